From an optimization exercise on the open Yosys and OpenROAD flow, aimed at small area and a short achievable clock period; shortcuts taken in it are not production practice. At most, simulation tests tie the RTL to the original design; equivalence was not proved. The runs stand in the order in which they began. Some may have run side by side, so a run need not build on the results above it, and the first need not be the original design. The series may have gaps, and a smaller design here may also do less where the tests do not look. No functional check of the RTL was part of runs 3 to 6.

==> flow/design.v <==
package mdu_pkg;
  localparam logic [2:0] OP_MULT  = 3'd0;
  localparam logic [2:0] OP_MULTU = 3'd1;
  localparam logic [2:0] OP_DIV   = 3'd2;
  localparam logic [2:0] OP_DIVU  = 3'd3;
  localparam logic [2:0] OP_MTHI  = 3'd4;
  localparam logic [2:0] OP_MTLO  = 3'd5;
  localparam logic [2:0] OP_MFHI  = 3'd6;
  localparam logic [2:0] OP_MFLO  = 3'd7;
  localparam int unsigned MULT_CYCLES_DEF = 5;
  localparam int unsigned DIV_CYCLES_DEF  = 10;
  typedef enum logic [1:0] {
    ST_IDLE,
    ST_MUL_BUSY,
    ST_DIV_BUSY
  } mdu_state_e;
  function automatic logic op_is_multi(
    input logic [2:0] op
  );
    op_is_multi = ~op[2];
  endfunction
endpackage
module mdu_arith (
  input  logic [31:0] a,
  input  logic [31:0] b,
  input  logic        is_signed,
  output logic [63:0] prod,
  output logic [31:0] quot,
  output logic [31:0] rem
);
  logic        a_neg;
  logic        b_neg;
  logic [63:0] a_ext;
  logic [63:0] b_ext;
  logic [31:0] a_mag;
  logic [31:0] b_mag;
  logic [31:0] q_mag;
  logic [31:0] r_mag;
  logic        b_zero;
  assign a_neg = is_signed & a[31];
  assign b_neg = is_signed & b[31];
  assign a_ext = {{32{a_neg}}, a};
  assign b_ext = {{32{b_neg}}, b};
  assign prod  = a_ext * b_ext;
  assign a_mag  = a_neg ? -a : a;
  assign b_mag  = b_neg ? -b : b;
  assign b_zero = (b == 32'd0);
  assign q_mag  = b_zero ? 32'd0 : a_mag / b_mag;
  assign r_mag  = b_zero ? 32'd0 : a_mag % b_mag;
  assign quot = (a_neg ^ b_neg) ? -q_mag : q_mag;
  assign rem  = a_neg ? -r_mag : r_mag;
endmodule
module mdu_ctrl #(
  parameter int unsigned MULT_CYCLES = mdu_pkg::MULT_CYCLES_DEF,
  parameter int unsigned DIV_CYCLES  = mdu_pkg::DIV_CYCLES_DEF
) (
  input  logic        clk,
  input  logic        reset,
  input  logic        start,
  input  logic [2:0]  op,
  input  logic [31:0] rs_val,
  input  logic [31:0] rt_val,
  input  logic        md_req,
  output logic        busy,
  output logic        stall,
  output logic [31:0] hi,
  output logic [31:0] lo,
  output logic [31:0] mdu_out
);
  localparam logic [3:0] MUL_LOAD = 4'(MULT_CYCLES - 1);
  localparam logic [3:0] DIV_LOAD = 4'(DIV_CYCLES - 1);
  mdu_pkg::mdu_state_e  state;
  logic [3:0]  cnt;
  logic [31:0] pend_hi;
  logic [31:0] pend_lo;
  logic        pend_wr;
  logic [63:0] prod;
  logic [31:0] quot;
  logic [31:0] rem;
  logic is_mul;
  logic is_div;
  logic is_mthi;
  logic is_mtlo;
  mdu_arith u_arith (
    .a         (rs_val),
    .b         (rt_val),
    .is_signed (~op[0]),
    .prod      (prod),
    .quot      (quot),
    .rem       (rem)
  );
  assign is_mul  = (op == mdu_pkg::OP_MULT) | (op == mdu_pkg::OP_MULTU);
  assign is_div  = (op == mdu_pkg::OP_DIV)  | (op == mdu_pkg::OP_DIVU);
  assign is_mthi = (op == mdu_pkg::OP_MTHI);
  assign is_mtlo = (op == mdu_pkg::OP_MTLO);
  assign busy    = (state != mdu_pkg::ST_IDLE);
  assign stall   = md_req & (busy | (start & mdu_pkg::op_is_multi(op)));
  assign mdu_out = (op == mdu_pkg::OP_MFHI) ? hi : lo;
  always_ff @(posedge clk or negedge reset) begin
    if (!reset) begin
      state   <= mdu_pkg::ST_IDLE;
      cnt     <= '0;
      pend_hi <= '0;
      pend_lo <= '0;
      pend_wr <= 1'b0;
      hi      <= '0;
      lo      <= '0;
    end else begin
      unique case (state)
        mdu_pkg::ST_IDLE: begin
          if (start) begin
            unique case (1'b1)
              is_mul: begin
                state   <= mdu_pkg::ST_MUL_BUSY;
                cnt     <= MUL_LOAD;
                pend_hi <= prod[63:32];
                pend_lo <= prod[31:0];
                pend_wr <= 1'b1;
              end
              is_div: begin
                state   <= mdu_pkg::ST_DIV_BUSY;
                cnt     <= DIV_LOAD;
                pend_hi <= rem;
                pend_lo <= quot;
                pend_wr <= (rt_val != 32'd0);
              end
              is_mthi: hi <= rs_val;
              is_mtlo: lo <= rs_val;
              default: ;
            endcase
          end
        end
        mdu_pkg::ST_MUL_BUSY, mdu_pkg::ST_DIV_BUSY: begin
          if (cnt == 4'd0) begin
            state <= mdu_pkg::ST_IDLE;
            if (pend_wr) begin
              hi <= pend_hi;
              lo <= pend_lo;
            end
          end else begin
            cnt <= cnt - 4'd1;
          end
        end
        default: state <= mdu_pkg::ST_IDLE;
      endcase
    end
  end
endmodule
==> flow/run.sh <==
#!/bin/bash
# synth_recipe.tcl (not shown) runs the flow's synth.tcl, then flattens the netlist and writes it again
# the make line also repeats each setting of config.mk as NAME=value (left out here)
make -C /OpenROAD-flow-scripts/flow DESIGN_CONFIG=/design/flow/config.mk WORK_HOME=/design/flow/orfs CLKGATE_MAP_FILE= SYNTH_SCRIPT=/design/flow/synth_recipe.tcl finish
==> flow/config.mk <==
export PLATFORM = sky130hd
export DESIGN_NAME = mdu_ctrl
export DESIGN_NICKNAME = mdu_ctrl
export VERILOG_FILES = /design/flow/design.v
export SDC_FILE = /design/flow/constraint.sdc
export NUM_CORES = 4
export LEC_CHECK = 0
export CAP_MARGIN = 20
export CORE_MARGIN = 2
export CORE_UTILIZATION = 40
export SLEW_MARGIN = 20
==> flow/constraint.sdc <==
create_clock -name core_clock -period 105.0 [get_ports {clk}]
set_input_delay 21.0000 -clock core_clock [delete_from_list [all_inputs] [get_ports {clk}]]
set_output_delay 21.0000 -clock core_clock [all_outputs]
set_load 0.01 [all_outputs]
==> summary.txt, run 1 <==
Run status
  • Status: finished clean

Timing
  • Final period util: 96.5%
  • Fmax: 9.87 MHz
  • Post-layout min period: 101.35 ns
  • Hold Vio Cnt, Final: 0
  • Fin. max-slew vios: 0
  • Slew HR: 15.6%
  • Final Setup Violations: 0
  • Worst Skew: 0.0238 ns
  • Worst slew pin tran: 1.26 ns

Logic synthesis
  • Post-synth EDFFs: 0
  • Post-Syn Instances: 10100
  • Async set or reset register ratio after synthesis: 100%
  • Syn nets: 12100
  • Cell Area, Synth: 78300 µm²
  • Post-synth cell types: 106
  • Synthesis-stage register bit count: 135
  • Synth Flop Type: dfrtp_1
  • Synthesis Warnings: 1
  • Register area share after synthesis: 4.31%
  • Syn Area/Cell: 7.74 µm²

Die
  • Die area: 199000 µm²
  • Die Wd: 446 µm
  • Die span in y: 446 µm
  • CORE AREA: 195000 µm²
  • FP Rows: 162
  • I/O pin count: 169
  • Starting density of the core: 40.2%

Global route
  • Largest net degree at the start of global routing: 55
  • GRT overflow: 0
  • Initial antenna violation count: 36
  • Vias in the first global route: 82700
  • First-pass GRT wire length: 583000 µm
  • Global-route usage over all layers: 40.5%

Routing
  • Final wirelength: 408000 µm
  • Antenna viol nets, final: 0
  • Drt initial violations: 8718
  • DR WL/cell: 30.0 µm
  • # DRC: 0
  • Vias per cell: 6.03
  • Vias: 82100
  • First-pass DRT Iterations: 9

Critical path
  • Critical path destination: pend_hi[28]
  • FF-to-FF path depth: 7
  • Worst EP required: 105.43 ns
  • Critical Path Start: rt_val[1]
  • R2R setup slack: 101.43 ns
  • Most frequent CP cell: buf_4
  • Kind of critical path: in2reg
  • Largest stage delay, worst path: 0.64 ns
  • Max FO, Critical Path: 27
  • Crit path max-delay family: compound AO/OA/AOI/OAI gates
  • CP max-delay cell: or3b_2
  • Reg-to-Reg End: pend_hi[20]
  • RR Startpoint: state[0]
  • Critical Path Stages: 349
  • Crit path DAT: 101.78 ns
  • CP Capture Type: flip-flop
  • Crit path buf inv count: 48
  • Startpoint types: primary input

Place
  • Routability cong.: 1.10
  • HPWL Detailed: 331000 µm
  • Placed inst area: 90100 µm²
  • IO buf count: 168
  • Placed cell count: 13600

Cells and area
  • Final Util: 46.9%
  • Fin nets: 12900
  • Share of post-route cells with drive strength above 1: 14.3%
  • Post-layout instance area: 91400 µm²
  • Fillers: 19700
  • Final std cells w/o fill: 13600
  • Area grow syn2layout: 16.7%

Clock network
  • Bufs on Longest Clock Path: 2
  • Clk Latency, worst-skew pair: 0.55 ns
  • # clock sinks: 135
  • TritonCTS clock tree: built
  • H-tree Lvls: 4
  • Worst-path clk slew: 0.08 ns
  • CTS Buf Count: 17
  • CTS Root Buffer Type: clkbuf_16

Job
  • Max-Cap Viols: 0

Worst hold path
  • Worst Hold Class: reg2reg
-- stage by stage --
stage / hold slack (ns) / setup slack (ns) / TNS [ns]
floorplan: 0.439 / 3.51 / 0
detailed placement: 0.472 / -2.10 / -77.16
global route: 0.515 / -0.0595 / -0.135
global placement: 0.462 / -1.61 / -47.23
finish: 0.491 / 3.65 / 0
CTS: 0.490 / 0.0506 / 0
-- worst min-delay path by stage --
stage | slack, ns | end | startpoint | cells past startpoint
4_1_cts | 0.49 | pend_hi[6] | pend_hi[6] | 2
6_report | 0.49 | pend_lo[27] | pend_lo[27] | 2
3_3_place_gp | 0.46 | pend_lo[2] | pend_lo[2] | 2
3_5_place_dp | 0.47 | pend_hi[6] | pend_hi[6] | 2
2_1_floorplan | 0.44 | pend_hi[13] | pend_hi[13] | 2
5_1_grt | 0.52 | pend_hi[25] | pend_hi[25] | 2
-- placed cells by master (no fill, tap or decap), types with 59 or more instances in the layout --
master	synthesis	routed
a21o_1	207	206
a21oi_1	712	701
a31oi_1	112	110
and2_1	304	305
buf_2	21	59
buf_4	3	1130
clkdlybuf4s50_1	0	109
dfrtp_1	135	135
fa_1	1126	1126
ha_1	751	750
inv_1	1262	1259
mux2_2	67	67
nand2_1	1450	1447
nand2b_1	111	109
nand3_1	183	178
nand4_1	68	68
nor2_1	762	742
nor2b_1	90	86
nor3_1	189	173
o211ai_1	64	64
o21a_1	141	141
o21ai_0	376	361
or3_1	72	69
xnor2_1	323	312
xor2_1	223	218
-- repair_timing --
action	CTS	global route
setup buffers	0	12
endpoints found under the hold margin	0	0
gates resized for setup	12	124
hold buffers	0	0
endpoints found under the setup margin	60	64
pin swaps	0	9
-- area by class of cell --
| class | count | area, µm² | area share [%] |
|---|---|---|---|
| antenna | 6 | 15.0 | 0.0164 |
| clock buffer | 18 | 429 | 0.469 |
| clock inverter | 14 | 188 | 0.205 |
| inverter | 1265 | 4750 | 5.20 |
| multi-input combinational | 8233 | 69200 | 75.7 |
| sequential | 135 | 3380 | 3.70 |
| tap | 2624 | 3280 | 3.59 |
| timing repair buffer | 1315 | 10200 | 11.1 |
-- cell families after synthesis --
| family | synth area share, % |
|---|---|
| and+or+nand+nor | 20.8 |
| AOI/OAI and AO/OA | 18.2 |
| adders and majority gates | 40.8 |
| buffers and inverters | 8.45 |
| xor gates and xnor gates | 6.13 |
| DFF | 4.31 |
| muxes | 1.30 |
-- cells in the mapped netlist, types with 21 or more instances --
| library cell | number | share of area [%] |
|---|---|---|
| nand4_1 | 68 | 0.54 |
| o21ai_0 | 376 | 2.4 |
| nand2b_1 | 111 | 0.89 |
| a21oi_1 | 712 | 4.5 |
| nor2_1 | 762 | 3.7 |
| and2_1 | 304 | 2.4 |
| o21bai_1 | 41 | 0.39 |
| o2111ai_1 | 23 | 0.26 |
| a211o_1 | 25 | 0.28 |
| or4_1 | 21 | 0.20 |
| a21boi_0 | 21 | 0.20 |
| and3_1 | 48 | 0.38 |
| inv_1 | 1262 | 6.0 |
| mux2i_1 | 24 | 0.31 |
| or3_1 | 72 | 0.58 |
| xor2_1 | 223 | 2.5 |
| nor2b_1 | 90 | 0.72 |
| nand2_1 | 1450 | 6.9 |
| nor3_1 | 189 | 1.2 |
| clkbuf_1 | 347 | 1.7 |
| dfrtp_1 | 135 | 4.3 |
| nor4_1 | 57 | 0.46 |
| o211ai_1 | 64 | 0.61 |
| o31ai_1 | 54 | 0.52 |
| a31oi_1 | 112 | 0.89 |
| nand3_1 | 183 | 1.2 |
| o21a_1 | 141 | 1.4 |
| o22ai_1 | 25 | 0.20 |
| a221oi_1 | 24 | 0.27 |
| mux2_2 | 67 | 0.96 |
| o221ai_1 | 28 | 0.31 |
| a211oi_1 | 61 | 0.58 |
| xnor2_1 | 323 | 3.6 |
| ha_1 | 751 | 12 |
| buf_1 | 115 | 0.55 |
| a21o_1 | 207 | 2.0 |
| or2_2 | 53 | 0.42 |
| fa_1 | 1126 | 29 |
| buf_2 | 21 | 0.13 |
-- worst reg2reg max path, cell delays in order (launching register included) --
cell and delay [ns]:
dfrtp_1 0.39, inv_1 0.10, ha_4 0.30, inv_1 0.30
or3_2 0.97, nor2_1 0.69, o311ai_0 0.51, o211ai_1 0.24
-- sequential cells by signal, indices dropped and copies added (netlist names) --
register / flops
hi: 32
lo: 32
pend_hi: 32
pend_lo: 32
cnt: 4
state: 2
pend_wr: 1
-- layer usage --
metal	up-vias	GRT usage, %	part of all wire, %
met1	40900	50.2	39
met5	-	0	0.039
met3	1286	8.16	8.7
met4	26	27.4	8.5
li1	35500	-	-
met2	4337	63.6	44
Power of run 1 is not shown: default switching activity piles up to over one toggle a cycle in this logic, so the estimate is an artifact.
==> run 2, diff against run 1 <==
==> flow/design.v (replaced) <==
package mdu_pkg;
  localparam logic [2:0] OP_MULT  = 3'd0;
  localparam logic [2:0] OP_MULTU = 3'd1;
  localparam logic [2:0] OP_DIV   = 3'd2;
  localparam logic [2:0] OP_DIVU  = 3'd3;
  localparam logic [2:0] OP_MTHI  = 3'd4;
  localparam logic [2:0] OP_MTLO  = 3'd5;
  localparam logic [2:0] OP_MFHI  = 3'd6;
  localparam logic [2:0] OP_MFLO  = 3'd7;
  localparam int unsigned MULT_CYCLES_DEF = 5;
  localparam int unsigned DIV_CYCLES_DEF  = 10;
  typedef enum logic [1:0] {
    ST_IDLE,
    ST_MUL_BUSY,
    ST_DIV_BUSY
  } mdu_state_e;
  function automatic logic op_is_multi(
    input logic [2:0] op
  );
    op_is_multi = ~op[2];
  endfunction
endpackage
module mdu_step (
  input  logic [34:0] x,
  input  logic [32:0] m,
  input  logic        one,
  input  logic        two,
  input  logic        inv,
  input  logic        cin,
  output logic [34:0] s
);
  logic [34:0] m1;
  logic [34:0] m2;
  logic [34:0] y;
  assign m1 = {{2{m[32]}}, m};
  assign m2 = {m[32], m, 1'b0};
  assign y  = (({35{one}} & m1) | ({35{two}} & m2)) ^ {35{inv}};
  localparam int L = 17;
  logic [L:0]  c;
  logic [34:L] t;
  logic [35:L] d;
  logic [34:L] g;
  assign c[0] = cin;
  for (genvar i = 0; i < L; i++) begin : g_lo
    assign s[i]   = x[i] ^ y[i] ^ c[i];
    assign c[i+1] = (x[i] & y[i]) | (c[i] & (x[i] ^ y[i]));
  end
  assign d[L] = 1'b0;
  assign g[L] = 1'b1;
  for (genvar i = L; i < 35; i++) begin : g_hi
    assign t[i]   = x[i] ^ y[i] ^ d[i];
    assign d[i+1] = (x[i] & y[i]) | (d[i] & (x[i] ^ y[i]));
    if (i > L) begin : g_g
      assign g[i] = g[i-1] & t[i-1];
    end
    assign s[i]   = t[i] ^ (c[L] & g[i]);
  end
endmodule
module mdu_ctrl #(
  parameter int unsigned MULT_CYCLES = mdu_pkg::MULT_CYCLES_DEF,
  parameter int unsigned DIV_CYCLES  = mdu_pkg::DIV_CYCLES_DEF
) (
  input  logic        clk,
  input  logic        reset,
  input  logic        start,
  input  logic [2:0]  op,
  input  logic [31:0] rs_val,
  input  logic [31:0] rt_val,
  input  logic        md_req,
  output logic        busy,
  output logic        stall,
  output logic [31:0] hi,
  output logic [31:0] lo,
  output logic [31:0] mdu_out
);
  localparam logic [3:0] MUL_LOAD = 4'(MULT_CYCLES - 1);
  localparam logic [3:0] DIV_LOAD = 4'(DIV_CYCLES - 1);
  logic [3:0]  cnt;
  logic        mdiv;     
  logic        aflag;    
  logic        yprev;    
  logic [32:0] bm;       
  logic [32:0] ahi;      
  logic [31:0] alo;      
  logic start_mul;
  logic start_div;
  logic last;
  logic negq;
  logic div_step;
  logic [34:0] x   [1:4];
  logic [34:0] s   [1:4];
  logic        one [1:4];
  logic        two [1:4];
  logic        neg [1:4];
  logic        cin1;
  logic [3:0]  q;
  logic [31:0] r   [1:4];
  logic [31:0] rs_abs;
  assign start_mul = ~busy & start & (op[2:1] == 2'b00);
  assign start_div = ~busy & start & (op[2:1] == 2'b01);
  assign last      = (cnt == 4'd0);
  assign negq      = aflag ^ bm[32];
  assign div_step  = mdiv & (cnt > 4'd1);
  assign stall   = md_req & (busy | (start & mdu_pkg::op_is_multi(op)));
  assign mdu_out = (op == mdu_pkg::OP_MFHI) ? hi : lo;
  always_comb begin
    for (int k = 1; k <= 4; k++) begin
      logic b2, b1, b0;
      b2 = alo[2*k-1];
      b1 = alo[2*k-2];
      b0 = (k == 1) ? yprev : alo[2*k-3];
      if (mdiv) begin
        one[k] = div_step;
        two[k] = 1'b0;
        neg[k] = div_step & ~bm[32];
      end else if (last) begin
        one[k] = aflag;
        two[k] = 1'b0;
        neg[k] = 1'b0;
      end else begin
        one[k] = b1 ^ b0;
        two[k] = (b2 & ~b1 & ~b0) | (~b2 & b1 & b0);
        neg[k] = b2 & ~(b1 & b0);
      end
    end
  end
  always_comb begin
    cin1 = neg[1];
    if (!mdiv) begin
      x[1] = {{2{ahi[32]}}, ahi};
    end else if (div_step) begin
      x[1] = {2'b00, ahi[31:0], alo[31]};
    end else if (!last) begin
      x[1] = {3'b000, alo ^ {32{negq}}};
      cin1 = negq;
    end else begin
      x[1] = {3'b000, ahi[31:0] ^ {32{aflag}}};
      cin1 = aflag;
    end
  end
  for (genvar k = 1; k <= 4; k++) begin : g_step
    mdu_step u_step (
      .x   (x[k]),
      .m   (bm),
      .one (one[k]),
      .two (two[k]),
      .inv (neg[k]),
      .cin ((k == 1) ? cin1 : neg[k]),
      .s   (s[k])
    );
    assign q[4-k] = ~s[k][34];
    assign r[k]   = q[4-k] ? s[k][31:0] : x[k][31:0];
    if (k < 4) begin : g_link
      assign x[k+1] = mdiv ? {2'b00, r[k], alo[31-k]}
                           : {{2{s[k][34]}}, s[k][34:2]};
    end
  end
  assign rs_abs = (op[1] & ~op[0] & rs_val[31]) ? -rs_val : rs_val;
  always_ff @(posedge clk) begin
    if (!busy) begin
      bm    <= {~op[0] & rt_val[31], rt_val};
      ahi   <= '0;
      alo   <= rs_abs;
      yprev <= 1'b0;
      mdiv  <= op[1];
      aflag <= rs_val[31] & (op[1] ^ op[0]);
      cnt   <= op[1] ? DIV_LOAD : MUL_LOAD;
    end else begin
      cnt <= cnt - 4'd1;
      if (mdiv) begin
        if (div_step) begin
          ahi <= {1'b0, r[4]};
          alo <= {alo[27:0], q};
        end else if (!last) begin
          alo <= s[1][31:0];
        end
      end else begin
        ahi   <= s[4][34:2];
        alo   <= {s[4][1:0], s[3][1:0], s[2][1:0], s[1][1:0], alo[31:8]};
        yprev <= alo[7];
      end
    end
  end
  always_ff @(posedge clk or negedge reset) begin
    if (!reset) begin
      busy <= 1'b0;
      hi   <= '0;
      lo   <= '0;
    end else if (!busy) begin
      if (start_mul | start_div) busy <= 1'b1;
      if (start & (op == mdu_pkg::OP_MTHI)) hi <= rs_val;
      if (start & (op == mdu_pkg::OP_MTLO)) lo <= rs_val;
    end else if (last) begin
      busy <= 1'b0;
      if (!mdiv || (bm[31:0] != 32'd0)) begin
        hi <= s[1][31:0];
        lo <= alo;
      end
    end
  end
endmodule
==> run 2 against run 1 <==
  * Synthesized cell count fell by 77%
  * Clock-buffer cell count did not move
  * Via count fell by 77%
  * Flip-flop and latch count rose by 35
  * Setup slack improved by 57 ns
  * Sequential share of layout area rose by 16 points
  * Critical path depth fell by 342
  * Cell count fell by 78%
  * Register-to-register slack got worse by 38 ns
  * Wire length fell by 81%
  * Largest cell class unchanged
==> summary.txt, run 2 <==
Logic synthesis
  • Syn Area/Cell: 8.52 µm² (+10%)
  • Post-synth cell types: 85 (-20%)
  • Synthesis-stage register bit count: 170 (+26%)
  • Synth Flop Type: edfxtp_1
  • Post-Syn Instances: 2322 (-77%)
  • Register area share after synthesis: 22.2% (+18 points)
  • Async set or reset register ratio after synthesis: 38.2% (-62 points)
  • Area leader, netlist: fa_1
  • Syn nets: 2540 (-79%)
  • Share of the synthesized area in the top cell type: 13.1% (-16 points)
  • Most frequent cell after synthesis: nor2_1
  • Leading cell types by count after synthesis: nor2_1 (221), a21oi_1 (199), nand2_1 (178), xor2_1 (156), clkbuf_1 (139)
  • Area contributors post-synth: fa_1 (13%), edfxtp_1 (10%), dfrtp_1 (8.2%)
  • Post-synth EDFFs: 67 (+67)
  • Cell Area, Synth: 19800 µm² (-75%)
  • Synthesis Warnings: 18 (+17)

Clock network
  • # resized after CTS: 0 (-12)
  • Bufs on Longest Clock Path: 2 (unchanged)
  • Clk Latency, worst-skew pair: 0.52 ns (-0.03 ns)
  • CTS Root Buffer Type: clkbuf_16
  • CTS Buf Count: 17 (unchanged)
  • Worst-path clk slew: 0.07 ns (about the same)
  • Post-CTS setup repair buffer count: 0 (unchanged)
  • Hold_buf cts: 0 (unchanged)
  • TritonCTS clock tree: built
  • H-tree Lvls: 4 (unchanged)
  • # clock sinks: 170 (+26%)

Critical path
  • Worst-path cell chain: clkdlybuf4s50_1 -> inv_1 -> ha_1 -> nand2_1 -> buf_4 -> mux2_2 -> clkdlybuf4s50_1
  • Crit path DAT: 23.21 ns (-78.57 ns)
  • Most frequent CP cell: clkdlybuf4s50_1
  • Max FO, Critical Path: 33 (+22%)
  • Crit path buf inv count: 4 (-92%)
  • Kind of critical path: in2out
  • CP Capture Type: output port
  • Worst EP required: 84.00 ns (-21.43 ns)
  • Largest stage delay, worst path: 0.50 ns (-0.14 ns)
  • CP max-delay cell: clkdlybuf4s50_1
  • Crit path max-delay family: buffers and inverters
  • Startpoint types: primary input

Place
  • HPWL Detailed: 55800 µm (-83%)
  • Pre-CTS setup slack: 60.77 ns (+62.87 ns)
  • Placed cell count: 2985 (-78%)
  • Routability cong.: 0.925 (-16%)
  • Placed inst area: 21900 µm² (-76%)
  • IO buf count: 168 (unchanged)

Routing
  • Vias: 18800 (-77%)
  • Antenna viol nets, final: 0 (unchanged)
  • DR WL/cell: 25.1 µm (-16%)
  • Vias per cell: 6.22 (+3.1%)
  • Drt initial violations: 1936 (-78%)
  • First-pass DRT Iterations: 5 (-4)
  • # DRC: 0 (unchanged)
  • Final wirelength: 75700 µm (-81%)

Timing
  • Fmax: 22.6 MHz (+130%)
  • Slew HR: 24.9% (+9.3 points)
  • Fin. max-slew vios: 0 (unchanged)
  • Post-layout min period: 44.21 ns (-57.15 ns)
  • Worst Skew: 0.0196 ns (-0.00425 ns)
  • Post-Route Setup TNS: 0 ns (unchanged)
  • RSZ-0062 raised after global routing: no
  • Final Setup Violations: 0 (unchanged)
  • Worst slew pin tran: 1.12 ns (-0.131 ns)
  • Hold Vio Cnt, Final: 0 (unchanged)
  • Setup slack after layout: 60.79 ns (+57.15 ns)
  • Final period util: 42.1% (-54 points)

Cells and area
  • Post-layout instance area: 22400 µm² (-75%)
  • Most frequent cells in the layout: nor2_1 (211), a21oi_1 (195), nand2_1 (176)
  • Fillers: 4789 (-76%)
  • Final std cells w/o fill: 3017 (-78%)
  • Biggest regs: ahi x33, bm x33
  • # diodes: 0 (-6)
  • Most common cell after layout, fill and taps aside: nor2_1
  • Area grow syn2layout: 13.3%
  • Share of post-route cells with drive strength above 1: 8.37% (-6.0 points)
  • Fin nets: 2558 (-80%)

Global route
  • Vias in the first global route: 18200 (-78%)
  • Global-route usage over all layers: 29.7% (-11 points)
  • Initial antenna violation count: 2 (-94%)
  • First-pass GRT wire length: 114000 µm (-80%)
  • Largest net degree at the start of global routing: 79 (+44%)
  • GRT overflow: 0 (unchanged)

Job
  • Max-Cap Viols: 0 (unchanged)

Die
  • FP Rows: 81 (-50%)
  • Die Wd: 226 µm (-49%)
  • CORE AREA: 48800 µm² (-75%)
  • Starting density of the core: 40.5% (+0.30 points)
  • Die span in y: 226 µm (-49%)
  • I/O pin count: 169 (unchanged)
  • Die area: 51300 µm² (-74%)

Run status
  • Status: finished clean

Worst hold path
  • Worst Hold Class: reg2reg
## run 2: cell count changes in the layout (fill, tap and decap cells not counted), sizes merged, moves of 540 or more
cell   before  now
buf      1205   47
fa       1126  129
ha        751   18
inv      1269   51
nand2    1450  178
nor2      762  222
## run 2: through the flow
stage / util (%) / hold slack (ns)
3_5_place_dp: 44.7 / 0.479
6_report: 45.9 / 0.491
2_1_floorplan: - / 0.451
4_1_cts: 45.9 / 0.494
3_3_place_gp: 44.7 / 0.468
5_1_grt: 45.9 / 0.513
## run 2: metal layers
metal | part of all wire, % | global-route usage [%]
met2 | 44 | 45.0
met4 | 4.7 | 13.9
met1 | 42 | 40.8
met3 | 9.6 | 5.75
met5 | 0.042 | 0
## run 2: worst reg2reg max path, delay by kind of cell, from the launching register on
kind                       cells  cell delay [ns]
adders and majority gates     64            27.45
and+or+nand+nor               17             6.73
buffers and inverters         17             3.74
xor gates and xnor gates       3             0.84
AOI/OAI and AO/OA              6             2.07
DFF                            1             0.34
muxes                          2             0.63
## run 2: cells by family after synthesis
| logic type | count (synthesis) | share of synthesized area [%] |
|---|---|---|
| mux | 186 | 9.82 |
| fa+ha+maj | 147 | 14.2 |
| flops | 170 | 22.2 |
| simple gates | 603 | 14.1 |
| buf+inv | 262 | 5.27 |
| xor+xnor | 271 | 12.0 |
| compound gates | 683 | 22.3 |
## run 2: area by class of cell
class,count,area [µm²],share of cell area [%]
Sequential cell,170,4400,19.6
Timing Repair Buffer,214,2020,9.02
Multi-Input combinational cell,1890,14400,64.4
Tap cell,664,831,3.71
Clock inverter,14,111,0.497
Inverter,47,180,0.804
Clock buffer,18,439,1.96
## run 2: final timing paths
check                           startpoint    endpoint  slack (ns)  depth (start not counted)
worst max-delay path                 op[0]  mdu_out[7]       60.79                          7
worst min-delay path               ahi[32]     ahi[32]        0.49                          2
worst max register to register        mdiv     ahi[17]       63.08                        109
worst min register to register     ahi[32]     ahi[32]        0.49                          2
max in group asynchronous            reset        busy       83.68                          2
min in group asynchronous            reset       hi[4]       20.67                          2
Power of run 2 is left out for the same reason.
==> run 3, diff against run 2 <==
--- a/flow/design.v
+++ b/flow/design.v
@@ -82,85 +82,88 @@
   logic [32:0] bm;       
   logic [32:0] ahi;      
   logic [31:0] alo;      
-  logic start_mul;
-  logic start_div;
-  logic last;
+  logic first;           
+  logic last;            
+  logic mul_step;        
+  logic div_step;        
+  logic div_fix;         
   logic negq;
-  logic div_step;
-  logic [34:0] x   [1:4];
-  logic [34:0] s   [1:4];
-  logic        one [1:4];
-  logic        two [1:4];
-  logic        neg [1:4];
-  logic        cin1;
+  logic abs_rs;          
+  logic [34:0] x    [1:4];
+  logic [34:0] s    [1:4];
+  logic        one  [1:4];
+  logic        two  [1:4];
+  logic        inv  [1:4];
+  logic        cin  [1:4];
+  logic        dlink[1:3];    
   logic [3:0]  q;
-  logic [31:0] r   [1:4];
-  logic [31:0] rs_abs;
-  assign start_mul = ~busy & start & (op[2:1] == 2'b00);
-  assign start_div = ~busy & start & (op[2:1] == 2'b01);
-  assign last      = (cnt == 4'd0);
-  assign negq      = aflag ^ bm[32];
-  assign div_step  = mdiv & (cnt > 4'd1);
+  logic        m1;            
+  logic [34:0] x1_raw;
+  assign first    = busy & (cnt == (mdiv ? DIV_LOAD : MUL_LOAD));
+  assign last     = busy & (cnt == 4'd0);
+  assign mul_step = busy & ~mdiv & (cnt != 4'd0);
+  assign div_step = busy & mdiv & (cnt > 4'd1);
+  assign div_fix  = busy & mdiv & (cnt == 4'd1);
+  assign negq     = aflag ^ bm[32];
+  assign abs_rs   = (op == mdu_pkg::OP_DIV) & rs_val[31];
   assign stall   = md_req & (busy | (start & mdu_pkg::op_is_multi(op)));
   assign mdu_out = (op == mdu_pkg::OP_MFHI) ? hi : lo;
   always_comb begin
     for (int k = 1; k <= 4; k++) begin
-      logic b2, b1, b0;
+      logic b2, b1, b0, sub;
       b2 = alo[2*k-1];
       b1 = alo[2*k-2];
       b0 = (k == 1) ? yprev : alo[2*k-3];
-      if (mdiv) begin
-        one[k] = div_step;
-        two[k] = 1'b0;
-        neg[k] = div_step & ~bm[32];
-      end else if (last) begin
-        one[k] = aflag;
-        two[k] = 1'b0;
-        neg[k] = 1'b0;
-      end else begin
+      if (k == 1) sub = first | ~ahi[32];
+      else        sub = ~s[k-1][34];
+      one[k] = 1'b0;
+      two[k] = 1'b0;
+      inv[k] = 1'b0;
+      if (mul_step) begin
         one[k] = b1 ^ b0;
         two[k] = (b2 & ~b1 & ~b0) | (~b2 & b1 & b0);
-        neg[k] = b2 & ~(b1 & b0);
+        inv[k] = b2 & ~(b1 & b0);
+      end else if (div_step) begin
+        one[k] = 1'b1;
+        inv[k] = sub ^ bm[32];
+      end else if (div_fix && k == 4) begin
+        one[k] = ahi[32];
+        inv[k] = ahi[32] & bm[32];
+      end else if (busy && !mdiv && k == 1) begin
+        one[k] = aflag;
       end
-    end
+      cin[k] = inv[k];
+      if (k < 4) dlink[k] = mdiv & ~(div_fix & (k == 3));
+    end
+    m1 = mdiv & last & aflag;
   end
   always_comb begin
-    cin1 = neg[1];
-    if (!mdiv) begin
-      x[1] = {{2{ahi[32]}}, ahi};
-    end else if (div_step) begin
-      x[1] = {2'b00, ahi[31:0], alo[31]};
-    end else if (!last) begin
-      x[1] = {3'b000, alo ^ {32{negq}}};
-      cin1 = negq;
-    end else begin
-      x[1] = {3'b000, ahi[31:0] ^ {32{aflag}}};
-      cin1 = aflag;
-    end
-  end
+    logic [32:0] h;
+    h = first ? 33'd0 : ahi;
+    if (div_step) x1_raw = {h[32], h[32:0], alo[31]};
+    else               x1_raw = {{2{h[32]}}, h};
+  end
+  assign x[1] = x1_raw ^ {35{m1}};
   for (genvar k = 1; k <= 4; k++) begin : g_step
     mdu_step u_step (
       .x   (x[k]),
       .m   (bm),
       .one (one[k]),
       .two (two[k]),
-      .inv (neg[k]),
-      .cin ((k == 1) ? cin1 : neg[k]),
+      .inv (inv[k]),
+      .cin ((k == 1) ? (cin[1] | m1) : cin[k]),
       .s   (s[k])
     );
     assign q[4-k] = ~s[k][34];
-    assign r[k]   = q[4-k] ? s[k][31:0] : x[k][31:0];
     if (k < 4) begin : g_link
-      assign x[k+1] = mdiv ? {2'b00, r[k], alo[31-k]}
-                           : {{2{s[k][34]}}, s[k][34:2]};
-    end
-  end
-  assign rs_abs = (op[1] & ~op[0] & rs_val[31]) ? -rs_val : rs_val;
+      assign x[k+1] = dlink[k] ? {s[k][33:0], alo[31-k]}
+                               : {{2{s[k][34]}}, s[k][34:2]};
+    end
+  end
   always_ff @(posedge clk) begin
     if (!busy) begin
       bm    <= {~op[0] & rt_val[31], rt_val};
-      ahi   <= '0;
-      alo   <= rs_abs;
+      alo   <= neg_out;
       yprev <= 1'b0;
       mdiv  <= op[1];
       aflag <= rs_val[31] & (op[1] ^ op[0]);
@@ -168,17 +171,27 @@
     end else begin
       cnt <= cnt - 4'd1;
       if (mdiv) begin
-        if (div_step) begin
-          ahi <= {1'b0, r[4]};
-          alo <= {alo[27:0], q};
-        end else if (!last) begin
-          alo <= s[1][31:0];
-        end
+        if (div_step) alo <= {alo[27:0], q};
       end else begin
-        ahi   <= s[4][34:2];
         alo   <= {s[4][1:0], s[3][1:0], s[2][1:0], s[1][1:0], alo[31:8]};
         yprev <= alo[7];
       end
+    end
+  end
+  always_ff @(posedge clk) begin
+    ahi <= mdiv ? s[4][32:0] : s[4][34:2];
+  end
+  logic [31:0] neg_in;
+  logic        neg_en;
+  logic [31:0] neg_out;
+  assign neg_in = busy ? alo : rs_val;
+  assign neg_en = busy ? (mdiv & negq) : abs_rs;
+  always_comb begin
+    logic any;
+    any = 1'b0;
+    for (int i = 0; i < 32; i++) begin
+      neg_out[i] = neg_in[i] ^ (neg_en & any);
+      any = any | neg_in[i];
     end
   end
   always_ff @(posedge clk or negedge reset) begin
@@ -187,14 +200,14 @@
       hi   <= '0;
       lo   <= '0;
     end else if (!busy) begin
-      if (start_mul | start_div) busy <= 1'b1;
-      if (start & (op == mdu_pkg::OP_MTHI)) hi <= rs_val;
-      if (start & (op == mdu_pkg::OP_MTLO)) lo <= rs_val;
+      if (start & ~op[2]) busy <= 1'b1;
+      if (start & (op == mdu_pkg::OP_MTHI)) hi <= neg_out;
+      if (start & (op == mdu_pkg::OP_MTLO)) lo <= neg_out;
     end else if (last) begin
       busy <= 1'b0;
       if (!mdiv || (bm[31:0] != 32'd0)) begin
         hi <= s[1][31:0];
-        lo <= alo;
+        lo <= neg_out;
       end
     end
   end
--- a/flow/config.mk
+++ b/flow/config.mk
@@ -5,6 +5,7 @@
 export SDC_FILE = /design/flow/constraint.sdc
 export NUM_CORES = 4
 export LEC_CHECK = 0
+export ABC_AREA = 1
 export CAP_MARGIN = 20
 export CORE_MARGIN = 2
 export CORE_UTILIZATION = 40
==> run 3 against run 2 <==
  * Still clean on timing, DRC and antenna
  * Setup slack better by 0.10 ns
  * Critical path depth up 1
  * Clock skew about the same
  * Fmax up 0.23%
  * Critical path type unchanged
  * Largest cell class unchanged
==> summary.txt, run 3 <==
Timing
  • Final Setup Violations: 0 (unchanged)
  • Hold_ws: 0.520 ns (+0.0294 ns)
  • Slew HR: 31.0% (+6.2 points)
  • Worst Skew: 0.0197 ns (+0.000138 ns)
  • Final period util: 42.0% (-0.098 points)
  • Hold Vio Cnt, Final: 0 (unchanged)
  • RSZ-0062 raised after global routing: no
  • Post-layout min period: 44.10 ns (-0.103 ns)
  • Fin. max-slew vios: 0 (unchanged)
  • Fmax: 22.7 MHz (+0.23%)
  • Worst slew pin tran: 1.03 ns (-0.0923 ns)
  • Post-Route Setup TNS: 0 ns (unchanged)

Logic synthesis
  • Async set or reset register ratio after synthesis: 38.2% (unchanged)
  • Leading cell types by count after synthesis: nand2_1 (470), inv_1 (227), o21ai_0 (205), xor2_1 (173), nor2_1 (133)
  • Post-synth cell types: 46 (-46%)
  • Area leader, netlist: fa_1
  • Syn nets: 2370 (-6.7%)
  • Post-synth EDFFs: 67 (unchanged)
  • Compound-Gate Fraction of Synth Area: 15.1% (-7.2 points)
  • Adder-Cell Fraction of Synth Area: 16.8% (+2.6 points)
  • Main combinational cell family by area after synthesis: simple AND/OR/NAND/NOR gates
  • Post-synthesis simple-gate area fraction: 19.2% (+5.1 points)
  • Synth Flop Type: edfxtp_1
  • Cell Area, Synth: 16700 µm² (-16%)
  • Synthesis-stage register bit count: 170 (unchanged)
  • Register area share after synthesis: 26.4% (+4.1 points)
  • Mux cell area share after synthesis: 0.938% (-8.9 points)
  • Most frequent cell after synthesis: nand2_1
  • Share of the synthesized area in the top cell type: 15.5% (+2.4 points)
  • Synthesis Warnings: 14 (-4)
  • Syn Area/Cell: 7.75 µm² (-9.1%)
  • Xor/xnor share of the synthesized area: 12.4% (+0.35 points)
  • Area contributors post-synth: fa_1 (15%), edfxtp_1 (12%), nand2_1 (11%)
  • Post-Syn Instances: 2152 (-7.3%)

Routing
  • First-pass DRT Iterations: 7 (+2)
  • Vias per cell: 5.44 (-12%)
  • # DRC: 0 (unchanged)
  • Final wirelength: 53200 µm (-30%)
  • Drt initial violations: 1283 (-34%)
  • Vias: 15200 (-19%)
  • DR WL/cell: 19.1 µm (-24%)
  • Antenna viol nets, final: 0 (unchanged)

Global route
  • First-pass GRT wire length: 83500 µm (-27%)
  • Largest net degree at the start of global routing: 68 (-14%)
  • GRT overflow: 0 (unchanged)
  • Vias in the first global route: 14800 (-18%)
  • Global-route usage over all layers: 24.6% (-5.1 points)
  • Initial antenna violation count: 0 (-2)

Critical path
  • Max FO, Critical Path: 49 (+48%)
  • Kind of critical path: in2out
  • R2R setup slack: 61.45 ns (-1.63 ns)
  • Worst-path cell chain: clkdlybuf4s50_1 -> inv_1 -> ha_1 -> nand2_2 -> buf_12 -> nor2_1 -> a21oi_1 -> clkdlybuf4s50_1
  • Startpoint types: primary input
  • CP max-delay cell: clkdlybuf4s50_1
  • Most frequent CP cell: clkdlybuf4s50_1
  • RR Startpoint: busy
  • CP Capture Type: output port
  • Largest stage delay, worst path: 0.55 ns (+0.05 ns)
  • Worst EP required: 84.00 ns (about the same)
  • Reg-to-Reg End: alo[0]
  • Crit path DAT: 23.10 ns (-0.11 ns)
  • FF-to-FF path depth: 184 (+69%)

Die
  • Starting density of the core: 40.7% (+0.15 points)
  • Die Wd: 208 µm (-8.0%)
  • I/O pin count: 169 (unchanged)
  • Die span in y: 208 µm (-8.0%)
  • FP Rows: 74 (-8.6%)
  • Die area: 43300 µm² (-15%)
  • CORE AREA: 41000 µm² (-16%)

Clock network
  • H-tree Lvls: 4 (unchanged)
  • Post-CTS setup repair buffer count: 0 (unchanged)
  • Worst-path clk slew: 0.08 ns (about the same)
  • CTS Root Buffer Type: clkbuf_16
  • Clk Latency, worst-skew pair: 0.47 ns (-0.05 ns)
  • # clock sinks: 170 (unchanged)
  • # resized after CTS: 0 (unchanged)
  • Hold_buf cts: 0 (unchanged)
  • CTS Buf Count: 17 (unchanged)
  • Bufs on Longest Clock Path: 2 (unchanged)
  • TritonCTS clock tree: built

Cells and area
  • Fillers: 4104 (-14%)
  • Share of post-route cells with drive strength above 1: 5.45% (-2.9 points)
  • Final Util: 47.0% (+1.1 points)
  • Area grow syn2layout: 15.7%
  • Most common cell after layout, fill and taps aside: nand2_1
  • FF/Latch Area: 4400 µm² (about the same)
  • # diodes: 0 (unchanged)
  • Biggest regs: ahi x33, bm x33
  • Area of the multi-input gates: 10800 µm² (-25%)
  • Most frequent cells in the layout: nand2_1 (468), inv_1 (225), o21ai_0 (205)
  • Fin nets: 2463 (-3.7%)

Place
  • HPWL Detailed: 39100 µm (-30%)
  • IO buf count: 168 (unchanged)
  • Routability cong.: 0.899 (-2.9%)

Job
  • Max-Cap Viols: 0 (unchanged)

Worst hold path
  • Worst Hold Class: reg2reg
  • Hold path endpoint: cnt[0]
  • Hold Crit Depth: 1 (-1)
  • HP Start: cnt[0]

Run status
  • Status: finished clean
[run 3: kinds of logic after synthesis]
family | count (synthesis)
adders and majority gates | 147
buffers and inverters | 375
and+or+nand+nor | 768
AOI/OAI and AO/OA | 442
DFF | 170
muxes | 15
xor gates and xnor gates | 235
[run 3: layer usage]
metal  wire length [µm]  share of wire (%)  GRT usage, %  up-vias
met2              24800                 47          40.4      574
met4               1290                2.4          7.69        0
li1                   -                  -             -     7215
met5                  0                  0             0        -
met3               3910                7.3          4.50       71
met1              23200                 44          33.1     7326
[run 3: worst max-delay path by stage]
stage | start | endpoint | cells past startpoint
4_1_cts | op[0] | mdu_out[10] | 7
3_5_place_dp | op[0] | mdu_out[10] | 7
6_report | op[0] | mdu_out[10] | 8
2_1_floorplan | op[0] | mdu_out[10] | 6
5_1_grt | busy | alo[0] | 184
3_3_place_gp | op[0] | mdu_out[1] | 7
[run 3: final cells by class]
type	instances	share of cell area, %
flip-flops and latches	170	22.8
well taps	532	3.45
repair buffers	197	9.88
inverters	252	4.92
clock inverters	14	0.675
multi-input cells	1607	55.9
clock buffers	18	2.33
[run 3: critical path, delay by kind of cell]
kind	cells	cell delay [ns]
AO/OA/AOI/OAI	1	0.13
adder cells (fa/ha/maj)	1	0.24
buffers and inverters	4	1.37
AND/OR/NAND/NOR	2	0.32
[run 3: per-stage QoR]
stage | instance area (µm²) | setup slack, ns | cells
final | 19300 | 60.90 | 2790
after global routing | 19300 | 58.70 | 2790
after CTS | 19300 | 60.54 | 2789
after detailed placement | 18700 | 60.55 | 2757
after global placement | 18700 | 60.61 | 2757
after floorplan | 16700 | 62.02 | 2152
Power of run 3 is left out for the same reason.
==> run 4, diff against run 3 <==
==> flow/flow/run.sh (new file) <==
#!/bin/bash
# The standard ORFS layout (standard.sh), except that the port
# buffers are sky130_fd_sc_hd__buf_1 cells instead of buffer_ports' default
# pick. The make output goes to flow_make.log here; ORFS keeps each step's
# log under orfs/logs/.
set -euo pipefail
export BUFFER_PORTS_ARGS="-buffer_cell sky130_fd_sc_hd__buf_1"
bash standard.sh > flow_make.log 2>&1
==> flow/standard.sh (new file) <==
#!/bin/bash
# synth_recipe.tcl (not shown) runs the flow's synth.tcl, then flattens the netlist and writes it again
# the make line also repeats each setting of config.mk as NAME=value (left out here)
make -C /OpenROAD-flow-scripts/flow DESIGN_CONFIG=/design/flow/config.mk WORK_HOME=/design/flow/orfs CLKGATE_MAP_FILE= SYNTH_SCRIPT=/design/flow/synth_recipe.tcl "${@:-finish}"
removed: flow/run.sh
==> run 4 against run 3 <==
  * Fmax is 1.7% higher
  * Area after synthesis is the same
  * Die area unchanged
  * Cell count barely moved
  * Flip-flop and latch count unchanged
  * Worst hold slack improved by 0.0078 ns
  * Wire length up 0.74%
  * Global-route usage increased by 0.13 points
  * Clock skew increased by 0.00086 ns
  * Clock-buffer cell count rose by 1
  * Final area down 5.4%
  * Still clean on timing, DRC and antenna
==> summary.txt, run 4 <==
Global route
  • GRT overflow: 0 (unchanged)
  • Global-route usage over all layers: 24.8% (+0.13 points)
  • Largest net degree at the start of global routing: 66 (-2.9%)
  • First-pass GRT wire length: 83800 µm (+0.35%)
  • Initial antenna violation count: 0 (unchanged)
  • Vias in the first global route: 15000 (+1.1%)

Die
  • Starting density of the core: 40.7% (unchanged)
  • Die span in y: 208 µm (unchanged)
  • CORE AREA: 41000 µm² (unchanged)
  • Die Wd: 208 µm (unchanged)
  • Die area: 43300 µm² (unchanged)
  • FP Rows: 74 (unchanged)
  • I/O pin count: 169 (unchanged)

Place
  • Routability cong.: 0.900 (+0.12%)
  • IO buf count: 168 (unchanged)
  • HPWL Detailed: 39600 µm (+1.0%)

Timing
  • Post-Route Setup TNS: 0 ns (unchanged)
  • Post-layout min period: 43.38 ns (-0.719 ns)
  • Slew HR: 39.9% (+8.8 points)
  • Fin. max-slew vios: 0 (unchanged)
  • Worst Skew: 0.0206 ns (+0.000861 ns)
  • Final period util: 41.3% (-0.68 points)
  • Hold Vio Cnt, Final: 0 (unchanged)
  • Final Setup Violations: 0 (unchanged)
  • Worst slew pin tran: 0.899 ns (-0.133 ns)
  • Fmax: 23.0 MHz (+1.7%)
  • RSZ-0062 raised after global routing: no

Clock network
  • Hold_buf cts: 0 (unchanged)
  • TritonCTS clock tree: built
  • # resized after CTS: 0 (unchanged)
  • Post-CTS setup repair buffer count: 0 (unchanged)
  • CTS Buf Count: 17 (unchanged)
  • Worst-path clk slew: 0.08 ns (about the same)
  • CTS Root Buffer Type: clkbuf_16
  • # clock sinks: 170 (unchanged)
  • Clk Latency, worst-skew pair: 0.48 ns (about the same)
  • Bufs on Longest Clock Path: 2 (unchanged)
  • H-tree Lvls: 4 (unchanged)

Logic synthesis
  • Post-Syn Instances: 2152 (unchanged)
  • Synth Flop Type: edfxtp_1
  • Post-synth cell types: 46 (unchanged)
  • Syn Area/Cell: 7.75 µm² (unchanged)
  • Most frequent cell after synthesis: nand2_1
  • Synthesis-stage register bit count: 170 (unchanged)
  • Post-synth EDFFs: 67 (unchanged)
  • Cell Area, Synth: 16700 µm² (unchanged)
  • Synthesis Warnings: 14 (unchanged)
  • Register area share after synthesis: 26.4% (unchanged)
  • Async set or reset register ratio after synthesis: 38.2% (unchanged)
  • Leading cell types by count after synthesis: nand2_1 (470), inv_1 (227), o21ai_0 (205), xor2_1 (173), nor2_1 (133)
  • Area leader, netlist: fa_1
  • Share of the synthesized area in the top cell type: 15.5% (unchanged)
  • Syn nets: 2370 (unchanged)
  • Area contributors post-synth: fa_1 (15%), edfxtp_1 (12%), nand2_1 (11%)

Critical path
  • Crit path DAT: 22.38 ns (-0.72 ns)
  • Most frequent CP cell: buf_1
  • Worst-path cell chain: buf_1 -> inv_1 -> ha_1 -> nand2_4 -> nor2_1 -> a21oi_1 -> buf_1
  • Kind of critical path: in2out
  • Worst EP required: 84.00 ns (about the same)
  • FF-to-FF path depth: 184 (unchanged)
  • CP Capture Type: output port
  • Reg-to-Reg End: alo[0]
  • CP max-delay cell: nand2_4
  • Max FO, Critical Path: 62 (+27%)
  • R2R setup slack: 61.86 ns (+0.41 ns)
  • Largest stage delay, worst path: 0.45 ns (-0.10 ns)
  • RR Startpoint: mdiv
  • Startpoint types: primary input

Routing
  • DR WL/cell: 19.2 µm (+0.77%)
  • Drt initial violations: 1273 (-0.78%)
  • Final wirelength: 53600 µm (+0.74%)
  • Vias per cell: 5.49 (+0.89%)
  • Antenna viol nets, final: 0 (unchanged)
  • Vias: 15300 (+0.86%)
  • # DRC: 0 (unchanged)
  • First-pass DRT Iterations: 5 (-2)

Cells and area
  • Most common cell after layout, fill and taps aside: nand2_1
  • Biggest regs: ahi x33, bm x33
  • Area grow syn2layout: 9.48%
  • Fin nets: 2462 (-0.041%)
  • Share of post-route cells with drive strength above 1: 5.45% (about the same)
  • # diodes: 0 (unchanged)
  • Most frequent cells in the layout: nand2_1 (468), inv_1 (225), o21ai_0 (205)

Run status
  • Status: finished clean

Worst hold path
  • Worst Hold Class: reg2reg
  • Hold path endpoint: yprev
  • HP Start: yprev
  • Hold Crit Depth: 2 (+1)

Job
  • Max-Cap Viols: 0 (unchanged)
==> run 4: cell count changes in the layout (fill, tap and decap cells not counted), sizes merged <==
cell / previous run / this run
buf: 30 / 196
clkbuf: 18 / 19
clkdlybuf4s50: 167 / 0
clkinvlp: 1 / 0
==> run 4: worst max-delay path by stage <==
stage                     start          end  slack (ns)  cells past startpoint
final                     op[0]  mdu_out[10]       61.62                      7
after global placement    op[0]  mdu_out[12]       61.39                      7
after floorplan           op[0]  mdu_out[10]       62.02                      6
after detailed placement  op[0]   mdu_out[9]       61.30                      7
after global routing       mdiv       alo[0]       59.05                    184
after CTS                 op[0]   mdu_out[9]       61.30                      7
==> run 4: cell type report <==
class                   count  area (µm²)
flip-flops and latches    170        4400
fillers                  4226       22800
repair buffers            196         842
inverters                 252         948
clock inverters            13         136
multi-input cells        1607       10800
clock buffers              19         464
well taps                 532         666
==> run 4: cells by family (layout without fill, tap and decap cells) <==
group	after synthesis	count (layout)	synth area share, %
flip-flops	170	170	26.4
AND/OR/NAND/NOR	768	768	19.2
XOR/XNOR	235	235	12.4
multiplexers	15	15	0.938
buffers and inverters	375	480	9.15
adder cells (fa/ha/maj)	147	147	16.8
AO/OA/AOI/OAI	442	442	15.1
==> run 4: per-stage QoR <==
step	instances	util [%]	hold WS [ns]	area, µm²	worst slack [ns]
6_report	2789	44.5	0.528	18300	61.62
2_1_floorplan	2152	-	0.468	16700	62.02
4_1_cts	2789	44.5	0.526	18300	61.30
5_1_grt	2789	44.5	0.557	18300	59.05
3_3_place_gp	2757	43.0	0.493	17600	61.39
3_5_place_dp	2757	43.0	0.507	17700	61.30
==> run 4: worst max-delay path, delay by kind of cell <==
kind / cells / cell delay (ns)
simple gates: 2 / 0.53
buf+inv: 3 / 0.35
fa+ha+maj: 1 / 0.26
compound gates: 1 / 0.16
==> run 4: per-layer routing <==
layer | track usage (%) | wire length, µm
met1 | 33.2 | 23100
met2 | 40.3 | 24800
met3 | 4.44 | 4180
met4 | 8.81 | 1500
met5 | 0 | 0
Power of run 4 is left out for the same reason.
==> run 5, diff against run 4 <==
--- a/flow/design.v
+++ b/flow/design.v
@@ -163,20 +163,19 @@
   always_ff @(posedge clk) begin
     if (!busy) begin
       bm    <= {~op[0] & rt_val[31], rt_val};
-      alo   <= neg_out;
       yprev <= 1'b0;
       mdiv  <= op[1];
       aflag <= rs_val[31] & (op[1] ^ op[0]);
       cnt   <= op[1] ? DIV_LOAD : MUL_LOAD;
     end else begin
-      cnt <= cnt - 4'd1;
-      if (mdiv) begin
-        if (div_step) alo <= {alo[27:0], q};
-      end else begin
-        alo   <= {s[4][1:0], s[3][1:0], s[2][1:0], s[1][1:0], alo[31:8]};
-        yprev <= alo[7];
-      end
-    end
+      cnt   <= cnt - 4'd1;
+      yprev <= alo[7];
+    end
+  end
+  always_ff @(posedge clk) begin
+    if (mul_step)      alo <= {s[4][1:0], s[3][1:0], s[2][1:0], s[1][1:0], alo[31:8]};
+    else if (div_step) alo <= {alo[27:0], q};
+    else               alo <= neg_out;
   end
   always_ff @(posedge clk) begin
     ahi <= mdiv ? s[4][32:0] : s[4][34:2];
@@ -185,7 +184,7 @@
   logic        neg_en;
   logic [31:0] neg_out;
   assign neg_in = busy ? alo : rs_val;
-  assign neg_en = busy ? (mdiv & negq) : abs_rs;
+  assign neg_en = busy ? (div_fix & negq) : abs_rs;
   always_comb begin
     logic any;
     any = 1'b0;
==> run 5 against run 4 <==
  * Synthesized cell count increased by 1.8%
  * Cell count increased by 1.3%
  * Final area increased by 1.3%
  * Sequential share of layout area decreased by 2.0 points
  * Global-route usage decreased by 0.18 points
  * Register-to-register slack improved by 1.3 ns
  * First-iteration DRC count decreased by 5.7%
  * Clock skew decreased by 0.0035 ns
==> summary.txt, run 5 <==
Global route
  • GRT overflow: 0 (unchanged)
  • First-pass GRT wire length: 83200 µm (-0.66%)
  • Initial antenna violation count: 2 (+2)
  • Largest net degree at the start of global routing: 110 (+67%)
  • Vias in the first global route: 14900 (-0.51%)
  • Global-route usage over all layers: 24.6% (-0.18 points)

Routing
  • Antenna viol nets, final: 0 (unchanged)
  • Drt initial violations: 1201 (-5.7%)
  • DR WL/cell: 18.9 µm (-1.7%)
  • # DRC: 0 (unchanged)
  • Final wirelength: 53300 µm (-0.47%)
  • Vias: 15400 (+0.51%)
  • First-pass DRT Iterations: 6 (+1)
  • Vias per cell: 5.45 (-0.77%)

Die
  • Die area: 44200 µm² (+2.0%)
  • FP Rows: 75 (+1.4%)
  • CORE AREA: 41900 µm² (+2.3%)
  • I/O pin count: 169 (unchanged)
  • Die Wd: 210 µm (+0.99%)
  • Starting density of the core: 40.6% (-0.096 points)
  • Die span in y: 210 µm (+0.99%)

Timing
  • Fmax: 22.9 MHz (-0.82%)
  • Hold Vio Cnt, Final: 0 (unchanged)
  • RSZ-0062 raised after global routing: no
  • Final period util: 41.7% (+0.34 points)
  • Worst slew pin tran: 0.970 ns (+0.0711 ns)
  • Final Setup Violations: 0 (unchanged)
  • Post-Route Setup TNS: 0 ns (unchanged)
  • Worst Skew: 0.0170 ns (-0.00351 ns)
  • Post-layout min period: 43.74 ns (+0.358 ns)
  • Fin. max-slew vios: 0 (unchanged)
  • Slew HR: 35.1% (-4.8 points)

Critical path
  • CP Capture Type: output port
  • Crit path DAT: 22.74 ns (+0.36 ns)
  • Crit path buf inv count: 3 (unchanged)
  • Worst-path cell chain: buf_1 -> inv_1 -> ha_1 -> nand2_2 -> mux2_2 -> buf_1
  • Worst EP required: 84.00 ns (about the same)
  • Max FO, Critical Path: 62 (unchanged)
  • Crit path max-delay family: simple AND/OR/NAND/NOR gates
  • Startpoint types: primary input
  • Most frequent CP cell: buf_1
  • Largest stage delay, worst path: 0.69 ns (+0.24 ns)
  • Kind of critical path: in2out
  • CP max-delay cell: nand2_2

Place
  • Routability cong.: 0.891 (-0.97%)
  • IO buf count: 168 (unchanged)
  • HPWL Detailed: 39300 µm (-0.54%)

Logic synthesis
  • Synthesis-stage register bit count: 170 (unchanged)
  • Area leader, netlist: fa_1
  • Post-Syn Instances: 2191 (+1.8%)
  • Leading cell types by count after synthesis: nand2_1 (459), o21ai_0 (298), inv_1 (207), o22ai_1 (157), xor2_1 (153)
  • Share of the synthesized area in the top cell type: 15.2% (-0.31 points)
  • Cell Area, Synth: 17000 µm² (+2.0%)
  • Syn nets: 2408 (+1.6%)
  • Post-synth cell types: 52 (+13%)
  • Synthesis Warnings: 14 (unchanged)
  • Async set or reset register ratio after synthesis: 38.2% (unchanged)
  • Register area share after synthesis: 24.0% (-2.4 points)
  • Synth Flop Type: dfxtp_1
  • Area contributors post-synth: fa_1 (15%), nand2_1 (10%), dfrtp_1 (9.6%)
  • Syn Area/Cell: 7.77 µm² (+0.21%)
  • Most frequent cell after synthesis: nand2_1
  • Post-synth EDFFs: 35 (-48%)

Clock network
  • # resized after CTS: 0 (unchanged)
  • Post-CTS setup repair buffer count: 0 (unchanged)
  • CTS Root Buffer Type: clkbuf_16
  • Clk Latency, worst-skew pair: 0.52 ns (+0.04 ns)
  • H-tree Lvls: 4 (unchanged)
  • Worst-path clk slew: 0.07 ns (about the same)
  • TritonCTS clock tree: built
  • # clock sinks: 170 (unchanged)
  • Hold_buf cts: 0 (unchanged)
  • CTS Buf Count: 17 (unchanged)
  • Bufs on Longest Clock Path: 2 (unchanged)

Cells and area
  • Biggest regs: ahi x33, bm x33
  • Most common cell after layout, fill and taps aside: nand2_1
  • Most frequent cells in the layout: nand2_1 (456), o21ai_0 (298), inv_1 (206)
  • # diodes: 0 (unchanged)
  • Fillers: 4331 (+2.5%)
  • Area grow syn2layout: 8.74%
  • Fin nets: 2490 (+1.1%)
  • Share of post-route cells with drive strength above 1: 9.23% (+3.8 points)

Job
  • Max-Cap Viols: 0 (unchanged)

Worst hold path
  • Worst Hold Class: reg2reg

Run status
  • Status: finished clean
run 5: cell types whose count changed after synthesis, sizes merged, moves of 14 or more:
cell    delta
a21oi     -14
a31oi     -24
clkbuf    +16
dfxtp     +32
edfxtp    -32
nor2      -46
o21ai     +98
o221ai    -14
o22ai     +26
run 5: through the flow:
stage	instances	setup slack, ns	cell area (µm²)	util (%)	hold WS (ns)
after global routing	2825	60.86	18500	44.1	0.538
final	2825	61.26	18500	44.1	0.509
after CTS	2825	61.23	18500	44.1	0.505
after floorplan	2191	62.05	17000	-	0.450
after global placement	2793	61.30	17900	42.7	0.490
after detailed placement	2793	61.23	17900	42.7	0.494
run 5: worst paths after layout:
check                      startpoint     endpoint  slack (ns)  cells after the start
hold reg to reg                alo[7]        yprev        0.51                      2
max in group asynchronous       reset         busy       83.76                      2
setup reg to reg               cnt[0]       alo[0]       63.12                    163
min in group asynchronous       reset       lo[12]       20.65                      2
setup / recovery                op[0]  mdu_out[29]       61.26                      6
hold / removal                 alo[7]        yprev        0.51                      2
run 5: worst reg2reg max path, delay by kind of cell (launching register included):
kind	cells	cell delay [ns]
buffers and inverters	26	2.81
AND/OR/NAND/NOR	62	5.90
XOR/XNOR	4	0.83
adder cells (fa/ha/maj)	67	30.81
flip-flops	1	0.34
multiplexers	1	0.44
AO/OA/AOI/OAI	3	0.62
run 5: kinds of logic (layout without fill, tap and decap cells):
| group | Yosys count | count (layout) | synth area share, % |
|---|---|---|---|
| AND/OR/NAND/NOR | 723 | 723 | 19.4 |
| AO/OA/AOI/OAI | 513 | 513 | 16.6 |
| buffers and inverters | 393 | 488 | 9.56 |
| XOR/XNOR | 234 | 234 | 13.4 |
| flip-flops | 170 | 170 | 24.0 |
| adder cells (fa/ha/maj) | 146 | 146 | 16.4 |
| multiplexers | 12 | 12 | 0.728 |
run 5: final cells by class:
class | instances | area [µm²] | share of cell area (%)
tap | 539 | 674 | 3.64
sequential | 170 | 4080 | 22.1
clock buffer | 17 | 425 | 2.30
clock inverter | 15 | 170 | 0.920
timing repair buffer | 193 | 820 | 4.43
inverter | 263 | 987 | 5.34
multi-input combinational | 1628 | 11300 | 61.3
run 5: layer usage:
metal  up-vias  routed length (µm)  GRT usage [%]
met5         -                   0              0
met4         0                1690           10.1
met3        78                3600           4.50
met2       566               24400           39.0
met1      7454               23600           33.2
li1       7296                   -              -
Power of run 5 is left out for the same reason.
==> run 6, diff against run 5 <==
--- a/flow/design.v
+++ b/flow/design.v
@@ -75,75 +75,94 @@
 );
   localparam logic [3:0] MUL_LOAD = 4'(MULT_CYCLES - 1);
   localparam logic [3:0] DIV_LOAD = 4'(DIV_CYCLES - 1);
-  logic [3:0]  cnt;
+  logic [3:0]  cnt;      
   logic        mdiv;     
   logic        aflag;    
   logic        yprev;    
   logic [32:0] bm;       
   logic [32:0] ahi;      
   logic [31:0] alo;      
-  logic first;           
-  logic last;            
-  logic mul_step;        
-  logic div_step;        
-  logic div_fix;         
+  logic ph_first;        
+  logic ph_mul;          
+  logic ph_div;          
+  logic ph_fix;          
+  logic ph_last;         
+  logic ph_negr;         
+  logic start_op;
+  logic [3:0] cnt_n;
+  logic busy_n;
+  logic mdiv_n;
   logic negq;
-  logic abs_rs;          
+  logic abs_rs;
   logic [34:0] x    [1:4];
   logic [34:0] s    [1:4];
   logic        one  [1:4];
   logic        two  [1:4];
   logic        inv  [1:4];
-  logic        cin  [1:4];
   logic        dlink[1:3];    
   logic [3:0]  q;
-  logic        m1;            
   logic [34:0] x1_raw;
-  assign first    = busy & (cnt == (mdiv ? DIV_LOAD : MUL_LOAD));
-  assign last     = busy & (cnt == 4'd0);
-  assign mul_step = busy & ~mdiv & (cnt != 4'd0);
-  assign div_step = busy & mdiv & (cnt > 4'd1);
-  assign div_fix  = busy & mdiv & (cnt == 4'd1);
+  assign start_op = start & ~op[2];
   assign negq     = aflag ^ bm[32];
   assign abs_rs   = (op == mdu_pkg::OP_DIV) & rs_val[31];
   assign stall   = md_req & (busy | (start & mdu_pkg::op_is_multi(op)));
   assign mdu_out = (op == mdu_pkg::OP_MFHI) ? hi : lo;
+  assign busy_n = busy ? ~ph_last : start_op;
+  assign mdiv_n = busy ? mdiv : op[1];
+  assign cnt_n  = busy ? cnt - 4'd1 : (op[1] ? DIV_LOAD : MUL_LOAD);
+  always_ff @(posedge clk or negedge reset) begin
+    if (!reset) begin
+      busy     <= 1'b0;
+      ph_first <= 1'b0;
+      ph_mul   <= 1'b0;
+      ph_div   <= 1'b0;
+      ph_fix   <= 1'b0;
+      ph_last  <= 1'b0;
+      ph_negr  <= 1'b0;
+    end else begin
+      busy     <= busy_n;
+      ph_first <= ~busy & start_op;
+      ph_mul   <= busy_n & ~mdiv_n & (cnt_n != 4'd0);
+      ph_div   <= busy_n & mdiv_n & (cnt_n > 4'd1);
+      ph_fix   <= busy_n & mdiv_n & (cnt_n == 4'd1);
+      ph_last  <= busy_n & (cnt_n == 4'd0);
+      ph_negr  <= busy_n & mdiv_n & (cnt_n == 4'd0) & aflag;
+    end
+  end
   always_comb begin
     for (int k = 1; k <= 4; k++) begin
       logic b2, b1, b0, sub;
       b2 = alo[2*k-1];
       b1 = alo[2*k-2];
       b0 = (k == 1) ? yprev : alo[2*k-3];
-      if (k == 1) sub = first | ~ahi[32];
+      if (k == 1) sub = ph_first | ~ahi[32];
       else        sub = ~s[k-1][34];
       one[k] = 1'b0;
       two[k] = 1'b0;
       inv[k] = 1'b0;
-      if (mul_step) begin
+      if (ph_mul) begin
         one[k] = b1 ^ b0;
         two[k] = (b2 & ~b1 & ~b0) | (~b2 & b1 & b0);
         inv[k] = b2 & ~(b1 & b0);
-      end else if (div_step) begin
+      end else if (ph_div) begin
         one[k] = 1'b1;
         inv[k] = sub ^ bm[32];
-      end else if (div_fix && k == 4) begin
+      end else if (ph_fix && k == 4) begin
         one[k] = ahi[32];
         inv[k] = ahi[32] & bm[32];
-      end else if (busy && !mdiv && k == 1) begin
+      end else if (ph_last && !mdiv && k == 1) begin
         one[k] = aflag;
       end
-      cin[k] = inv[k];
-      if (k < 4) dlink[k] = mdiv & ~(div_fix & (k == 3));
-    end
-    m1 = mdiv & last & aflag;
+      if (k < 4) dlink[k] = mdiv & ~(ph_fix & (k == 3));
+    end
   end
   always_comb begin
     logic [32:0] h;
-    h = first ? 33'd0 : ahi;
-    if (div_step) x1_raw = {h[32], h[32:0], alo[31]};
-    else               x1_raw = {{2{h[32]}}, h};
-  end
-  assign x[1] = x1_raw ^ {35{m1}};
+    h = ph_first ? 33'd0 : ahi;
+    if (ph_div) x1_raw = {h[32], h[32:0], alo[31]};
+    else        x1_raw = {{2{h[32]}}, h};
+  end
+  assign x[1] = x1_raw ^ {35{ph_negr}};
   for (genvar k = 1; k <= 4; k++) begin : g_step
     mdu_step u_step (
       .x   (x[k]),
@@ -151,7 +170,7 @@
       .one (one[k]),
       .two (two[k]),
       .inv (inv[k]),
-      .cin ((k == 1) ? (cin[1] | m1) : cin[k]),
+      .cin ((k == 1) ? (inv[1] | ph_negr) : inv[k]),
       .s   (s[k])
     );
     assign q[4-k] = ~s[k][34];
@@ -161,30 +180,27 @@
     end
   end
   always_ff @(posedge clk) begin
+    cnt  <= cnt_n;
+    mdiv <= mdiv_n;
     if (!busy) begin
       bm    <= {~op[0] & rt_val[31], rt_val};
-      yprev <= 1'b0;
-      mdiv  <= op[1];
       aflag <= rs_val[31] & (op[1] ^ op[0]);
-      cnt   <= op[1] ? DIV_LOAD : MUL_LOAD;
-    end else begin
-      cnt   <= cnt - 4'd1;
-      yprev <= alo[7];
-    end
-  end
-  always_ff @(posedge clk) begin
-    if (mul_step)      alo <= {s[4][1:0], s[3][1:0], s[2][1:0], s[1][1:0], alo[31:8]};
-    else if (div_step) alo <= {alo[27:0], q};
-    else               alo <= neg_out;
+    end
+    yprev <= busy & alo[7];
   end
   always_ff @(posedge clk) begin
     ahi <= mdiv ? s[4][32:0] : s[4][34:2];
+  end
+  always_ff @(posedge clk) begin
+    if (ph_mul)      alo <= {s[4][1:0], s[3][1:0], s[2][1:0], s[1][1:0], alo[31:8]};
+    else if (ph_div) alo <= {alo[27:0], q};
+    else             alo <= neg_out;
   end
   logic [31:0] neg_in;
   logic        neg_en;
   logic [31:0] neg_out;
   assign neg_in = busy ? alo : rs_val;
-  assign neg_en = busy ? (div_fix & negq) : abs_rs;
+  assign neg_en = busy ? (ph_fix & negq) : abs_rs;
   always_comb begin
     logic any;
     any = 1'b0;
@@ -195,15 +211,12 @@
   end
   always_ff @(posedge clk or negedge reset) begin
     if (!reset) begin
-      busy <= 1'b0;
-      hi   <= '0;
-      lo   <= '0;
+      hi <= '0;
+      lo <= '0;
     end else if (!busy) begin
-      if (start & ~op[2]) busy <= 1'b1;
       if (start & (op == mdu_pkg::OP_MTHI)) hi <= neg_out;
       if (start & (op == mdu_pkg::OP_MTLO)) lo <= neg_out;
-    end else if (last) begin
-      busy <= 1'b0;
+    end else if (ph_last) begin
       if (!mdiv || (bm[31:0] != 32'd0)) begin
         hi <= s[1][31:0];
         lo <= neg_out;
==> run 6 against run 5 <==
  * Via count shrank 1.1%
  * Flip-flop and latch count grew 6
  * Worst hold slack lost 0.012 ns
  * Largest cell class unchanged
==> summary.txt, run 6 <==
Logic synthesis
  • Synthesis-stage register bit count: 176 (+3.5%)
  • Async set or reset register ratio after synthesis: 40.3% (+2.1 points)
  • Synth Flop Type: dfxtp_1
  • Syn Area/Cell: 7.80 µm² (+0.38%)
  • Area leader, netlist: fa_1
  • Most frequent cell after synthesis: nand2_1
  • Share of the synthesized area in the top cell type: 15.2% (+0.026 points)
  • Area contributors post-synth: fa_1 (15%), dfrtp_1 (10%), o21ai_0 (8.7%)
  • Post-synth EDFFs: 34 (-2.9%)
  • Syn nets: 2395 (-0.54%)
  • Cell Area, Synth: 17000 µm² (-0.17%)
  • Synthesis Warnings: 12 (-2)
  • Post-Syn Instances: 2179 (-0.55%)
  • Post-synth cell types: 50 (-3.8%)
  • Register area share after synthesis: 24.8% (+0.87 points)
  • Leading cell types by count after synthesis: nand2_1 (383), o21ai_0 (294), inv_1 (273), xor2_1 (166), o22ai_1 (136)

Die
  • Die Wd: 210 µm (about the same)
  • Starting density of the core: 40.5% (-0.069 points)
  • CORE AREA: 41900 µm² (unchanged)
  • Die area: 44100 µm² (-0.17%)
  • Die span in y: 210 µm (about the same)
  • FP Rows: 75 (unchanged)
  • I/O pin count: 169 (unchanged)

Timing
  • Final period util: 41.6% (-0.058 points)
  • Fin. max-slew vios: 0 (unchanged)
  • Post-layout min period: 43.68 ns (-0.0609 ns)
  • Slew HR: 28.1% (-7.0 points)
  • Final Setup Violations: 0 (unchanged)
  • Worst slew pin tran: 1.08 ns (+0.107 ns)
  • Hold Vio Cnt, Final: 0 (unchanged)
  • Fmax: 22.9 MHz (+0.14%)
  • RSZ-0062 raised after global routing: no
  • Worst Skew: 0.0216 ns (+0.00457 ns)
  • Post-Route Setup TNS: 0 ns (unchanged)

Routing
  • First-pass DRT Iterations: 5 (-1)
  • Vias per cell: 5.41 (-0.67%)
  • Vias: 15200 (-1.1%)
  • DR WL/cell: 18.5 µm (-2.0%)
  • Antenna viol nets, final: 0 (unchanged)
  • Drt initial violations: 1185 (-1.3%)
  • Final wirelength: 52100 µm (-2.3%)
  • # DRC: 0 (unchanged)

Critical path
  • Startpoint types: primary input
  • Worst EP required: 84.00 ns (about the same)
  • CP Capture Type: output port
  • Critical path destination: mdu_out[30]
  • Most frequent CP cell: buf_1
  • CP max-delay cell: nand2_2
  • FF-to-FF path depth: 186 (+14%)
  • Reg-to-Reg End: alo[0]
  • RR Startpoint: ph_div
  • Worst-path cell chain: buf_1 -> inv_1 -> ha_1 -> nand2_2 -> mux2_2 -> buf_1
  • Crit path DAT: 22.68 ns (-0.06 ns)
  • Kind of critical path: in2out
  • Largest stage delay, worst path: 0.67 ns (-0.02 ns)
  • Max FO, Critical Path: 63 (+1.6%)
  • R2R setup slack: 63.10 ns (-0.02 ns)
  • Critical Path Start: op[0]

Cells and area
  • Most frequent cells in the layout: nand2_1 (381), o21ai_0 (294), inv_1 (272)
  • Post-layout instance area: 18500 µm² (about the same)
  • Share of post-route cells with drive strength above 1: 7.43% (-1.8 points)
  • Fin nets: 2478 (-0.48%)
  • # diodes: 0 (unchanged)
  • Most common cell after layout, fill and taps aside: nand2_1
  • Biggest regs: ahi x33, bm x33
  • Area grow syn2layout: 8.99%

Place
  • Placed inst area: 17900 µm² (about the same)
  • IO buf count: 168 (unchanged)
  • HPWL Detailed: 39000 µm (-0.87%)
  • Routability cong.: 0.878 (-1.5%)

Clock network
  • Bufs on Longest Clock Path: 2 (unchanged)
  • Hold_buf cts: 0 (unchanged)
  • H-tree Lvls: 4 (unchanged)
  • # resized after CTS: 0 (unchanged)
  • CTS Buf Count: 17 (unchanged)
  • TritonCTS clock tree: built
  • CTS Root Buffer Type: clkbuf_16
  • # clock sinks: 176 (+3.5%)
  • Worst-path clk slew: 0.07 ns (about the same)
  • Clk Latency, worst-skew pair: 0.49 ns (-0.03 ns)
  • Post-CTS setup repair buffer count: 0 (unchanged)

Job
  • Max-Cap Viols: 0 (unchanged)

Global route
  • Global-route usage over all layers: 24.1% (-0.50 points)
  • Initial antenna violation count: 1 (-1)
  • Largest net degree at the start of global routing: 101 (-8.2%)
  • GRT overflow: 0 (unchanged)
  • Vias in the first global route: 15200 (+1.9%)
  • First-pass GRT wire length: 82600 µm (-0.69%)

Worst hold path
  • Worst Hold Class: reg2reg

Run status
  • Status: finished clean
-- run 6: cell types whose count changed after synthesis, moves of 26 or more --
cell      change
nand3_1      -33
o221ai_1     +26
nor2_1       +29
nand2_1      -76
a21oi_1      +33
inv_1        +66
-- run 6: through the flow --
step	instances	setup slack, ns	utilization (%)	hold slack, ns
global route	2814	60.58	44.1	0.529
global placement	2782	61.37	42.7	0.479
finish	2814	61.32	44.1	0.497
CTS	2814	61.30	44.1	0.494
floorplan	2179	62.11	-	0.436
detailed placement	2782	61.31	42.7	0.478
-- run 6: cell type report --
| type | count | area (µm²) |
|---|---|---|
| timing repair buffer | 192 | 815 |
| tap | 539 | 674 |
| fill | 4242 | 23400 |
| sequential | 176 | 4220 |
| inverter | 305 | 1140 |
| clock buffer | 18 | 429 |
| clock inverter | 14 | 160 |
| multi-input combinational | 1570 | 11100 |
-- run 6: layer usage --
| layer | track usage, % | share of wire, % |
|---|---|---|
| met5 | 0 | 0.021 |
| met4 | 11.4 | 4.3 |
| met3 | 3.68 | 5.9 |
| met2 | 39.7 | 47 |
| met1 | 31.2 | 42 |
-- run 6: kinds of logic (layout without fill, tap and decap cells) --
| family | count (synthesis) | count (layout) | synth area share (%) |
|---|---|---|---|
| adders and majority gates | 145 | 145 | 16.4 |
| buffers and inverters | 433 | 529 | 10.2 |
| xor gates and xnor gates | 233 | 233 | 13.3 |
| DFF | 176 | 176 | 24.8 |
| and+or+nand+nor | 630 | 630 | 16.4 |
| AOI/OAI and AO/OA | 550 | 550 | 18.2 |
| muxes | 12 | 12 | 0.722 |
-- run 6: worst max-delay path, delay by kind of cell --
| family | cells | cell delay (ns) |
|---|---|---|
| adder cells (fa/ha/maj) | 1 | 0.22 |
| buffers and inverters | 3 | 0.33 |
| multiplexers | 1 | 0.41 |
| AND/OR/NAND/NOR | 1 | 0.67 |
-- run 6: how the worst min path moves through the flow --
stage | from | to | slack (ns) | cells after the start
floorplan | alo[9] | alo[1] | 0.44 | 2
global placement | alo[26] | alo[30] | 0.48 | 2
detailed placement | alo[7] | yprev | 0.48 | 2
CTS | alo[7] | yprev | 0.49 | 2
global route | alo[7] | yprev | 0.53 | 2
finish | alo[7] | yprev | 0.50 | 2
Power of run 6 is left out for the same reason.

## afterwards: timing with drivers on the ports
How much do the figures lean on ideal ports? The routed layouts below were timed once more, with nothing changed but the port constraints. Step 1, drivers: a clkbuf_16 drives clk and a buf_2 each remaining input, both assumed. Step 2 times the ports against the registers' clock, not the clock port: input delays grow and output delays shrink by t, the midpoint of the rising clock arrivals with the driver on. Slacks: ideal / step 1 / step 2; pairs: ideal / step 1.
run	t, ns	setup WS [ns]	worst hold slack (ns)
run 1	0.607	3.646 / 3.698 / 3.091	0.491 / 0.491 / 0.491
run 2	0.570	60.793 / 60.765 / 60.765	0.491 / 0.491 / 0.491
run 3	0.518	60.896 / 60.868 / 60.868	0.520 / 0.520 / 0.520
run 4	0.524	61.615 / 61.591 / 61.591	0.528 / 0.528 / 0.528
run 5	0.568	61.257 / 61.236 / 61.236	0.509 / 0.509 / 0.509
run 6	0.532	61.318 / 61.297 / 61.297	0.497 / 0.497 / 0.497
After both steps every run listed still meets setup and hold. For run 1, which loses most, drivers alone change the setup slack by +0.052 ns; drivers and shift together by -0.555 ns.
